What follows belongs to an exercise in optimizing a design on an open flow for small area; a production flow would make more cautious choices. Function was checked by simulation only, so behaviour that the tests miss may differ from the original. The runs stand in the order in which they began. Some may have run side by side, so a run need not build on the results above it, and the first need not be the original design. The series may have gaps, and a smaller design here may also do less where the tests do not look.

[flow/design.v]
`default_nettype none
package map_pkg;
    localparam int screen_width = 640;
    localparam int upper_bound  = 20;
    localparam int lower_bound  = 460;
    localparam int scroll_speed = 4;
    localparam int min_width  = 20;
    localparam int max_width  = 80;
    localparam int min_height = 20;
    localparam int max_height = 150;
    localparam int min_gap    = 80;
    localparam int max_gap    = 180;
    localparam int delete_margin = -100;
    localparam int offscreen_x = 700;
    localparam int offscreen_y = 500;
    localparam int spawn_reload = screen_width + min_gap;
    localparam logic [1:0] mode_idle = 2'd0;
    localparam logic [1:0] mode_run  = 2'd1;
    localparam int shape_bits = 32;
    localparam int slot_bits  = 37;
    localparam int box_bits   = 38;
endpackage
`default_nettype wire
`timescale 1ns/100ps
`default_nettype none
module obstacle_generator #(
    parameter logic [31:0] lfsr_seed = 32'h1
) (
    input  wire         clk,
    input  wire         rst_n,
    output logic [31:0] shape
);
    localparam logic [31:0] lfsr_taps = 32'h8020_0003;
    localparam int width_span  = map_pkg::max_width - map_pkg::min_width + 1;
    localparam int height_span = map_pkg::max_height - map_pkg::min_height + 1;
    localparam int gap_span    = map_pkg::max_gap - map_pkg::min_gap + 1;
    logic [31:0] lfsr;
    always_ff @(posedge clk or negedge rst_n) begin
        if (!rst_n) begin
            lfsr <= lfsr_seed;
        end else if (lfsr[0]) begin
            lfsr <= {1'b0, lfsr[31:1]} ^ lfsr_taps;
        end else begin
            lfsr <= {1'b0, lfsr[31:1]};
        end
    end
    integer h;
    integer free_span;
    integer w;
    integer y;
    integer g;
    always_comb begin
        h = map_pkg::min_height + {24'd0, lfsr[15:8]} % height_span;
        free_span = map_pkg::lower_bound - h - map_pkg::upper_bound + 1;
        w = map_pkg::min_width + {24'd0, lfsr[7:0]} % width_span;
        y = map_pkg::upper_bound + {23'd0, lfsr[31:23]} % free_span;
        g = map_pkg::min_gap + {24'd0, lfsr[23:16]} % gap_span;
        shape = {w[6:0], h[7:0], y[8:0], g[7:0]};
    end
endmodule
`default_nettype wire
`timescale 1ns/100ps
`default_nettype none
module obstacle_field #(
    parameter int num_obstacles = 10,
    parameter int score_limit   = 9999
) (
    input  wire                         clk,
    input  wire                         rst_n,
    input  wire  [1:0]                  mode,
    input  wire  [31:0]                 shape,
    output logic [num_obstacles*37-1:0] slots,
    output logic [13:0]                 score
);
    localparam int park_x = map_pkg::screen_width + 100;
    localparam logic [36:0] slot_reset = {1'b0, 12'(park_x), 9'd0, 7'd0, 8'd0};
    logic        [num_obstacles*37-1:0] slots_next;
    logic signed [11:0]                 spawn_x;
    logic signed [11:0]                 spawn_x_next;
    logic        [13:0]                 score_next;
    integer      deleted;
    logic        spawned;
    logic signed [11:0] slot_x;
    logic signed [11:0] right_edge;
    always_comb begin
        slots_next   = slots;
        spawn_x_next = spawn_x;
        score_next   = score;
        deleted      = 0;
        spawned      = 1'b0;
        slot_x       = '0;
        right_edge   = '0;
        case (mode)
            map_pkg::mode_idle: begin
                for (int i = 0; i < num_obstacles; i++) begin
                    slots_next[i*37+36]      = 1'b0;
                    slots_next[i*37+24 +: 12] = 12'(park_x);
                end
                spawn_x_next = 12'(map_pkg::spawn_reload);
                score_next   = '0;
            end
            map_pkg::mode_run: begin
                for (int i = 0; i < num_obstacles; i++) begin
                    if (slots[i*37+36]) begin
                        slot_x     = slots[i*37+24 +: 12];
                        right_edge = slot_x + $signed({5'b0, slots[i*37+8 +: 7]});
                        slots_next[i*37+24 +: 12] = slot_x - 12'(map_pkg::scroll_speed);
                        if (right_edge < map_pkg::delete_margin) begin
                            slots_next[i*37+36] = 1'b0;
                            deleted = deleted + 1;
                        end
                    end
                end
                spawn_x_next = spawn_x - 12'(map_pkg::scroll_speed);
                if (spawn_x <= map_pkg::screen_width) begin
                    for (int i = 0; i < num_obstacles; i++) begin
                        if (!slots[i*37+36] && !spawned) begin
                            spawned                    = 1'b1;
                            slots_next[i*37+36]        = 1'b1;
                            slots_next[i*37+24 +: 12]  = 12'(map_pkg::screen_width);
                            slots_next[i*37+15 +: 9]   = shape[16:8];
                            slots_next[i*37+8 +: 7]    = shape[31:25];
                            slots_next[i*37 +: 8]      = shape[24:17];
                            spawn_x_next = 12'(map_pkg::screen_width + {24'd0, shape[7:0]});
                        end
                    end
                end
                if ({18'd0, score} + deleted > score_limit) begin
                    score_next = 14'(score_limit);
                end else begin
                    score_next = 14'({18'd0, score} + deleted);
                end
            end
            default: ;
        endcase
    end
    always_ff @(posedge clk or negedge rst_n) begin
        if (!rst_n) begin
            slots   <= {num_obstacles{slot_reset}};
            spawn_x <= 12'(map_pkg::spawn_reload);
            score   <= '0;
        end else begin
            slots   <= slots_next;
            spawn_x <= spawn_x_next;
            score   <= score_next;
        end
    end
endmodule
`default_nettype wire
`timescale 1ns/100ps
`default_nettype none
module screen_clip #(
    parameter int num_obstacles = 10
) (
    input  wire                        clk,
    input  wire                        rst_n,
    input  wire  [num_obstacles*37-1:0] slots,
    output logic [num_obstacles*38-1:0] boxes
);
    localparam logic [37:0] sentinel = {
        10'(map_pkg::offscreen_x),
        10'(map_pkg::offscreen_x),
        9'(map_pkg::offscreen_y),
        9'(map_pkg::offscreen_y)
    };
    always_ff @(posedge clk or negedge rst_n) begin
        if (!rst_n) begin
            boxes <= {num_obstacles{sentinel}};
        end else begin
            for (int i = 0; i < num_obstacles; i++) begin
                if (slots[i*37+36] && $signed(slots[i*37+24 +: 12]) >= 0 &&
                    $signed(slots[i*37+24 +: 12]) < map_pkg::screen_width) begin
                    boxes[i*38+28 +: 10] <= slots[i*37+24 +: 10];
                    boxes[i*38+18 +: 10] <= slots[i*37+24 +: 10] + {3'b0, slots[i*37+8 +: 7]};
                    boxes[i*38+9 +: 9]   <= slots[i*37+15 +: 9];
                    boxes[i*38 +: 9]     <= slots[i*37+15 +: 9] + {1'b0, slots[i*37 +: 8]};
                end else begin
                    boxes[i*38 +: 38] <= sentinel;
                end
            end
        end
    end
endmodule
`default_nettype wire
`timescale 1ns/100ps
`default_nettype none
module map #(
    parameter int          num_obstacles = 10,
    parameter int          score_limit   = 9999,
    parameter logic [31:0] lfsr_seed     = 32'h1
) (
    input  wire                         clk,
    input  wire                         rst_n,
    input  wire  [1:0]                  mode,
    output logic [num_obstacles*38-1:0] boxes,
    output logic [13:0]                 score
);
    logic [31:0]                 shape;
    logic [num_obstacles*37-1:0] slots;
    obstacle_generator #(
        .lfsr_seed (lfsr_seed)
    ) u_generator (
        .clk   (clk),
        .rst_n (rst_n),
        .shape (shape)
    );
    obstacle_field #(
        .num_obstacles (num_obstacles),
        .score_limit   (score_limit)
    ) u_field (
        .clk   (clk),
        .rst_n (rst_n),
        .mode  (mode),
        .shape (shape),
        .slots (slots),
        .score (score)
    );
    screen_clip #(
        .num_obstacles (num_obstacles)
    ) u_clip (
        .clk   (clk),
        .rst_n (rst_n),
        .slots (slots),
        .boxes (boxes)
    );
endmodule
`default_nettype wire
[flow/run.sh]
#!/bin/bash
# synth_recipe.tcl (not shown) runs the flow's synth.tcl, then flattens the netlist and writes it again
# the make line also repeats each setting of config.mk as NAME=value (left out here)
make -C /OpenROAD-flow-scripts/flow DESIGN_CONFIG=/design/flow/config.mk WORK_HOME=/design/flow/orfs CLKGATE_MAP_FILE= SYNTH_SCRIPT=/design/flow/synth_recipe.tcl finish
[flow/config.mk]
export PLATFORM = sky130hd
export DESIGN_NAME = map
export DESIGN_NICKNAME = map
export VERILOG_FILES = /design/flow/design.v
export SDC_FILE = /design/flow/constraint.sdc
export NUM_CORES = 4
export LEC_CHECK = 0
export CAP_MARGIN = 20
export CORE_MARGIN = 2
export CORE_UTILIZATION = 40
export SLEW_MARGIN = 20
[flow/constraint.sdc]
create_clock -name core_clock -period 100.0 [get_ports {clk}]
set_input_delay 20.0000 -clock core_clock [delete_from_list [all_inputs] [get_ports {clk}]]
set_output_delay 20.0000 -clock core_clock [all_outputs]
set_load 0.01 [all_outputs]
==> flow_summary.toml, run 1 <==
[outcome]
outcome = "complete, no violations"

[sta]
finalSetupViolations = 0
skew_ns = 0.04272
fmax_ghz = 0.01194
slew_violations = 0
worst_slew_pin_slew_ns = 1.086
rsz0062_at_grt = "false"
hold_viol_final = 0
period_share_pct = 83.77
min_period_ns = 83.77
fin_setup_tns_ns = 0
slew_headroom_pct = 27.42

[placed_design]
portBuffers = 377
gp_congestion = 0.9656
dp_cells = 10100
hpwlAfterDp_mm = 172.7

[flow_run]
maxCapViolCount = 0

[critical_path]
cpMaxStageDelayCell = "ha_1"
cp_max_fo = 46
reg2reg_depth = 307
worst-r2r-setup-slack_ns = 16.23
start_kind = "flop"
reg2reg_from = "u_generator.lfsr[9]"
critPathRequiredTime_ns = 100.52
max_stage_delay_ns = 0.96
crit_start = "u_generator.lfsr[9]"
crit_top_cell = "a21oi_1"
arrival_ns = 84.29
worstSetupPathType = "flop to flop"
rr_endpoint = "u_field.slots[60]"
cp-end-kind = "flop"

[synthesis]
synth_area_leader_cell = "dfrtp_1"
synth.top_cell.area_share_pct = 18.34
synthArstFlopShare_pct = 100.0
netlist-cell-type-count = 121
synthesis.area_um2 = 64550
synth-edff-count = 0
yosysWarningCount = 3
ys_seq_elements = 768
avgSynthCellArea_um2 = 8.435
ys_seq_area_share_pct = 30.34
synth_cells = 7653
ys.flop_type = "dfrtp_1"
yosys-top-cells-area = "dfrtp_1, ha_1, dfstp_2"

[clock_network]
clock_path_buffers = 3
cts_sinks = 768
cts_tree = "done"
hold_buffers = 0
cts.repair.resized = 0
cts_root_buf = "clkbuf_16"
cts_buffers = 81
cts_setup_buffers = 0
htreeDepth = 3
path_clk_slew_ns = 0.06
worst_skew_pair.late_latency_ns = 0.69

[cells_and_area]
nets = 8760
drive_gt1_share_pct = 10.68
area_growth_syn_to_layout_pct = 14.95
finalNonFillerCells = 10250
fin_util_pct = 46.27

[global_routing]
antenna_found_initial = 5
grt_start_max_net_pins = 188
grt_util_met3_pct = 2.497
grt_usage_pct = 26.95
busiest_layer = "met2"
grt_pass1_wl_mm = 344.4
met2_usage_pct = 42.97
grtUsageMet1_pct = 37.60
grt-ovfl-total = 0
grt_pass1_vias = 56660

[floorplan]
dieArea_um2 = 164600
start_util_pct = 40.25
die_x_um = 405.7
num_io_pins = 398
rows = 147
design.core.area_um2 = 160400
fp.dieH_um = 405.7

[drt]
first_pass_iters = 7
drt_iter0_drc = 5036
postRouteAntennaNets = 0
wl_mm = 226.8
wire_per_inst_um = 22.13
route.detailed.drc = 0
vias_per_cell = 5.742
vias = 58870

[worst_hold_path]
hp-class = "flop to flop"
hold_end = "u_generator.lfsr[27]"
hp-start = "u_generator.lfsr[28]"
whs_path_depth = 0
cells in the mapped netlist, types with 131 or more instances:
cell type	count
nand2_1	937
ha_1	722
nor2_1	582
o21ai_0	578
a21oi_1	519
dfrtp_1	473
xnor2_1	302
dfstp_2	295
inv_1	281
a21o_1	225
clkbuf_1	224
nor3_1	212
xor2_1	192
nand2b_1	189
o21a_1	153
and2_1	131
kinds of logic after synthesis:
kind of cell             after synthesis  synth area share [%]
multiplexers                         157                 2.669
flip-flops                           768                 30.34
adder cells (fa/ha/maj)              735                 14.38
XOR/XNOR                             500                 6.883
other                                  2               0.01163
AO/OA/AOI/OAI                       2203                 22.00
AND/OR/NAND/NOR                     2713                 20.18
buffers and inverters                575                 3.530
final cells by class:
cell class | count | area, um^2
Fill cell | 15660 | 86180
Multi-Input combinational cell | 6394 | 43290
Sequential cell | 768 | 19590
Timing Repair Buffer | 494 | 4700
Tap cell | 2160 | 2703
Clock buffer | 109 | 2275
Inverter | 283 | 1062
Clock inverter | 43 | 589.3
Antenna cell | 1 | 2.502
layout by cell type, fill, tap and decap left out, drive strengths merged, types with 25 or more instances in the layout:
cell type,count
a211oi,59
a21boi,29
a21o,227
a21oi,522
a31o,28
a31oi,100
and2,131
and3,59
buf,120
clkbuf,109
clkdlybuf4s50,374
conb,86
dfrtp,473
dfstp,295
ha,722
inv,288
mux2,118
mux2i,39
nand2,938
nand2b,189
nand3,129
nand4,61
nor2,582
nor2b,111
nor3,214
nor3b,29
nor4,55
o211ai,59
o21a,153
o21ai,622
o21bai,69
o22ai,25
o31ai,57
or2,63
or3,71
xnor2,303
xor2,194
critical path, delay by kind of cell (launching register included):
kind / cells / cell delay (ns)
buffers and inverters: 28 / 6.27
AND/OR/NAND/NOR: 72 / 18.85
XOR/XNOR: 2 / 0.93
multiplexers: 6 / 2.41
adder cells (fa/ha/maj): 33 / 11.40
flip-flops: 1 / 0.56
AO/OA/AOI/OAI: 166 / 42.96
metal layers:
layer / vias up / wire length [um]
met2: 1903 / 100900
met3: 375 / 12480
met5: - / 9
li1: 28130 / -
met1: 28460 / 104100
met4: 2 / 9336
flip-flops by register name, indices dropped and copies added (netlist names):
| name | flops |
|---|---|
| u_field.slots | 350 |
| u_generator.lfsr | 32 |
| u_field.spawn_x | 12 |
| u_clip.boxes | 360 |
| u_field.score | 14 |
worst max-delay path by stage:
| stage | endpoint | slack [ns] | cells past startpoint |
|---|---|---|---|
| after global placement | u_field.slots[134] | 19.77 | 308 |
| after CTS | u_field.slots[60] | 17.88 | 309 |
| final | u_field.slots[60] | 16.23 | 307 |
| after global routing | u_field.slots[282] | 9.77 | 308 |
| after floorplan | u_field.slots[245] | 27.36 | 328 |
| after detailed placement | u_field.slots[97] | 18.24 | 306 |
metrics by stage:
step / instance area [um^2] / setup WS, ns / hold WS, ns
floorplan: 64870 / 27.36 / 0.3487
global placement: 71320 / 19.77 / 0.4238
detailed placement: 71320 / 18.24 / 0.4299
CTS: 74180 / 17.88 / 0.4412
global route: 74200 / 9.766 / 0.4535
finish: 74200 / 16.23 / 0.4416
Power of run 1 is not shown: the default activity estimate is doubtful for this run.
==> run 2, diff against run 1 <==
==> flow/design.v (replaced) <==
`default_nettype none
package map_pkg;
    localparam int screen_width = 640;
    localparam int upper_bound  = 20;
    localparam int lower_bound  = 460;
    localparam int scroll_speed = 4;
    localparam int min_width  = 20;
    localparam int max_width  = 80;
    localparam int min_height = 20;
    localparam int max_height = 150;
    localparam int min_gap    = 80;
    localparam int max_gap    = 180;
    localparam int delete_margin = -100;
    localparam int offscreen_x = 700;
    localparam int offscreen_y = 500;
endpackage
`default_nettype wire
`timescale 1ns/100ps
`default_nettype none
module obstacle_generator (
    input  wire        clk,
    input  wire        rst_n,
    output logic [5:0] shape_wr,    
    output logic [8:0] shape_y,     
    output logic [8:0] shape_yd,    
    output logic [5:0] shape_gap    
);
    logic [31:0] lfsr;
    always_ff @(posedge clk or negedge rst_n) begin
        if (!rst_n) lfsr <= 32'h2;
        else        lfsr <= {1'b0, lfsr[31:1]} ^ (lfsr[0] ? 32'h8020_0003 : 32'h0);
    end
    logic [6:0] tw;    
    logic [5:0] wr;    
    logic [7:0] hr;    
    logic [7:0] tg;    
    logic [6:0] gr;    
    logic [8:0] vy;
    logic [9:0] s;     
    always_comb begin
        tw = {5'd0, lfsr[7:6]} + {3'd0, lfsr[7:6], 1'b0} + {1'b0, lfsr[5:0]};
        wr = (tw >= 7'd61) ? 6'(tw - 7'd61) : tw[5:0];
        hr = (lfsr[15:8] >= 8'd131) ? lfsr[15:8] - 8'd131 : lfsr[15:8];
        tg = {1'b0, lfsr[22:16]} + (lfsr[23] ? 8'd27 : 8'd0);
        gr = (tg >= 8'd101) ? 7'(tg - 8'd101) : tg[6:0];
        vy = lfsr[31:23];
        s  = {1'b0, vy} + {2'b0, hr};
        if (s >= 10'd421) shape_y = 9'(s - 10'd401);
        else              shape_y = vy + 9'd20;
        shape_yd = shape_y + 9'(hr) + 9'd20;
        shape_wr  = wr;
        shape_gap = 6'd20 + 6'((gr + 7'd3) >> 2);
    end
endmodule
`default_nettype wire
`timescale 1ns/100ps
`default_nettype none
module obstacle_field #(
    parameter int num_obstacles = 10,
    parameter int score_limit   = 9999
) (
    input  wire                         clk,
    input  wire                         rst_n,
    input  wire  [1:0]                  mode,
    input  wire  [5:0]                  shape_wr,
    input  wire  [8:0]                  shape_y,
    input  wire  [8:0]                  shape_yd,
    input  wire  [5:0]                  shape_gap,
    output logic [num_obstacles*38-1:0] boxes,
    output logic [13:0]                 score
);
    localparam int n = num_obstacles;
    logic       run_q, idle_q;         
    logic [5:0] wait_q;                
    logic [13:0] score_q;
    logic [n-1:0] act_q;
    logic [7:0] pn_q [n];              
    logic [5:0] wr_q [n];              
    logic [8:0] yn_q [n];
    logic [8:0] ydn_q[n];
    logic [n-1:0] spawn;
    logic [n-1:0] del;
    logic [n-1:0] act_d;
    logic [5:0]   wait_d;
    logic         free_seen;
    always_comb begin
        free_seen = 1'b0;
        for (int i = 0; i < n; i++) begin
            spawn[i]  = run_q && wait_q == 6'd0 && !act_q[i] && !free_seen;
            free_seen = free_seen | !act_q[i];
        end
    end
    genvar g;
    generate
        for (g = 0; g < n; g++) begin : slot
            logic       vis;
            logic [7:0] p;       
            logic [8:0] pr;      
            assign p   = ~pn_q[g];
            assign pr  = {p[7] & p[6], p} + 9'd5 + {5'd0, wr_q[g][5:2]};
            assign del[g] = run_q && act_q[g] && $signed(pr) <= -26;
            assign vis = act_q[g] && !(p[7] && (p[6] || p[5]));
            assign boxes[g*38 +: 38] = vis ?
                {p, 2'b00, pr[7:0], wr_q[g][1:0], ~yn_q[g], ~ydn_q[g]} :
                {10'd700, 10'd700, 9'd500, 9'd500};
            assign act_d[g] = idle_q ? 1'b0 : (spawn[g] | (act_q[g] & !del[g]));
            always_ff @(posedge clk) begin
                if (spawn[g]) begin
                    pn_q[g]  <= ~8'd160;
                    wr_q[g]  <= shape_wr;
                    yn_q[g]  <= ~shape_y;
                    ydn_q[g] <= ~shape_yd;
                end else if (run_q) begin
                    pn_q[g]  <= pn_q[g] + 8'd1;
                end
            end
        end
    endgenerate
    always_comb begin
        if (idle_q) begin
            score  = '0;
            wait_d = 6'd20;
        end else if (run_q) begin
            score  = (|del && score_q != 14'(score_limit)) ? score_q + 14'd1 : score_q;
            if (wait_q != 6'd0)  wait_d = wait_q - 6'd1;
            else if (|spawn)     wait_d = shape_gap;
            else                 wait_d = 6'd0;
        end else begin
            score  = score_q;
            wait_d = wait_q;
        end
    end
    always_ff @(posedge clk or negedge rst_n) begin
        if (!rst_n) begin
            run_q   <= 1'b0;
            idle_q  <= 1'b0;
            wait_q  <= 6'd20;
            score_q <= '0;
            act_q   <= '0;
        end else begin
            run_q   <= mode == 2'd1;
            idle_q  <= mode == 2'd0;
            wait_q  <= wait_d;
            score_q <= score;
            act_q   <= act_d;
        end
    end
endmodule
`default_nettype wire
`timescale 1ns/100ps
`default_nettype none
module map #(
    parameter int num_obstacles = 10,
    parameter int score_limit   = 9999
) (
    input  wire                         clk,
    input  wire                         rst_n,
    input  wire  [1:0]                  mode,
    output logic [num_obstacles*38-1:0] boxes,
    output logic [13:0]                 score
);
    logic [5:0] shape_wr;
    logic [8:0] shape_y;
    logic [8:0] shape_yd;
    logic [5:0] shape_gap;
    obstacle_generator u_generator (
        .clk       (clk),
        .rst_n     (rst_n),
        .shape_wr  (shape_wr),
        .shape_y   (shape_y),
        .shape_yd  (shape_yd),
        .shape_gap (shape_gap)
    );
    obstacle_field #(
        .num_obstacles (num_obstacles),
        .score_limit   (score_limit)
    ) u_field (
        .clk       (clk),
        .rst_n     (rst_n),
        .mode      (mode),
        .shape_wr  (shape_wr),
        .shape_y   (shape_y),
        .shape_yd  (shape_yd),
        .shape_gap (shape_gap),
        .boxes     (boxes),
        .score     (score)
    );
endmodule
`default_nettype wire
==> flow_summary.toml, run 2 <==
[drt]
postRouteAntennaNets = 0
wire_per_inst_um = 20.28
drt_iter0_drc = 1088
wl_mm = 60.81
vias_per_cell = 5.113
route.detailed.drc = 0
vias = 15340
first_pass_iters = 6

[sta]
hold_ws_ns = 0.3808
skew_ns = 0.02566
period_share_pct = 24.70
slew_headroom_pct = 27.61
hold_viol_final = 0
fmax_ghz = 0.04049
rsz0062_at_grt = "false"
slew_violations = 0
worst_slew_pin_slew_ns = 1.079
min_period_ns = 24.70
finalSetupViolations = 0
fin_setup_tns_ns = 0

[synthesis]
synth-compound-area-share_pct = 7.992
yosysWarningCount = 6
synth-edff-count = 240
ys.flop_type = "edfxtp_1"
yosys-mux-area-fraction_pct = 1.141
ys_seq_area_share_pct = 52.17
synth_cells = 1924
ys_seq_elements = 384
synth_comb_area_leader = "simple AND/OR/NAND/NOR gates"
synthArstFlopShare_pct = 16.67
synth_area_leader_cell = "edfxtp_1"
synthesis.area_um2 = 19960
yosys.area_share.simple_pct = 16.75
synth.top_cells.by_count = "nand2_1, edfxtp_1, nor2_1, inv_1, ha_1"
avgSynthCellArea_um2 = 10.38
synth.top_cell.area_share_pct = 36.10
netlist-cell-type-count = 88
synth.most_common_cell = "nand2_1"
synth-xor-area-share_pct = 7.014
yosys-top-cells-area = "edfxtp_1, ha_1, dfxtp_1"
synth_fa_ha_area_share_pct = 9.841

[clock_network]
cts_sinks = 384
clock_path_buffers = 3
cts_buffers = 45
worst_skew_pair.late_latency_ns = 0.58
cts_root_buf = "clkbuf_16"
cts_tree = "done"
hold_buffers = 0
htreeDepth = 2
path_clk_slew_ns = 0.06
cts.repair.resized = 0
cts_setup_buffers = 0

[critical_path]
reg2reg_depth = 28
arrival_ns = 4.70
cp_max_fo = 11
worstSetupPathType = "flop to output port"
cp-end-kind = "output port"
worst-r2r-setup-slack_ns = 93.05
start_kind = "flop"
critPathRequiredTime_ns = 80.00

[floorplan]
die_x_um = 227.4
dieArea_um2 = 51710
rows = 81
fp.dieH_um = 227.4
num_io_pins = 398
design.core.area_um2 = 49050
start_util_pct = 40.69

[placed_design]
hpwlAfterDp_mm = 44.88
gp_congestion = 0.8669
portBuffers = 377

[global_routing]
grt_start_max_net_pins = 65
grt_pass1_wl_mm = 89.08
grt_usage_pct = 23.14
antenna_found_initial = 2
grt_pass1_vias = 15090
grt-ovfl-total = 0

[cells_and_area]
nets = 2450
final_cell_mix = "clkdlybuf4s50_1, nand2_1, edfxtp_1"
final_common_cell = "clkdlybuf4s50_1"
area_growth_syn_to_layout_pct = 29.44
reg_top3 = "u_field.ydn_q x90, u_field.yn_q x90, u_field.pn_q x80"
drive_gt1_share_pct = 6.346
fin_util_pct = 52.68

[outcome]
outcome = "complete, no violations"

[worst_hold_path]
whs_path_depth = 0
hp-class = "flop to flop"

[flow_run]
maxCapViolCount = 0
[run 2: kinds of logic after synthesis]
| kind of cell | count (synthesis) |
|---|---|
| mux | 20 |
| compound gates | 232 |
| flops | 384 |
| other cells | 1 |
| fa+ha+maj | 148 |
| xor+xnor | 159 |
| simple gates | 734 |
| buf+inv | 246 |
[run 2: area by class of cell]
cell class	count	area, um^2
Antenna cell	3	7.507
Fill cell	4475	23210
Sequential cell	384	10420
Timing Repair Buffer	394	3923
Inverter	160	600.6
Multi-Input combinational cell	1313	8677
Tap cell	664	830.8
Clock inverter	26	190.2
Clock buffer	55	1195
[run 2: final timing paths]
kind,start,to
worst max-delay path,u_field.pn_q[7][2],score[5]
worst min-delay path,u_generator.lfsr[3],u_generator.lfsr[2]
worst max register to register,u_generator.lfsr[8],u_field.ydn_q[2][8]
worst min register to register,u_generator.lfsr[3],u_generator.lfsr[2]
max in group asynchronous,rst_n,u_field.run_q
min in group asynchronous,rst_n,u_generator.lfsr[16]
[run 2: metrics by stage]
stage	area, um^2	instances	setup WS (ns)
floorplan	20030	1943	76.80
global placement	24380	2912	75.96
detailed placement	24390	2913	75.86
CTS	25770	2994	75.26
global route	25830	2996	75.03
finish	25840	2999	75.30
[run 2: routing by layer]
layer	GRT usage, %	share of wire (%)	vias to the layer above
met5	0	0	-
li1	-	-	7222
met4	8.307	3.2	0
met3	4.414	6.4	95
met1	31.07	44	7539
met2	37.37	46	479
[run 2: worst max-delay path, cell delays in order (launching register included)]
cell and delay [ns]:
dfxtp_1 0.37, ha_1 0.34, inv_1 0.05, ha_1 0.28, a21o_1 0.18, a21oi_1 0.21, xor2_1 0.23, o311ai_0 0.17
a211oi_1 0.79, nor4_2 0.18, nand2_2 0.24, and4b_1 0.24, mux2_1 0.34, clkdlybuf4s50_1 0.49
Power of run 2 is not shown: the default activity estimate is doubtful for this run.
==> run 3, diff against run 2 <==
--- a/flow/design.v
+++ b/flow/design.v
@@ -31,25 +31,52 @@
         else        lfsr <= {1'b0, lfsr[31:1]} ^ (lfsr[0] ? 32'h8020_0003 : 32'h0);
     end
-    logic [6:0] tw;    
-    logic [5:0] wr;    
-    logic [7:0] hr;    
-    logic [7:0] tg;    
-    logic [6:0] gr;    
-    logic [8:0] vy;
-    logic [9:0] s;     
-    always_comb begin
-        tw = {5'd0, lfsr[7:6]} + {3'd0, lfsr[7:6], 1'b0} + {1'b0, lfsr[5:0]};
-        wr = (tw >= 7'd61) ? 6'(tw - 7'd61) : tw[5:0];
-        hr = (lfsr[15:8] >= 8'd131) ? lfsr[15:8] - 8'd131 : lfsr[15:8];
-        tg = {1'b0, lfsr[22:16]} + (lfsr[23] ? 8'd27 : 8'd0);
-        gr = (tg >= 8'd101) ? 7'(tg - 8'd101) : tg[6:0];
-        vy = lfsr[31:23];
-        s  = {1'b0, vy} + {2'b0, hr};
-        if (s >= 10'd421) shape_y = 9'(s - 10'd401);
-        else              shape_y = vy + 9'd20;
-        shape_yd = shape_y + 9'(hr) + 9'd20;
-        shape_wr  = wr;
-        shape_gap = 6'd20 + 6'((gr + 7'd3) >> 2);
-    end
+    logic [5:0] wb;
+    logic [1:0] wa;
+    logic       wwrap;
+    logic [2:0] wn;      
+    logic [3:0] w3n;     
+    assign wb = lfsr[5:0];
+    assign wa = lfsr[7:6];
+    always_comb begin
+        case (wa)
+            2'd0: wwrap = wb >= 6'd61;
+            2'd1: wwrap = wb >= 6'd58;
+            2'd2: wwrap = wb >= 6'd55;
+            default: wwrap = wb >= 6'd52;
+        endcase
+        wn = {1'b0, wa} + {2'b0, wwrap};
+        w3n = {1'b0, wn} + {wn, 1'b0};
+    end
+    map_rca #(6) u_w (.a(wb), .b({2'b0, w3n}), .ci(1'b0), .s(shape_wr), .co());
+    logic [7:0] vh;
+    logic       hge;
+    logic [7:0] h;
+    assign vh  = lfsr[15:8];
+    assign hge = vh[7] && vh[6:0] >= 7'd3;
+    map_rca #(8) u_h (.a(vh), .b(hge ? 8'd145 : 8'd20), .ci(1'b0), .s(h), .co());
+    logic [9:0] s;       
+    logic       wrap;
+    logic [8:0] ym;
+    map_rca #(9) u_s (.a(lfsr[31:23]), .b({1'b0, h}), .ci(1'b0), .s(s[8:0]), .co(s[9]));
+    assign wrap = s >= 10'd441;
+    assign ym   = wrap ? s[8:0] : lfsr[31:23];
+    map_rca #(9) u_y  (.a(ym), .b(wrap ? 9'd91 : 9'd20), .ci(1'b0), .s(shape_y), .co());
+    map_rca #(9) u_yd (.a(shape_y), .b({1'b0, h}), .ci(1'b0), .s(shape_yd), .co());
+    logic [6:0] vg;
+    logic       gge;
+    logic [7:0] gc;
+    logic [7:0] ge;
+    assign vg  = lfsr[22:16];
+    assign gge = lfsr[23] ? vg >= 7'd74 : vg >= 7'd101;
+    always_comb begin
+        case ({lfsr[23], gge})
+            2'b00:   gc = 8'd83;
+            2'b01:   gc = 8'd238;
+            2'b10:   gc = 8'd110;
+            default: gc = 8'd9;
+        endcase
+    end
+    map_rca #(8) u_ge (.a({1'b0, vg}), .b(gc), .ci(1'b0), .s(ge), .co());
+    assign shape_gap = ge[7:2];
 endmodule
 `default_nettype wire
@@ -96,7 +123,11 @@
             logic       vis;
             logic [7:0] p;       
+            logic [7:0] pn_inc;
+            logic [4:0] k;       
             logic [8:0] pr;      
-            assign p   = ~pn_q[g];
-            assign pr  = {p[7] & p[6], p} + 9'd5 + {5'd0, wr_q[g][5:2]};
+            assign p = ~pn_q[g];
+            assign k = {1'b0, wr_q[g][5:2]} + 5'd5;
+            map_rca #(9) u_pr (.a({p[7] & p[6], p}), .b({4'd0, k}), .ci(1'b0), .s(pr), .co());
+            map_rca #(8) u_pn (.a(pn_q[g]), .b(8'd0), .ci(run_q), .s(pn_inc), .co());
             assign del[g] = run_q && act_q[g] && $signed(pr) <= -26;
             assign vis = act_q[g] && !(p[7] && (p[6] || p[5]));
@@ -107,11 +138,9 @@
             always_ff @(posedge clk) begin
                 if (spawn[g]) begin
-                    pn_q[g]  <= ~8'd160;
                     wr_q[g]  <= shape_wr;
                     yn_q[g]  <= ~shape_y;
                     ydn_q[g] <= ~shape_yd;
-                end else if (run_q) begin
-                    pn_q[g]  <= pn_q[g] + 8'd1;
                 end
+                pn_q[g] <= spawn[g] ? ~8'd160 : pn_inc;
             end
         end
@@ -145,4 +174,26 @@
             act_q   <= act_d;
         end
+    end
+endmodule
+`default_nettype wire
+`timescale 1ns/100ps
+`default_nettype none
+module map_rca #(
+    parameter int W = 8
+) (
+    input  wire  [W-1:0] a,
+    input  wire  [W-1:0] b,
+    input  wire          ci,
+    output logic [W-1:0] s,
+    output logic         co
+);
+    logic [W:0] c;
+    always_comb begin
+        c[0] = ci;
+        for (int i = 0; i < W; i++) begin
+            s[i]   = a[i] ^ b[i] ^ c[i];
+            c[i+1] = (a[i] & b[i]) | (a[i] & c[i]) | (b[i] & c[i]);
+        end
+        co = c[W];
     end
 endmodule
==> flow/flow/run.sh (new file) <==
#!/bin/bash
# Standard ORFS layout (standard.sh, unchanged synthesis) with
# changes that only affect area:
#  - port buffers use the smallest buffer (buf_1) instead of the default
#    delay-buffer cell; every input and output port still gets a buffer;
#  - CTS builds the tree from clkbuf_8 cells, without dummy loads;
#  - after global routing, cells on paths with positive slack are downsized
#    (ORFS's RECOVER_POWER step).
set -euo pipefail
export BUFFER_PORTS_ARGS="-buffer_cell sky130_fd_sc_hd__buf_1"
export CTS_ARGS="-sink_clustering_enable -repair_clock_nets -sink_clustering_size 16 -sink_clustering_max_diameter 60 -buf_list sky130_fd_sc_hd__clkbuf_8 -dont_use_dummy_load"
export RECOVER_POWER=100
bash ./standard.sh finish > orfs_flow.log 2>&1 || { tail -50 orfs_flow.log; exit 1; }
tail -5 orfs_flow.log
==> flow/standard.sh (new file) <==
#!/bin/bash
# synth_recipe.tcl (not shown) runs the flow's synth.tcl, then flattens the netlist and writes it again
# the make line also repeats each setting of config.mk as NAME=value (left out here)
make -C /OpenROAD-flow-scripts/flow DESIGN_CONFIG=/design/flow/config.mk WORK_HOME=/design/flow/orfs CLKGATE_MAP_FILE= SYNTH_SCRIPT=/design/flow/synth_recipe.tcl "${@:-finish}"
removed: flow/run.sh
==> flow_summary.toml, run 3 <==
[critical_path]
cpMaxStageDelayCell = "and4_1"
max_stage_delay_ns = 0.98
cp-end-kind = "output port"
cp_max_fo = 28
worstSetupPathType = "flop to output port"
crit_chain = "ha_1 -> fa_1 -> inv_1 -> fa_1 -> fa_1 -> fa_1 -> inv_1 -> ha_1 -> ha_1 -> ha_1 -> nand3_1 -> o2111ai_1 -> and4_1 -> a31oi_1 -> o211ai_1 -> buf_1"
start_kind = "flop"
critPathRequiredTime_ns = 80.00
arrival_ns = 5.40

[floorplan]
num_io_pins = 398
dieArea_um2 = 48750
design.core.area_um2 = 46460
die_x_um = 220.8
rows = 79
fp.dieH_um = 220.8
start_util_pct = 40.47

[clock_network]
hold_buffers = 0
cts_buffers = 37
worst_skew_pair.late_latency_ns = 0.63
cts_root_buf = "clkbuf_8"
cts_sinks = 384
path_clk_slew_ns = 0.10
clock_path_buffers = 3
htreeDepth = 2
cts.repair.resized = 0
cts_setup_buffers = 0
cts_tree = "done"

[drt]
drt_iter0_drc = 882
postRouteAntennaNets = 0
vias_per_cell = 5.138
wl_mm = 54.65
first_pass_iters = 5
route.detailed.drc = 0
vias = 13470
wire_per_inst_um = 20.85

[cells_and_area]
fillers = 4430
drive_gt1_share_pct = 4.719
multiInputGateArea_um2 = 7596
final_cell_mix = "buf_1, edfxtp_1, nand2_1"
final_common_cell = "buf_1"
nets = 2226
seq_area_um2 = 10410
reg_top3 = "u_field.ydn_q x90, u_field.yn_q x90, u_field.pn_q x80"
area_growth_syn_to_layout_pct = 13.36

[synthesis]
ys.flop_type = "edfxtp_1"
ys_seq_area_share_pct = 55.39
avgSynthCellArea_um2 = 11.53
yosysWarningCount = 13
synth.most_common_cell = "edfxtp_1"
synth_area_leader_cell = "edfxtp_1"
synthesis.area_um2 = 18800
yosys-top-cells-area = "edfxtp_1, ha_1, dfxtp_1"
synthArstFlopShare_pct = 16.67
synth.top_cells.by_count = "edfxtp_1, nand2_1, ha_1, inv_1, nor2_1"
synth.top_cell.area_share_pct = 38.33
ys_seq_elements = 384
synth-edff-count = 240
netlist-cell-type-count = 61
synth_cells = 1630

[sta]
min_period_ns = 25.40
finalSetupViolations = 0
slew_violations = 330
worst_slew_pin_slew_ns = 3.822
period_share_pct = 25.40
fmax_ghz = 0.03937
slew_headroom_pct = -154.8
rsz0062_at_grt = "false"
hold_viol_final = 0
skew_ns = 0.08151
fin_setup_tns_ns = 0

[placed_design]
portBuffers = 377
hpwlAfterDp_mm = 40.24
gp_congestion = 0.8778

[global_routing]
grt_pass1_vias = 13190
grt-ovfl-total = 0
grt_pass1_wl_mm = 79.70
grt_usage_pct = 22.26
grt_start_max_net_pins = 65
antenna_found_initial = 3

[flow_run]
maxCapViolCount = 11

[outcome]
outcome = "complete, but fails checks"
so_faults = "capacitance limit, slew limit"

[worst_hold_path]
hp-class = "flop to flop"
[run 3: metrics by stage]
step	utilization, %	setup WS [ns]	instance area (um^2)	std cells	hold slack (ns)
floorplan	-	75.96	18870	1649	0.3679
global placement	44.97	75.32	20890	2581	0.3826
detailed placement	45.04	75.22	20930	2582	0.3890
CTS	46.14	74.52	21430	2619	0.4106
global route	45.87	74.21	21310	2620	0.4233
finish	45.87	74.60	21310	2621	0.4032
[run 3: routing by layer]
layer / share of wire, % / vias to the layer above / track usage, %
li1: - / 6234 / -
met1: 41 / 6634 / 28.35
met2: 49 / 515 / 37.54
met3: 7.7 / 83 / 5.223
met4: 2.9 / 0 / 7.022
met5: 0 / - / 0
[run 3: kinds of logic (layout without fill, tap and decap cells)]
group	count (synthesis)	count (layout)	share of synthesized area, %
AND/OR/NAND/NOR	616	616	15.71
flip-flops	384	384	55.39
buffers and inverters	210	574	4.632
adder cells (fa/ha/maj)	207	207	16.33
AO/OA/AOI/OAI	156	156	5.191
XOR/XNOR	51	51	2.449
multiplexers	5	5	0.2795
other	1	21	0.01995
[run 3: area by class of cell]
type                       count  share of cell area, %
sequential                   384                  48.86
multi-input combinational   1055                  35.64
timing repair buffer         398                  7.080
tap                          607                  3.564
inverter                     139                  2.448
clock buffer                  37                  2.389
antenna                        1                0.01174
[run 3: final timing paths]
check / start / endpoint / slack, ns / cells after the start
worst max-delay path: u_field.wr_q[3][2] / score[11] / 74.60 / 16
worst min-delay path: u_generator.lfsr[3] / u_generator.lfsr[2] / 0.40 / 0
worst max register to register: u_generator.lfsr[10] / u_field.ydn_q[7][8] / 90.89 / 27
worst min register to register: u_generator.lfsr[3] / u_generator.lfsr[2] / 0.40 / 0
max in group asynchronous: rst_n / u_generator.lfsr[26] / 76.98 / 2
min in group asynchronous: rst_n / u_field.run_q / 20.84 / 2
[run 3: critical path: cells and delay by family (launching register included)]
family	cells	cell delay, ns
adder cells (fa/ha/maj)	8	2.19
AND/OR/NAND/NOR	2	1.07
AO/OA/AOI/OAI	3	0.77
flip-flops	1	0.43
buffers and inverters	3	0.32
Power of run 3 is not shown: the default activity estimate is doubtful for this run.
==> run 4, diff against run 3 <==
==> flow/flow/run.sh (replaced) <==
#!/bin/bash
# Standard ORFS layout (standard.sh, unchanged synthesis) with
# changes that only affect area:
#  - port buffers use the smallest buffer (buf_1) instead of the default
#    delay-buffer cell; every input and output port still gets a buffer;
#  - CTS builds the tree from clkbuf_8 cells, without dummy loads;
set -euo pipefail
export BUFFER_PORTS_ARGS="-buffer_cell sky130_fd_sc_hd__buf_1"
export CTS_ARGS="-sink_clustering_enable -repair_clock_nets -sink_clustering_size 16 -sink_clustering_max_diameter 60 -buf_list sky130_fd_sc_hd__clkbuf_8 -dont_use_dummy_load"
bash ./standard.sh finish > orfs_flow.log 2>&1 || { tail -50 orfs_flow.log; exit 1; }
tail -5 orfs_flow.log
==> flow_summary.toml, run 4 <==
[outcome]
outcome = "complete, no violations"

[synthesis]
ys_seq_elements = 384
avgSynthCellArea_um2 = 11.53
synth.most_common_cell = "edfxtp_1"
synth_area_leader_cell = "edfxtp_1"
netlist-cell-type-count = 61
synthArstFlopShare_pct = 16.67
synth-edff-count = 240
ys_seq_area_share_pct = 55.39
synth.top_cell.area_share_pct = 38.33
synth.top_cells.by_count = "edfxtp_1, nand2_1, ha_1, inv_1, nor2_1"
synthesis.area_um2 = 18800
yosys-top-cells-area = "edfxtp_1, ha_1, dfxtp_1"
synth_cells = 1630
ys.flop_type = "edfxtp_1"
yosysWarningCount = 13

[clock_network]
worst_skew_pair.late_latency_ns = 0.62
cts.repair.resized = 0
clock_path_buffers = 3
path_clk_slew_ns = 0.10
cts_tree = "done"
htreeDepth = 2
cts_root_buf = "clkbuf_8"
hold_buffers = 0
cts_buffers = 37
cts_setup_buffers = 0
cts_sinks = 384

[placed_design]
gp_congestion = 0.8778
portBuffers = 377
hpwlAfterDp_mm = 40.24

[cells_and_area]
final_common_cell = "buf_1"
fillers = 4408
drive_gt1_share_pct = 6.160
final_cell_mix = "buf_1, edfxtp_1, nand2_1"
nets = 2226
reg_top3 = "u_field.ydn_q x90, u_field.yn_q x90, u_field.pn_q x80"
area_growth_syn_to_layout_pct = 14.18

[floorplan]
rows = 79
design.core.area_um2 = 46460
start_util_pct = 40.47
die_x_um = 220.8
dieArea_um2 = 48750
fp.dieH_um = 220.8
num_io_pins = 398

[critical_path]
worstSetupPathType = "flop to output port"
critPathRequiredTime_ns = 80.00
cp_max_fo = 28
arrival_ns = 5.41
start_kind = "flop"
cp-end-kind = "output port"

[drt]
dr_wl_met3_mm = 4.115
maxUsedRoutingLayer = "met4"
wire_per_inst_um = 20.84
vias_per_cell = 5.122
route.detailed.drc = 0
first_pass_iters = 5
wl_mm = 54.63
postRouteAntennaNets = 0
wl_met2_mm = 26.50
drt_iter0_drc = 877
vias = 13430
met1_length_mm = 22.41

[sta]
slew_violations = 0
worst_slew_pin_slew_ns = 1.062
min_period_ns = 25.41
fmax_ghz = 0.03935
fin_setup_tns_ns = 0
rsz0062_at_grt = "false"
skew_ns = 0.07929
period_share_pct = 25.41
finalSetupViolations = 0
hold_viol_final = 0
slew_headroom_pct = 28.76

[worst_hold_path]
hp-class = "flop to flop"

[global_routing]
antenna_found_initial = 3
grt_usage_pct = 22.26
grt_pass1_wl_mm = 79.70
grt-ovfl-total = 0
grt_start_max_net_pins = 65
grt_pass1_vias = 13190

[flow_run]
maxCapViolCount = 0
==> run 4: final cells by class <==
| type | count | area, um^2 | share of cell area (%) |
|---|---|---|---|
| repair buffers | 398 | 1604 | 7.473 |
| diodes | 1 | 2.502 | 0.01166 |
| well taps | 607 | 759.5 | 3.538 |
| multi-input cells | 1055 | 7655 | 35.66 |
| clock buffers | 37 | 509.2 | 2.372 |
| inverters | 139 | 521.8 | 2.431 |
| flip-flops and latches | 384 | 10410 | 48.51 |
==> run 4: per-layer routing <==
metal / global-route usage (%) / vias to the layer above
li1: - / 6244
met5: 0 / -
met1: 28.35 / 6621
met3: 5.223 / 86
met4: 7.022 / 0
met2: 37.54 / 475
==> run 4: through the flow <==
step                cells  hold WS [ns]  instance area, um^2  setup WS (ns)  utilization (%)
floorplan            1649        0.3679                18870          75.96                -
global placement     2581        0.3826                20890          75.32            44.97
detailed placement   2582        0.3890                20930          75.22            45.04
CTS                  2619        0.4106                21430          74.52            46.14
global route         2620        0.4233                21460          74.21            46.20
finish               2621        0.4018                21470          74.59            46.21
==> run 4: critical path, stage by stage, from the launching register on <==
cell	delay, ns
edfxtp_1	0.43
ha_1	0.33
fa_1	0.18
inv_1	0.06
fa_1	0.41
fa_1	0.43
fa_1	0.39
inv_1	0.07
ha_1	0.14
ha_1	0.15
ha_1	0.15
nand3_1	0.08
o2111ai_1	0.39
and4_1	0.97
a31oi_1	0.21
o211ai_1	0.21
buf_1	0.19
==> run 4: kinds of logic (layout without fill, tap and decap cells) <==
logic type | after synthesis | count (layout) | share of synthesized area [%]
compound gates | 156 | 156 | 5.191
xor+xnor | 51 | 51 | 2.449
fa+ha+maj | 207 | 207 | 16.33
buf+inv | 210 | 574 | 4.632
flops | 384 | 384 | 55.39
mux | 5 | 5 | 0.2795
other cells | 1 | 21 | 0.01995
simple gates | 616 | 616 | 15.71
==> run 4: final timing paths <==
path                       cells past startpoint  slack, ns            startpoint                   end
max reg2reg                                   27      91.50  u_generator.lfsr[10]   u_field.ydn_q[4][8]
min                                            0       0.40   u_generator.lfsr[3]   u_generator.lfsr[2]
min in group asynchronous                      2      19.62                 rst_n         u_field.run_q
min reg2reg                                    0       0.40   u_generator.lfsr[3]   u_generator.lfsr[2]
max in group asynchronous                      2      79.75                 rst_n  u_generator.lfsr[26]
max                                           16      74.59    u_field.wr_q[3][2]              score[5]
Power of run 4 is not shown: the default activity estimate is doubtful for this run.
==> run 5, diff against run 4 <==
==> flow/flow/run.sh (replaced) <==
#!/bin/bash
# Standard ORFS layout (standard.sh and its synthesis script) with
# changes that only affect area:
#  - synthesis maps the logic with an area-oriented ABC script
#    (flow/abc_area.script) in place of ORFS's speed script; everything else
#    in synthesis, the registers included, is the standard one;
#  - port buffers use the smallest buffer (buf_1) instead of the default
#    delay-buffer cell; every input and output port still gets a buffer;
#  - CTS builds the tree from clkbuf_8 cells, without dummy loads.
# Each step's full output goes to a log file in this folder.
set -euo pipefail
here=$(pwd)
rm -rf "$here/scripts_area"
cp -r "$FLOW_HOME/scripts" "$here/scripts_area"
cp "$here/flow/abc_area.script" "$here/scripts_area/abc_speed.script"
export BUFFER_PORTS_ARGS="-buffer_cell sky130_fd_sc_hd__buf_1"
export CTS_ARGS="-sink_clustering_enable -repair_clock_nets -sink_clustering_size 16 -sink_clustering_max_diameter 60 -buf_list sky130_fd_sc_hd__clkbuf_8 -dont_use_dummy_load"
bash ./standard.sh synth SCRIPTS_DIR="$here/scripts_area" > synth.log 2>&1 || { tail -50 synth.log; exit 1; }
bash ./standard.sh finish > layout.log 2>&1 || { tail -50 layout.log; exit 1; }
tail -5 layout.log
==> flow/flow/abc_area.script (new file) <==
strash
ifraig
scorr
dc2
strash
&get -n
&dch -f
&nf -R 1000
&put
strash
dc2
&get -n
&dch -f
&nf -R 1000
&put
topo
==> flow_summary.toml, run 5 <==
[sta]
worst_slew_pin_slew_ns = 1.029
fmax_ghz = 0.03730
finalSetupViolations = 0
hold_viol_final = 0
rsz0062_at_grt = "false"
min_period_ns = 26.81
period_share_pct = 26.81
slew_violations = 0
slew_headroom_pct = 31.31
skew_ns = 0.05213
fin_setup_tns_ns = 0

[critical_path]
critical_path_buf_inv_count = 3
critPathRequiredTime_ns = 80.00
arrival_ns = 6.81
cp-end-kind = "output port"
max_stage_delay_ns = 0.67
cp_max_fo = 5
crit_top_cell = "and3_1"
crit_family = "simple AND/OR/NAND/NOR gates"
cpMaxStageDelayCell = "nor4b_1"
start_kind = "flop"
worstSetupPathType = "flop to output port"

[synthesis]
ys_seq_area_share_pct = 57.66
synth_cells = 1504
yosys-top-cells-area = "edfxtp_1, ha_1, dfxtp_1"
synth_comb_area_leader = "adder cells"
yosysWarningCount = 13
synth-edff-count = 240
synth.top_cells.by_count = "edfxtp_1, nand2_1, ha_1, nor2_1, clkinv_1"
synth-compound-area-share_pct = 3.166
yosys.area_share.simple_pct = 15.76
synthesis.area_um2 = 18060
avgSynthCellArea_um2 = 12.01
synthArstFlopShare_pct = 16.67
ys.flop_type = "edfxtp_1"
synth.most_common_cell = "edfxtp_1"
synth-xor-area-share_pct = 2.667
synth_area_leader_cell = "edfxtp_1"
netlist-cell-type-count = 47
synth_fa_ha_area_share_pct = 17.00
yosys-mux-area-fraction_pct = 0.2910
ys_seq_elements = 384
synth.top_cell.area_share_pct = 39.91

[cells_and_area]
final_common_cell = "buf_1"
drive_gt1_share_pct = 4.328
final_cell_mix = "buf_1, edfxtp_1, nand2_1"
reg_top3 = "u_field.ydn_q x90, u_field.yn_q x90, u_field.pn_q x80"
fillers = 4170
diodes = 0
area_growth_syn_to_layout_pct = 16.04
nets = 2154

[floorplan]
num_io_pins = 398
die_x_um = 216.5
dieArea_um2 = 46870
rows = 77
start_util_pct = 40.66
fp.dieH_um = 216.5
design.core.area_um2 = 44410

[clock_network]
cts.repair.resized = 0
worst_skew_pair.late_latency_ns = 0.62
path_clk_slew_ns = 0.09
cts_buffers = 39
cts_sinks = 384
cts_root_buf = "clkbuf_8"
cts_setup_buffers = 0
hold_buffers = 0
cts_tree = "done"
clock_path_buffers = 3
htreeDepth = 2

[drt]
vias_per_cell = 5.028
drt_iter0_drc = 808
first_pass_iters = 5
vias = 12740
route.detailed.drc = 0
wire_per_inst_um = 20.70
wl_mm = 52.44
postRouteAntennaNets = 0

[global_routing]
grt_pass1_vias = 12640
antenna_found_initial = 3
grt_usage_pct = 22.28
grt_pass1_wl_mm = 77.41
grt_start_max_net_pins = 65
grt-ovfl-total = 0

[placed_design]
gp_congestion = 0.8593
portBuffers = 377
hpwlAfterDp_mm = 37.41

[worst_hold_path]
hp-class = "flop to flop"

[outcome]
outcome = "complete, no violations"

[flow_run]
maxCapViolCount = 0
-- run 5: changes by cell type in the layout (fill, tap and decap cells not counted), sizes merged, moves of 14 or more --
cell,before,now
a31oi,29,3
and2,21,37
nand4,7,21
or2,36,52
nor3,9,24
or3,22,38
nand3,23,8
nand2b,57,25
inv,137,0
clkinv,2,125
-- run 5: final timing paths --
path / cells after the start / startpoint / to / slack (ns)
max in group asynchronous: 1 / rst_n / u_field.run_q / 79.75
min in group asynchronous: 1 / rst_n / u_field.act_q[0] / 19.57
setup reg to reg: 32 / u_generator.lfsr[10] / u_field.ydn_q[5][8] / 89.03
hold reg to reg: 0 / u_generator.lfsr[16] / u_generator.lfsr[15] / 0.38
setup / recovery: 25 / u_field.wr_q[5][2] / score[13] / 73.19
hold / removal: 0 / u_generator.lfsr[16] / u_generator.lfsr[15] / 0.38
-- run 5: cells by family (layout without fill, tap and decap cells) --
| kind of cell | count (synthesis) | count (layout) |
|---|---|---|
| adder cells (fa/ha/maj) | 207 | 207 |
| other | 1 | 20 |
| multiplexers | 5 | 5 |
| XOR/XNOR | 55 | 55 |
| buffers and inverters | 145 | 563 |
| AO/OA/AOI/OAI | 97 | 97 |
| flip-flops | 384 | 384 |
| AND/OR/NAND/NOR | 610 | 610 |
-- run 5: layout make-up --
type / count / area [um^2] / area share [%]
sequential: 384 / 10420 / 49.70
clock buffer: 39 / 536.8 / 2.561
multi-input combinational: 994 / 7199 / 34.35
inverter: 125 / 469.2 / 2.239
timing repair buffer: 399 / 1595 / 7.612
tap: 592 / 740.7 / 3.535
-- run 5: stage by stage --
step | hold WS, ns | setup slack, ns | utilization, % | instances | area, um^2
2_1_floorplan | 0.3609 | 74.90 | - | 1523 | 18130
3_3_place_gp | 0.3679 | 73.99 | 45.91 | 2492 | 20390
3_5_place_dp | 0.3725 | 73.85 | 45.92 | 2492 | 20390
4_1_cts | 0.3814 | 73.12 | 47.13 | 2531 | 20930
5_1_grt | 0.3904 | 72.77 | 47.18 | 2533 | 20960
6_report | 0.3833 | 73.19 | 47.18 | 2533 | 20960
-- run 5: layer usage --
metal / GRT usage, % / vias up / routed length (um)
met5: 0 / - / 0
met1: 30.06 / 6276 / 22760
met4: 8.493 / 0 / 1940
met2: 35.19 / 439 / 24280
met3: 4.954 / 95 / 3460
li1: - / 5926 / -
Power of run 5 is not shown: the default activity estimate is doubtful for this run.
==> run 6, diff against run 5 <==
--- a/flow/design.v
+++ b/flow/design.v
@@ -162,16 +162,16 @@
     always_ff @(posedge clk or negedge rst_n) begin
         if (!rst_n) begin
-            run_q   <= 1'b0;
-            idle_q  <= 1'b0;
-            wait_q  <= 6'd20;
-            score_q <= '0;
-            act_q   <= '0;
+            run_q  <= 1'b0;
+            idle_q <= 1'b1;
+            act_q  <= '0;
         end else begin
-            run_q   <= mode == 2'd1;
-            idle_q  <= mode == 2'd0;
-            wait_q  <= wait_d;
-            score_q <= score;
-            act_q   <= act_d;
-        end
+            run_q  <= mode == 2'd1;
+            idle_q <= mode == 2'd0;
+            act_q  <= act_d;
+        end
+    end
+    always_ff @(posedge clk) begin
+        wait_q  <= wait_d;
+        score_q <= score;
     end
 endmodule
==> flow_summary.toml, run 6 <==
[outcome]
outcome = "complete, no violations"

[cells_and_area]
reg_top3 = "u_field.ydn_q x90, u_field.yn_q x90, u_field.pn_q x80"
final_cell_area_um2 = 20820
final_common_cell = "buf_1"
final_cell_mix = "buf_1, edfxtp_1, nand2_1"
fin_util_pct = 46.98
drive_gt1_share_pct = 4.113
finalNonFillerCells = 2538
nets = 2158
area_growth_syn_to_layout_pct = 15.83

[global_routing]
grt_start_max_net_pins = 45
antenna_found_initial = 4
grt-ovfl-total = 0
grt_pass1_vias = 12420
grt_usage_pct = 22.13
grt_pass1_wl_mm = 76.09

[critical_path]
critPathRequiredTime_ns = 80.00
cp_max_fo = 5
start_kind = "flop"
worstSetupPathType = "flop to output port"
crit_start = "u_field.wr_q[7][2]"
cp-end-kind = "output port"
reg2reg_depth = 30
arrival_ns = 6.57
reg2reg_from = "u_generator.lfsr[10]"

[placed_design]
hpwlAfterDp_mm = 38.07
portBuffers = 377
dp_cells = 2502
place_area_um2 = 20320
gp_congestion = 0.8623

[floorplan]
fp.dieH_um = 216.0
die_x_um = 216.0
design.core.area_um2 = 44320
num_io_pins = 398
rows = 77
start_util_pct = 40.56
dieArea_um2 = 46650

[sta]
slew_violations = 0
period_share_pct = 26.57
finalSetupViolations = 0
min_period_ns = 26.57
slew_headroom_pct = 22.24
fin_setup_tns_ns = 0
rsz0062_at_grt = "false"
worst_slew_pin_slew_ns = 1.165
skew_ns = 0.06435
fmax_ghz = 0.03764
hold_viol_final = 0

[synthesis]
synth.top_cell.area_share_pct = 40.10
synthArstFlopShare_pct = 11.46
synthesis.area_um2 = 17970
synth_area_leader_cell = "edfxtp_1"
synth-edff-count = 240
ys.flop_type = "edfxtp_1"
ys_seq_elements = 384
synth.top_cells.by_count = "edfxtp_1, nand2_1, nor2_1, ha_1, clkinv_1"
synth_cells = 1513
yosysWarningCount = 13
avgSynthCellArea_um2 = 11.88
yosys-top-cells-area = "edfxtp_1, dfxtp_1, ha_1"
synth.most_common_cell = "edfxtp_1"
ys_seq_area_share_pct = 57.38
netlist-cell-type-count = 42

[drt]
route.detailed.drc = 0
postRouteAntennaNets = 0
drt_iter0_drc = 876
wire_per_inst_um = 20.79
vias_per_cell = 5.004
first_pass_iters = 5
wl_mm = 52.77
vias = 12700

[flow_run]
maxCapViolCount = 0

[clock_network]
path_clk_slew_ns = 0.10
clock_path_buffers = 3
cts_sinks = 384
hold_buffers = 0
cts_buffers = 35
cts_setup_buffers = 0
cts_tree = "done"
cts_root_buf = "clkbuf_8"
cts.repair.resized = 0
worst_skew_pair.late_latency_ns = 0.63
htreeDepth = 2

[worst_hold_path]
hp-start = "u_generator.lfsr[7]"
whs_path_depth = 0
hp-class = "flop to flop"
## run 6: critical path: stages (launching register included)
cell and delay, ns:
edfxtp_1 0.44, ha_1 0.35, fa_1 0.18, clkinv_1 0.09
fa_1 0.43, fa_1 0.45, fa_1 0.41, clkinv_1 0.06
ha_1 0.15, ha_1 0.16, ha_1 0.16, xor2_1 0.15
nand4_1 0.24, nor3b_1 0.25, nand3_1 0.14, nor2_1 0.08
nor2_1 0.28, and2_0 0.19, and3_1 0.17, and2_0 0.18
and3_1 0.21, and3_1 0.21, nor2b_1 0.22, and3_1 0.22
a21oi_1 0.07, nor3_1 0.24, buf_1 0.19
## run 6: path summary, 6_finish.rpt
check | endpoint | slack [ns]
min in group asynchronous | u_generator.lfsr[8] | 19.49
worst max register to register | u_field.ydn_q[3][8] | 90.72
worst min-delay path | u_generator.lfsr[6] | 0.38
max in group asynchronous | u_field.run_q | 79.99
worst min register to register | u_generator.lfsr[6] | 0.38
worst max-delay path | score[13] | 73.43
## run 6: cell families after synthesis
logic type | after synthesis | synth area share [%]
AOI/OAI and AO/OA | 99 | 3.105
xor gates and xnor gates | 53 | 2.583
adders and majority gates | 208 | 17.14
buffers and inverters | 148 | 3.509
DFF | 384 | 57.38
muxes | 5 | 0.2924
other | 1 | 0.02086
and+or+nand+nor | 615 | 15.98
## run 6: metrics by stage
step           hold slack (ns)  setup WS, ns
6_report                0.3777         73.43
3_5_place_dp            0.3705         74.12
5_1_grt                 0.3958         72.99
3_3_place_gp            0.3658         74.21
4_1_cts                 0.3774         73.43
2_1_floorplan           0.3609         74.88
## run 6: routing by layer
layer	track usage [%]	up-vias	wire [um]
met5	0	-	11
met4	7.032	2	1662
met3	4.355	85	3386
met2	36.17	446	24830
met1	29.75	6225	22880
li1	-	5943	-
## run 6: area by class of cell
class	instances	area, um^2
timing repair buffer	398	1574
antenna	1	2.502
fill	4143	23500
tap	592	740.7
sequential	384	10310
multi-input combinational	1000	7226
inverter	128	480.5
clock buffer	35	481.7
Power of run 6 is not shown: the default activity estimate is doubtful for this run.
==> run 7, diff against run 6 <==
--- a/flow/design.v
+++ b/flow/design.v
@@ -98,4 +98,5 @@
 );
     localparam int n = num_obstacles;
+    localparam logic [13:0] limit = 14'(score_limit);
     logic       run_q, idle_q;         
     logic [5:0] wait_q;                
@@ -151,8 +152,6 @@
             wait_d = 6'd20;
         end else if (run_q) begin
-            score  = (|del && score_q != 14'(score_limit)) ? score_q + 14'd1 : score_q;
-            if (wait_q != 6'd0)  wait_d = wait_q - 6'd1;
-            else if (|spawn)     wait_d = shape_gap;
-            else                 wait_d = 6'd0;
+            score  = (|del && !(&(score_q | ~limit))) ? score_q + 14'd1 : score_q;
+            wait_d = (wait_q != 6'd0) ? wait_q - 6'd1 : shape_gap;
         end else begin
             score  = score_q;
--- a/flow/flow/run.sh
+++ b/flow/flow/run.sh
@@ -7,5 +7,5 @@
 #  - port buffers use the smallest buffer (buf_1) instead of the default
 #    delay-buffer cell; every input and output port still gets a buffer;
-#  - CTS builds the tree from clkbuf_8 cells, without dummy loads.
+#  - CTS builds the tree from clkbuf_4 cells in small clusters, without dummy loads.
 # Each step's full output goes to a log file in this folder.
 set -euo pipefail
@@ -15,5 +15,5 @@
 cp "$here/flow/abc_area.script" "$here/scripts_area/abc_speed.script"
 export BUFFER_PORTS_ARGS="-buffer_cell sky130_fd_sc_hd__buf_1"
-export CTS_ARGS="-sink_clustering_enable -repair_clock_nets -sink_clustering_size 16 -sink_clustering_max_diameter 60 -buf_list sky130_fd_sc_hd__clkbuf_8 -dont_use_dummy_load"
+export CTS_ARGS="-sink_clustering_enable -repair_clock_nets -sink_clustering_size 10 -sink_clustering_max_diameter 40 -buf_list sky130_fd_sc_hd__clkbuf_4 -dont_use_dummy_load"
 bash ./standard.sh synth SCRIPTS_DIR="$here/scripts_area" > synth.log 2>&1 || { tail -50 synth.log; exit 1; }
 bash ./standard.sh finish > layout.log 2>&1 || { tail -50 layout.log; exit 1; }
==> flow_summary.toml, run 7 <==
[sta]
finalSetupViolations = 0
slew_headroom_pct = 27.81
hold_viol_final = 0
skew_ns = 0.09183
fmax_ghz = 0.03733
worst_slew_pin_slew_ns = 1.082
rsz0062_at_grt = "false"
min_period_ns = 26.79
slew_violations = 0
fin_setup_tns_ns = 0
period_share_pct = 26.79

[clock_network]
hold_buffers = 0
worst_skew_pair.late_latency_ns = 0.85
cts_sinks = 384
clock_path_buffers = 3
cts_setup_buffers = 0
cts.repair.resized = 0
path_clk_slew_ns = 0.08
cts_buffers = 59
cts_tree = "done"
htreeDepth = 2
cts_root_buf = "clkbuf_4"

[synthesis]
synth.top_cell.area_share_pct = 40.09
synth_comb_area_leader = "adder cells"
yosys.area_share.simple_pct = 16.13
synthesis.area_um2 = 17980
synth_fa_ha_area_share_pct = 17.15
synth.top_cells.by_count = "edfxtp_1, nand2_1, nor2_1, ha_1, clkinv_1"
yosysWarningCount = 13
synth.most_common_cell = "edfxtp_1"
synth_cells = 1522
yosys-mux-area-fraction_pct = 0.1114
avgSynthCellArea_um2 = 11.81
ys.flop_type = "edfxtp_1"
synth-compound-area-share_pct = 3.139
ys_seq_area_share_pct = 57.36
synthArstFlopShare_pct = 11.46
yosys-top-cells-area = "edfxtp_1, dfxtp_1, ha_1"
synth-xor-area-share_pct = 2.582
netlist-cell-type-count = 43
ys_seq_elements = 384
synth_area_leader_cell = "edfxtp_1"
synth-edff-count = 240

[critical_path]
critical_path_buf_inv_count = 3
critPathRequiredTime_ns = 80.00
cpMaxStageDelayCell = "or3_1"
max_stage_delay_ns = 0.53
cp-end-kind = "output port"
cp_max_fo = 4
start_kind = "flop"
arrival_ns = 6.79
crit_family = "simple AND/OR/NAND/NOR gates"
worstSetupPathType = "flop to output port"

[global_routing]
grt_pass1_vias = 12870
antenna_found_initial = 9
grt_usage_pct = 22.46
grt_pass1_wl_mm = 77.60
grt-ovfl-total = 0
grt_start_max_net_pins = 45

[floorplan]
fp.dieH_um = 216.0
design.core.area_um2 = 44320
dieArea_um2 = 46660
start_util_pct = 40.57
num_io_pins = 398
die_x_um = 216.0
rows = 77

[drt]
first_pass_iters = 5
route.detailed.drc = 0
postRouteAntennaNets = 0
wl_mm = 53.13
vias = 12940
drt_iter0_drc = 864
wire_per_inst_um = 20.58
vias_per_cell = 5.014

[flow_run]
maxCapViolCount = 0

[cells_and_area]
final_cell_mix = "buf_1, edfxtp_1, nand2_1"
final_common_cell = "buf_1"
nets = 2193
drive_gt1_share_pct = 5.053
reg_top3 = "u_field.ydn_q x90, u_field.yn_q x90, u_field.pn_q x80"
area_growth_syn_to_layout_pct = 15.58

[worst_hold_path]
hp-class = "flop to flop"

[placed_design]
portBuffers = 377
hpwlAfterDp_mm = 38.79
gp_congestion = 0.8756

[outcome]
outcome = "complete, no violations"
run 7: cell count changes after synthesis, sizes merged, moves of 3 or more:
| cell | previous run | this run |
|---|---|---|
| or2 | 53 | 43 |
| nor2 | 149 | 162 |
| a21oi | 41 | 38 |
| nor3 | 25 | 18 |
| nand2 | 227 | 239 |
| nand2b | 23 | 33 |
run 7: final timing paths:
| check | from | endpoint | slack [ns] | cells past startpoint |
|---|---|---|---|---|
| setup reg to reg | u_generator.lfsr[11] | u_field.ydn_q[5][7] | 89.75 | 32 |
| min in group asynchronous | rst_n | u_generator.lfsr[24] | 19.29 | 2 |
| setup / recovery | u_field.wr_q[0][2] | score[13] | 73.21 | 27 |
| hold / removal | u_generator.lfsr[3] | u_generator.lfsr[2] | 0.39 | 0 |
| hold reg to reg | u_generator.lfsr[3] | u_generator.lfsr[2] | 0.39 | 0 |
| max in group asynchronous | rst_n | u_field.run_q | 80.20 | 2 |
run 7: per-stage QoR:
stage / cells / setup WS (ns) / util (%) / hold slack [ns] / area, um^2
after floorplan: 1541 / 74.80 / - / 0.3609 / 18050
after global placement: 2510 / 74.20 / 45.76 / 0.3670 / 20280
after detailed placement: 2510 / 74.06 / 45.76 / 0.3741 / 20280
after CTS: 2569 / 73.09 / 46.76 / 0.3930 / 20720
after global routing: 2574 / 72.60 / 46.85 / 0.4144 / 20760
final: 2581 / 73.21 / 46.89 / 0.3924 / 20780
run 7: worst register-to-register path: cells and delay by family, from the launching register on:
family | cells | cell delay (ns)
buffers and inverters | 8 | 2.06
AND/OR/NAND/NOR | 4 | 0.80
AO/OA/AOI/OAI | 4 | 1.17
adder cells (fa/ha/maj) | 16 | 5.36
flip-flops | 1 | 0.41
run 7: logic make-up after synthesis:
kind of cell | Yosys count
flops | 384
mux | 2
compound gates | 99
buf+inv | 148
xor+xnor | 53
other cells | 1
fa+ha+maj | 208
simple gates | 627
run 7: layout make-up:
class	instances	area, um^2
Fill cell	4205	23540
Sequential cell	384	10310
Multi-Input combinational cell	1009	7187
Tap cell	592	740.7
Antenna cell	10	25.02
Timing Repair Buffer	399	1589
Clock buffer	59	442.9
Inverter	128	480.5
run 7: layer usage:
layer / vias to the layer above / track usage [%] / part of all wire (%)
met5: - / 0 / 0
met4: 0 / 9.863 / 4.3
met3: 127 / 4.186 / 6.4
met2: 492 / 37.07 / 48
met1: 6298 / 28.92 / 42
li1: 6023 / - / -
Power of run 7 is not shown: the default activity estimate is doubtful for this run.
==> run 8, diff against run 7 <==
--- a/flow/flow/run.sh
+++ b/flow/flow/run.sh
@@ -7,5 +7,6 @@
 #  - port buffers use the smallest buffer (buf_1) instead of the default
 #    delay-buffer cell; every input and output port still gets a buffer;
-#  - CTS builds the tree from clkbuf_4 cells in small clusters, without dummy loads.
+#  - CTS builds the tree from clkbuf_4 cells in small clusters, without dummy loads;
+#  - the constant-0 outputs share one tie cell instead of one tie cell each.
 # Each step's full output goes to a log file in this folder.
 set -euo pipefail
@@ -15,4 +16,5 @@
 cp "$here/flow/abc_area.script" "$here/scripts_area/abc_speed.script"
 export BUFFER_PORTS_ARGS="-buffer_cell sky130_fd_sc_hd__buf_1"
+export SKIP_REPAIR_TIE_FANOUT=1
 export CTS_ARGS="-sink_clustering_enable -repair_clock_nets -sink_clustering_size 10 -sink_clustering_max_diameter 40 -buf_list sky130_fd_sc_hd__clkbuf_4 -dont_use_dummy_load"
 bash ./standard.sh synth SCRIPTS_DIR="$here/scripts_area" > synth.log 2>&1 || { tail -50 synth.log; exit 1; }
==> flow_summary.toml, run 8 <==
[outcome]
outcome = "complete, no violations"

[cells_and_area]
final_cell_mix = "buf_1, edfxtp_1, nand2_1"
drive_gt1_share_pct = 5.059
fillers = 4218
multiInputGateArea_um2 = 7132
reg_top3 = "u_field.ydn_q x90, u_field.yn_q x90, u_field.pn_q x80"
seq_area_um2 = 10310
area_growth_syn_to_layout_pct = 15.02
finalNonFillerCells = 2553
final_common_cell = "buf_1"
nets = 2171

[clock_network]
cts_sinks = 384
cts_setup_buffers = 0
cts_buffers = 59
cts_root_buf = "clkbuf_4"
cts.repair.resized = 0
clock_path_buffers = 3
hold_buffers = 0
path_clk_slew_ns = 0.11
worst_skew_pair.late_latency_ns = 0.83
cts_tree = "done"
htreeDepth = 2

[synthesis]
ys_seq_elements = 384
ys.flop_type = "edfxtp_1"
yosys-top-cells-area = "edfxtp_1, dfxtp_1, ha_1"
synthesis.area_um2 = 17980
synth-edff-count = 240
synth_area_leader_cell = "edfxtp_1"
synth.most_common_cell = "edfxtp_1"
avgSynthCellArea_um2 = 11.81
netlist-cell-type-count = 43
synth.top_cell.area_share_pct = 40.09
ys_seq_area_share_pct = 57.36
synth.top_cells.by_count = "edfxtp_1, nand2_1, nor2_1, ha_1, clkinv_1"
yosysWarningCount = 13
synth_cells = 1522
synthArstFlopShare_pct = 11.46

[sta]
fmax_ghz = 0.03736
finalSetupViolations = 0
skew_ns = 0.08850
hold_viol_final = 0
slew_headroom_pct = 24.52
rsz0062_at_grt = "false"
slew_violations = 0
fin_setup_tns_ns = 0
min_period_ns = 26.77
fin_ws_ns = 73.23
period_share_pct = 26.77
worst_slew_pin_slew_ns = 1.131

[critical_path]
arrival_ns = 6.77
cp-end-kind = "output port"
critPathRequiredTime_ns = 80.00
cp_max_fo = 4
start_kind = "flop"
worstSetupPathType = "flop to output port"

[floorplan]
fp.dieH_um = 216.0
design.core.area_um2 = 44320
dieArea_um2 = 46660
start_util_pct = 40.57
die_x_um = 216.0
rows = 77
num_io_pins = 398

[placed_design]
portBuffers = 377
place_ws_ns = 74.07
dp_cells = 2490
hpwlAfterDp_mm = 38.30
gp_congestion = 0.8560

[drt]
wire_per_inst_um = 20.79
first_pass_iters = 5
route.detailed.drc = 0
vias = 12960
wl_mm = 53.07
postRouteAntennaNets = 0
drt_iter0_drc = 791
vias_per_cell = 5.078

[global_routing]
grt_start_max_net_pins = 45
grt-ovfl-total = 0
grt_pass1_wl_mm = 77.05
grt_usage_pct = 22.36
antenna_found_initial = 8
grt_pass1_vias = 12780

[flow_run]
maxCapViolCount = 0

[worst_hold_path]
hp-class = "flop to flop"
==> run 8: cell counts after synthesis <==
No cell type changed its count.
==> run 8: area by class of cell <==
cell class | instances | share of cell area [%]
Antenna cell | 4 | 0.04841
Clock buffer | 59 | 2.142
Inverter | 128 | 2.323
Multi-Input combinational cell | 990 | 34.49
Sequential cell | 384 | 49.88
Tap cell | 592 | 3.582
Timing Repair Buffer | 396 | 7.539
==> run 8: worst max-delay path: stages (launching register included) <==
cell	delay, ns
edfxtp_1	0.43
ha_1	0.33
fa_1	0.17
clkinv_1	0.08
fa_1	0.41
fa_1	0.43
fa_1	0.40
clkinv_1	0.06
ha_1	0.15
ha_1	0.14
ha_1	0.24
nand3_1	0.07
a31oi_1	0.05
or3_1	0.52
nand4_1	0.19
nor4_1	0.06
a41oi_1	0.34
and2_0	0.21
and3_1	0.19
and2_0	0.17
and3_1	0.22
and3_1	0.20
nand2_1	0.09
nor2_1	0.12
and2_0	0.20
a21oi_1	0.08
nor3_1	0.19
buf_1	0.18
==> run 8: per-stage QoR <==
stage / util [%] / area (um^2) / hold WS (ns)
final: 46.66 / 20680 / 0.3810
after global routing: 46.64 / 20670 / 0.4052
after detailed placement: 45.60 / 20210 / 0.3668
after floorplan: - / 17980 / 0.3609
after CTS: 46.60 / 20650 / 0.3829
after global placement: 45.59 / 20200 / 0.3666
==> run 8: worst paths after layout <==
path / depth (start not counted) / startpoint / slack, ns / to
setup / recovery: 27 / u_field.wr_q[0][2] / 73.23 / score[13]
hold / removal: 0 / u_generator.lfsr[3] / 0.38 / u_generator.lfsr[2]
setup reg to reg: 32 / u_generator.lfsr[11] / 89.67 / u_field.ydn_q[2][7]
hold reg to reg: 0 / u_generator.lfsr[3] / 0.38 / u_generator.lfsr[2]
max in group asynchronous: 2 / rst_n / 80.15 / u_field.run_q
min in group asynchronous: 2 / rst_n / 19.32 / u_generator.lfsr[29]
==> run 8: logic make-up after synthesis <==
family / Yosys count / synth area share [%]
flops: 384 / 57.36
other cells: 1 / 0.02086
compound gates: 99 / 3.139
simple gates: 627 / 16.13
buf+inv: 148 / 3.508
xor+xnor: 53 / 2.582
fa+ha+maj: 208 / 17.15
mux: 2 / 0.1114
==> run 8: layer usage <==
| layer | wire [um] | global-route usage (%) | part of all wire, % |
|---|---|---|---|
| met1 | 21870 | 29.00 | 41 |
| met2 | 25620 | 37.60 | 48 |
| met3 | 3715 | 3.524 | 7.0 |
| met4 | 1856 | 8.904 | 3.5 |
| met5 | 0 | 0 | 0 |
Power of run 8 is not shown: the default activity estimate is doubtful for this run.
==> run 9, diff against run 8 <==
==> flow/run.sh (new file) <==
#!/bin/bash
# synth_recipe.tcl (not shown) runs the flow's synth.tcl, then flattens the netlist and writes it again
# the make line also repeats each setting of config.mk as NAME=value (left out here)
make -C /OpenROAD-flow-scripts/flow DESIGN_CONFIG=/design/flow/config.mk WORK_HOME=/design/flow/orfs CLKGATE_MAP_FILE= SYNTH_SCRIPT=/design/flow/synth_recipe.tcl finish
removed: flow/flow/run.sh
removed: flow/flow/abc_area.script
removed: flow/standard.sh
==> flow_summary.toml, run 9 <==
[outcome]
outcome = "complete, no violations"

[cells_and_area]
fin_util_pct = 53.86
finalNonFillerCells = 2619
seq_area_um2 = 10310
final_common_cell = "clkdlybuf4s50_1"
area_growth_syn_to_layout_pct = 32.45
fillers = 3945
final_cell_mix = "clkdlybuf4s50_1, edfxtp_1, nand2_1"
drive_gt1_share_pct = 7.978
multiInputGateArea_um2 = 7553
reg_top3 = "u_field.ydn_q x90, u_field.yn_q x90, u_field.pn_q x80"
nets = 2194

[critical_path]
reg2reg_depth = 27
cpMaxStageDelayCell = "o2111ai_1"
rr_endpoint = "u_field.ydn_q[4][8]"
worst-r2r-setup-slack_ns = 90.71
crit_path_end = "score[9]"
crit_chain = "ha_1 -> fa_1 -> inv_1 -> fa_1 -> fa_1 -> fa_1 -> inv_1 -> ha_1 -> ha_1 -> ha_1 -> nand3_1 -> o2111ai_1 -> nand4_1 -> o2111ai_1 -> mux2_2 -> clkdlybuf4s50_1"
arrival_ns = 5.69
crit_start = "u_field.wr_q[6][2]"
reg2reg_from = "u_generator.lfsr[10]"
worstSetupPathType = "flop to output port"
cp-end-kind = "output port"
critPathRequiredTime_ns = 80.00
max_stage_delay_ns = 0.52
cp_max_fo = 10
start_kind = "flop"

[drt]
vias_per_cell = 4.969
wl_mm = 56.47
vias = 13010
postRouteAntennaNets = 0
wire_per_inst_um = 21.56
route.detailed.drc = 0
drt_iter0_drc = 842
first_pass_iters = 5

[synthesis]
avgSynthCellArea_um2 = 11.67
synth.top_cell.area_share_pct = 38.88
ys_seq_elements = 384
synth-edff-count = 240
synth_area_leader_cell = "edfxtp_1"
synthArstFlopShare_pct = 11.46
yosys-top-cells-area = "edfxtp_1, dfxtp_1, ha_1"
ys.flop_type = "edfxtp_1"
netlist-cell-type-count = 57
synthesis.area_um2 = 18530
yosysWarningCount = 13
synth_cells = 1588
synth.most_common_cell = "edfxtp_1"
synth.top_cells.by_count = "edfxtp_1, nand2_1, ha_1, nor2_1, inv_1"
ys_seq_area_share_pct = 55.64

[floorplan]
rows = 78
start_util_pct = 40.67
fp.dieH_um = 219.3
dieArea_um2 = 48070
die_x_um = 219.3
design.core.area_um2 = 45580
num_io_pins = 398

[placed_design]
portBuffers = 377
hpwlAfterDp_mm = 40.38
dp_cells = 2535
gp_congestion = 0.8305

[sta]
hold_ws_ns = 0.3770
finalSetupViolations = 0
skew_ns = 0.01555
slew_headroom_pct = 20.10
hold_viol_final = 0
worst_slew_pin_slew_ns = 1.197
fin_setup_tns_ns = 0
slew_violations = 0
rsz0062_at_grt = "false"
min_period_ns = 25.69
period_share_pct = 25.69
fmax_ghz = 0.03892

[clock_network]
worst_skew_pair.late_latency_ns = 0.58
htreeDepth = 2
cts_root_buf = "clkbuf_16"
cts_tree = "done"
clock_path_buffers = 3
cts_sinks = 384
cts_setup_buffers = 0
path_clk_slew_ns = 0.06
hold_buffers = 0
cts.repair.resized = 0
cts_buffers = 45

[global_routing]
grt_start_max_net_pins = 45
grt_usage_pct = 23.44
grt_pass1_wl_mm = 82.22
antenna_found_initial = 9
grt-ovfl-total = 0
grt_pass1_vias = 13150

[worst_hold_path]
hp-class = "flop to flop"

[flow_run]
maxCapViolCount = 0
[run 9: changes by cell type after synthesis, sizes merged, moves of 16 or more]
cell | before | now
inv | 0 | 135
clkinv | 128 | 0
clkbuf | 0 | 38
nand2b | 33 | 71
or3 | 40 | 13
nor2 | 162 | 143
and3 | 10 | 27
mux2 | 0 | 16
[run 9: critical path: cells and delay by family, from the launching register on]
family	cells	cell delay (ns)
flops	1	0.41
compound gates	2	0.90
simple gates	2	0.58
mux	1	0.37
fa+ha+maj	8	2.21
buf+inv	3	0.61
[run 9: layout make-up]
cell class                      count  share of cell area [%]
Antenna cell                        1                 0.01019
Clock buffer                       58                   5.301
Clock inverter                     25                   1.065
Inverter                          135                   2.064
Multi-Input combinational cell   1027                   30.77
Sequential cell                   384                   42.01
Tap cell                          600                   3.058
Timing Repair Buffer              389                   15.72
[run 9: stage by stage]
| step | instance area (um^2) | setup slack (ns) |
|---|---|---|
| after floorplan | 18610 | 76.06 |
| after global placement | 22980 | 74.90 |
| after detailed placement | 22980 | 74.79 |
| after CTS | 24550 | 74.16 |
| after global routing | 24550 | 74.00 |
| final | 24550 | 74.31 |
[run 9: worst min-delay path by stage]
stage / to / cells past startpoint / slack [ns] / startpoint
2_1_floorplan: u_generator.lfsr[2] / 0 / 0.35 / u_generator.lfsr[3]
3_3_place_gp: u_generator.lfsr[2] / 0 / 0.36 / u_generator.lfsr[3]
3_5_place_dp: u_generator.lfsr[2] / 0 / 0.37 / u_generator.lfsr[3]
4_1_cts: u_generator.lfsr[6] / 0 / 0.38 / u_generator.lfsr[7]
5_1_grt: u_generator.lfsr[2] / 0 / 0.40 / u_generator.lfsr[3]
6_report: u_generator.lfsr[2] / 0 / 0.38 / u_generator.lfsr[3]
[run 9: cells by family (layout without fill, tap and decap cells)]
kind of cell,count (synthesis),after routing,synth area share (%)
compound gates,118,118,3.828
xor+xnor,50,50,2.437
fa+ha+maj,209,209,16.69
buf+inv,196,607,4.381
flops,384,384,55.64
mux,22,22,1.296
other cells,1,21,0.02023
simple gates,608,608,15.71
[run 9: metal layers]
| metal | global-route usage (%) | part of all wire (%) | vias to the layer above |
|---|---|---|---|
| met3 | 5.655 | 7.2 | 94 |
| met1 | 30.12 | 42 | 6360 |
| met5 | 0 | 0.023 | - |
| li1 | - | - | 6096 |
| met2 | 39.09 | 48 | 461 |
| met4 | 7.365 | 3.0 | 2 |
Power of run 9 is not shown: the default activity estimate is doubtful for this run.

## afterwards: timing with drivers on the ports
In the flow no input, the clock included, has a driving cell. The finished layouts below were timed again as built, in two steps.
Step 1 sets driving cells, clkbuf_16 on the clock port and buf_2 on the other inputs (assumed; they add their load-dependent delay and slew).
Step 2 also shifts input and output timing later by t, the mid clock arrival at the registers, as if the neighbouring blocks saw the same clock.
Three values: ideal ports, drivers, drivers and shift; two values: the first two.
run	shift t [ns]	setup slack, ns	hold WS [ns]	slew at the worst register clock pin (ns)	worst slew at a driven data input, ns
run 1	0.746	16.229 / 16.229 / 16.229	0.442 / 0.442 / 0.442	0.07 / 0.07	0.05
run 2	0.620	75.303 / 75.246 / 75.866	0.381 / 0.381 / 0.381	0.06 / 0.06	0.04
run 3	0.637	74.599 / 74.548 / 75.185	0.403 / 0.403 / 0.403	0.10 / 0.10	0.03
run 4	0.634	74.588 / 74.537 / 75.171	0.402 / 0.402 / 0.402	0.10 / 0.10	0.03
run 5	0.645	73.193 / 73.139 / 73.784	0.383 / 0.383 / 0.383	0.10 / 0.10	0.05
run 6	0.644	73.432 / 73.382 / 74.026	0.378 / 0.378 / 0.378	0.11 / 0.11	0.03
run 7	0.846	73.209 / 73.159 / 74.005	0.392 / 0.392 / 0.392	0.11 / 0.11	0.03
run 8	0.845	73.233 / 73.179 / 74.023	0.381 / 0.381 / 0.381	0.11 / 0.11	0.03
run 9	0.622	74.305 / 74.255 / 74.877	0.377 / 0.377 / 0.377	0.06 / 0.06	0.05
